This design comes from an exercise in tuning for small area on the open sky130 flow, not from production work.
At most, simulation tests tie the RTL to the original design; equivalence was not proved.
The runs stand in the order in which they began. Some may have run side by side, so a run need not build on the results above it, and the first need not be the original design.
Not every run is shown, and edits may drop behaviour that the tests do not exercise.
No functional check of the RTL was part of run 7.
Power and IR drop assume default switching activity.

File: flow/design.v
package sdhc_pkg;
   parameter int DATA_W = 32;      
   parameter int ADDR_W = 64;      
   parameter int LEN_W  = 16;      
   parameter int BYTES_PER_WORD = DATA_W / 8;
   typedef enum logic [4:0] {
      IDLE       = 5'b00001,    
      FIFO_RAM   = 5'b00010,    
      RAM_FIFO   = 5'b00100,    
      WAIT_READ  = 5'b01000,    
      WAIT_WRITE = 5'b10000     
   } xfer_state_t;
endpackage
`timescale 1ns/1ps
import sdhc_pkg::*;
module data_fifo #(
   parameter int DEPTH = 8
) (
   input  logic                        CLK,
   input  logic                        reset,
   input  logic                        push_a,
   input  logic [sdhc_pkg::DATA_W-1:0] wdata_a,
   input  logic                        push_b,
   input  logic [sdhc_pkg::DATA_W-1:0] wdata_b,
   input  logic                        pop_a,
   input  logic                        pop_b,
   output logic [sdhc_pkg::DATA_W-1:0] rdata,
   output logic                        empty,
   output logic                        full
);
   localparam int PTR_W = (DEPTH > 1) ? $clog2(DEPTH) : 1;
   localparam int CNT_W = $clog2(DEPTH + 1);
   logic [DATA_W-1:0] mem [DEPTH];
   logic [PTR_W-1:0]  wr_ptr;
   logic [PTR_W-1:0]  rd_ptr;
   logic [CNT_W-1:0]  count;
   logic [DATA_W-1:0] wdata;
   logic              do_push;
   logic              do_pop;
   assign wdata   = push_a ? wdata_a : wdata_b;
   assign do_push = (push_a | push_b) & ~full;     
   assign do_pop  = (pop_a | pop_b) & ~empty;      
   assign rdata = mem[rd_ptr];    
   assign empty = (count == '0);
   assign full  = (count == CNT_W'(DEPTH));
   always_ff @(posedge CLK) begin
      if (do_push) begin
         mem[wr_ptr] <= wdata;
      end
   end
   always_ff @(posedge CLK) begin
      if (reset) begin
         wr_ptr <= '0;
         rd_ptr <= '0;
         count  <= '0;
      end else begin
         if (do_push) begin
            wr_ptr <= (wr_ptr == PTR_W'(DEPTH - 1)) ? '0 : wr_ptr + 1'b1;
         end
         if (do_pop) begin
            rd_ptr <= (rd_ptr == PTR_W'(DEPTH - 1)) ? '0 : rd_ptr + 1'b1;
         end
         if (do_push && !do_pop) begin
            count <= count + 1'b1;
         end else if (do_pop && !do_push) begin
            count <= count - 1'b1;
         end
      end
   end
endmodule
`timescale 1ns/1ps
import sdhc_pkg::*;
module sys_ram #(
   parameter int WORDS = 64
) (
   input  logic                        CLK,
   input  logic                        a_we,
   input  logic [$clog2(WORDS)-1:0]    a_addr,
   input  logic [sdhc_pkg::DATA_W-1:0] a_wdata,
   output logic [sdhc_pkg::DATA_W-1:0] a_rdata,
   input  logic                        b_we,
   input  logic [$clog2(WORDS)-1:0]    b_addr,
   input  logic [sdhc_pkg::DATA_W-1:0] b_wdata,
   output logic [sdhc_pkg::DATA_W-1:0] b_rdata
);
   logic [DATA_W-1:0] mem [WORDS];
   assign a_rdata = mem[a_addr];
   assign b_rdata = mem[b_addr];
   always_ff @(posedge CLK) begin
      if (a_we) begin
         mem[a_addr] <= a_wdata;
      end
      if (b_we) begin
         mem[b_addr] <= b_wdata;
      end
   end
endmodule
`timescale 1ns/1ps
import sdhc_pkg::*;
module dma_transfer (
   input  logic                        CLK,
   input  logic                        reset,
   input  logic                        start,
   input  logic                        direction,      
   input  logic [sdhc_pkg::ADDR_W-1:0] address_init,
   input  logic [sdhc_pkg::LEN_W-1:0]  length,         
   input  logic [sdhc_pkg::DATA_W-1:0] fifo_rdata,
   input  logic                        empty,
   input  logic                        full,
   input  logic [sdhc_pkg::DATA_W-1:0] ram_rdata,
   output logic                        done,
   output logic [sdhc_pkg::ADDR_W-1:0] ram_address,
   output logic                        ram_write,
   output logic [sdhc_pkg::DATA_W-1:0] ram_wdata,
   output logic                        fifo_read,
   output logic                        fifo_write,
   output logic [sdhc_pkg::DATA_W-1:0] fifo_wdata
);
   sdhc_pkg::xfer_state_t state;
   sdhc_pkg::xfer_state_t next_state;
   logic [ADDR_W-1:0] end_address;    
   logic              complete;
   logic              step;           
   assign complete = (ram_address == end_address);
   assign fifo_read  = (state == FIFO_RAM) && !empty && !complete;
   assign fifo_write = (state == RAM_FIFO) && !full && !complete;
   assign ram_write  = fifo_read;     
   assign ram_wdata  = fifo_rdata;
   assign fifo_wdata = ram_rdata;     
   assign step = fifo_read | fifo_write;
   always_comb begin
      next_state = state;
      case (state)
         IDLE: begin
            if (start) begin
               next_state = direction ? RAM_FIFO : FIFO_RAM;
            end
         end
         FIFO_RAM: begin
            if (complete) begin
               next_state = IDLE;
            end else if (empty) begin
               next_state = WAIT_READ;     
            end
         end
         RAM_FIFO: begin
            if (complete) begin
               next_state = IDLE;
            end else if (full) begin
               next_state = WAIT_WRITE;    
            end
         end
         WAIT_READ: begin
            if (!empty) begin
               next_state = FIFO_RAM;
            end
         end
         WAIT_WRITE: begin
            if (!full) begin
               next_state = RAM_FIFO;
            end
         end
         default: begin
            next_state = IDLE;
         end
      endcase
   end
   always_ff @(posedge CLK) begin
      if (reset) begin
         state       <= IDLE;
         done        <= 1'b1;
         ram_address <= '0;
         end_address <= '0;
      end else begin
         state <= next_state;
         done  <= (next_state == IDLE);    
         if (state == IDLE && start) begin
            ram_address <= address_init;
            end_address <= address_init + {{(ADDR_W - LEN_W){1'b0}}, length};
         end else if (step) begin
            ram_address <= ram_address + ADDR_W'(BYTES_PER_WORD);
         end
      end
   end
endmodule
`timescale 1ns/1ps
import sdhc_pkg::*;
module sdhc_dma_top #(
   parameter int FIFO_DEPTH = 8,
   parameter int RAM_WORDS  = 64
) (
   input  logic                         CLK,
   input  logic                         reset,
   input  logic                         start,
   input  logic                         direction,
   input  logic [sdhc_pkg::ADDR_W-1:0]  address_init,
   input  logic [sdhc_pkg::LEN_W-1:0]   length,
   output logic                         done,
   input  logic                         card_push,
   input  logic [sdhc_pkg::DATA_W-1:0]  card_wdata,
   input  logic                         card_pop,
   output logic [sdhc_pkg::DATA_W-1:0]  card_rdata,
   output logic                         card_empty,
   output logic                         card_full,
   input  logic                         host_we,
   input  logic [$clog2(RAM_WORDS)-1:0] host_addr,
   input  logic [sdhc_pkg::DATA_W-1:0]  host_wdata,
   output logic [sdhc_pkg::DATA_W-1:0]  host_rdata
);
   localparam int RAM_AW   = $clog2(RAM_WORDS);
   localparam int WORD_LSB = $clog2(BYTES_PER_WORD);
   logic [ADDR_W-1:0] ram_address;    
   logic              ram_write;
   logic [DATA_W-1:0] ram_wdata;
   logic [DATA_W-1:0] ram_rdata;
   logic              fifo_read;
   logic              fifo_write;
   logic [DATA_W-1:0] fifo_wdata;
   dma_transfer u_transfer (
      .CLK          (CLK),
      .reset        (reset),
      .start        (start),
      .direction    (direction),
      .address_init (address_init),
      .length       (length),
      .fifo_rdata   (card_rdata),     
      .empty        (card_empty),
      .full         (card_full),
      .ram_rdata    (ram_rdata),
      .done         (done),
      .ram_address  (ram_address),
      .ram_write    (ram_write),
      .ram_wdata    (ram_wdata),
      .fifo_read    (fifo_read),
      .fifo_write   (fifo_write),
      .fifo_wdata   (fifo_wdata)
   );
   data_fifo #(.DEPTH(FIFO_DEPTH)) u_fifo (
      .CLK     (CLK),
      .reset   (reset),
      .push_a  (fifo_write),
      .wdata_a (fifo_wdata),
      .push_b  (card_push),
      .wdata_b (card_wdata),
      .pop_a   (fifo_read),
      .pop_b   (card_pop),
      .rdata   (card_rdata),
      .empty   (card_empty),
      .full    (card_full)
   );
   sys_ram #(.WORDS(RAM_WORDS)) u_ram (
      .CLK     (CLK),
      .a_we    (ram_write),
      .a_addr  (ram_address[WORD_LSB +: RAM_AW]),
      .a_wdata (ram_wdata),
      .a_rdata (ram_rdata),
      .b_we    (host_we),
      .b_addr  (host_addr),
      .b_wdata (host_wdata),
      .b_rdata (host_rdata)
   );
endmodule
File: flow/run.sh
#!/bin/bash
# synth_recipe.tcl (not shown) runs the flow's synth.tcl, then flattens the netlist and writes it again
# the make line also repeats each setting of config.mk as NAME=value (left out here)
make -C /OpenROAD-flow-scripts/flow DESIGN_CONFIG=/design/flow/config.mk WORK_HOME=/design/flow/orfs CLKGATE_MAP_FILE= SYNTH_SCRIPT=/design/flow/synth_recipe.tcl finish
File: flow/config.mk
export PLATFORM = sky130hd
export DESIGN_NAME = sdhc_dma_top
export DESIGN_NICKNAME = sdhc_dma_top
export VERILOG_FILES = /design/flow/design.v
export SDC_FILE = /design/flow/constraint.sdc
export NUM_CORES = 4
export LEC_CHECK = 0
export CAP_MARGIN = 20
export CELL_PAD_IN_SITES_DETAIL_PLACEMENT = 2
export CELL_PAD_IN_SITES_GLOBAL_PLACEMENT = 2
export CORE_MARGIN = 2
export CORE_UTILIZATION = 30
export PLACE_DENSITY = 0.45
export SLEW_MARGIN = 20
File: flow/constraint.sdc
create_clock -name core_clock -period 10.0 [get_ports {CLK}]
set_input_delay 2.0000 -clock core_clock [delete_from_list [all_inputs] [get_ports {CLK}]]
set_output_delay 2.0000 -clock core_clock [all_outputs]
set_load 0.01 [all_outputs]
==> impl_metrics.json, run 1 <==
{
  "finalSetupViolations": 0,
  "worst_skew_pair.late_latency_ns": 0.98,
  "synth_flop_cell": "sky130_fd_sc_hd__edfxtp_1",
  "design.die.area_sq_um": 439000,
  "power_density_nw_per_um2": 232,
  "cts_resized": 0,
  "cts_num_sinks": 2457,
  "syn-instance-count": 11700,
  "cts-buffers-inserted": 316,
  "power.share.switching_pct": 34.7,
  "post-synth-top-area-cell": "sky130_fd_sc_hd__edfxtp_1",
  "path_max_fanout": 28,
  "rr_startpoint": "u_transfer.ram_address[5]",
  "worstPathRequired_ns": 8.00,
  "power.combinational.fraction_pct": 28.7,
  "post_cts_repair_setup_buffers": 0,
  "cap_viol_max_count": 0,
  "ys_warnings": 3,
  "start_kind": "input pin",
  "synth_top_cell_area_share_pct": 53.1,
  "grt.met3_usage_pct": 4.69,
  "setup_clock_skew_after_layout_ns": 0.0463,
  "starting_density_of_the_core_pct": 30.2,
  "setup.worst_path.start": "host_addr[0]",
  "hold_class": "register to register",
  "dpl.hpwl_um": 493000,
  "crit_arrival_ns": 6.83,
  "power_leakage_nw": 48.3,
  "wl_per_cell_um": 46.4,
  "tightestPinTransition_ns": 1.38,
  "number_of_top_level_pins": 224,
  "seq_power_share_pct": 37.5,
  "mostFrequentLayoutCell": "sky130_fd_sc_hd__edfxtp_1",
  "grt_pass1_wl_um": 1060000,
  "run_status": "no timing/DRC/antenna violations",
  "endpoint_kind": "output pin",
  "groute.usage.overall_pct": 35.3,
  "vias": 113000,
  "detail_route.iter0.violations": 14300,
  "timing.final.hold_violations": 0,
  "syn-mean-instance-area_sq_um": 11.1,
  "worst-setup-path-type": "input pin to output pin",
  "period_needed_ns": 8.83,
  "global_route.usage.met2_pct": 56.0,
  "final.setup.tns_ns": 0,
  "min_from": "u_transfer.ram_address[0]",
  "max-vdd-ir-drop_v": 0.000218,
  "yosys-top-cells-area": "sky130_fd_sc_hd__edfxtp_1 (53%), sky130_fd_sc_hd__mux4_2 (10%), sky130_fd_sc_hd__a21oi_1 (8.5%)",
  "number_of_synthesized_flops_with_an_enable_pin": 2304,
  "slew_headroom_pct": 7.75,
  "clk_pin_slew_worst_paths_ns": 0.05,
  "gpl.final_weighted_congestion": 0.860,
  "gr-usage-met1_pct": 46.8,
  "synth_fp_nets": 11900,
  "synth-seq-cells": 2457,
  "layout_worst_path_cycle_share_pct": 88.3,
  "grt_setup_unrepaired": "false",
  "route.detailed.drc": 0,
  "floorplan.die.height_um": 663,
  "row_count": 241,
  "placement.setup.worst_slack_ns": 1.10,
  "clockPowerShare_pct": 33.8,
  "cts_tree": "built",
  "ctsLongestPathBuffers": 4,
  "cellInternalPower_mw": 22.8,
  "nets": 11400,
  "final_antenna_net_count": 0,
  "pin_count_of_the_biggest_net_entering_global_routing": 117,
  "detail_route.first_pass.iterations": 6,
  "fmax_ghz": 0.113,
  "maxSlewViolCount": 0,
  "core_area_sq_um": 432000,
  "clock_tree_root_buffer_cell": "sky130_fd_sc_hd__clkbuf_16",
  "timing.hold.ws_ns": 0.481,
  "asyncSetResetFlopFracSynth_pct": 0,
  "initial_antenna_violation_count": 53,
  "grt.busiest_layer": "met2",
  "final_core_util_pct": 34.9,
  "sequential_to_total_area_share_from_yosys_stat_pct": 55.5,
  "setup_ws_ns": 1.17,
  "power_switching_mw": 12.1,
  "io_buffers": 223,
  "mappedNetlistArea_sq_um": 130000,
  "synth.lib_cells_used.distinct": 74,
  "chipWidth_um": 663,
  "cts.htree.levels": 5,
  "viasPerCell": 6.55,
  "wl_um": 800000,
  "first_global_vias": 114000,
  "ctsHoldBuffers": 0,
  "final_cell_mix": "sky130_fd_sc_hd__edfxtp_1 (2,304), sky130_fd_sc_hd__a21oi_1 (2,211), sky130_fd_sc_hd__nor2_1 (2,139)",
  "layout-area-overhead-vs-synth_pct": 15.6,
  "global_route.overflow_total": 0,
  "share_of_layout_cells_above_drive_strength_1_pct": 15.8
}
==> cells in the mapped netlist (7+ instances only) <==
| library cell | count |
|---|---|
| sky130_fd_sc_hd__o21ai_0 | 117 |
| sky130_fd_sc_hd__dfxtp_1 | 153 |
| sky130_fd_sc_hd__mux2i_1 | 38 |
| sky130_fd_sc_hd__clkbuf_1 | 1215 |
| sky130_fd_sc_hd__a31oi_1 | 125 |
| sky130_fd_sc_hd__or2_2 | 9 |
| sky130_fd_sc_hd__inv_1 | 67 |
| sky130_fd_sc_hd__a2111oi_0 | 7 |
| sky130_fd_sc_hd__a22o_1 | 208 |
| sky130_fd_sc_hd__xor2_1 | 43 |
| sky130_fd_sc_hd__or3_1 | 25 |
| sky130_fd_sc_hd__nand4_1 | 194 |
| sky130_fd_sc_hd__o221ai_1 | 35 |
| sky130_fd_sc_hd__and3_1 | 31 |
| sky130_fd_sc_hd__buf_1 | 234 |
| sky130_fd_sc_hd__edfxtp_1 | 2304 |
| sky130_fd_sc_hd__nand2_1 | 204 |
| sky130_fd_sc_hd__o2111ai_1 | 20 |
| sky130_fd_sc_hd__and4_1 | 8 |
| sky130_fd_sc_hd__a221oi_1 | 209 |
| sky130_fd_sc_hd__o31ai_1 | 20 |
| sky130_fd_sc_hd__ha_1 | 24 |
| sky130_fd_sc_hd__nor2b_1 | 10 |
| sky130_fd_sc_hd__a21o_1 | 7 |
| sky130_fd_sc_hd__and2_1 | 16 |
| sky130_fd_sc_hd__or4_1 | 17 |
| sky130_fd_sc_hd__a211oi_1 | 44 |
| sky130_fd_sc_hd__nand3b_1 | 7 |
| sky130_fd_sc_hd__a22oi_1 | 925 |
| sky130_fd_sc_hd__mux4_2 | 576 |
| sky130_fd_sc_hd__buf_2 | 20 |
| sky130_fd_sc_hd__a21oi_1 | 2214 |
| sky130_fd_sc_hd__a311oi_1 | 11 |
| sky130_fd_sc_hd__nor3_1 | 36 |
| sky130_fd_sc_hd__nor2_1 | 2152 |
| sky130_fd_sc_hd__mux2_2 | 36 |
| sky130_fd_sc_hd__xnor2_1 | 85 |
| sky130_fd_sc_hd__nand2b_1 | 10 |
| sky130_fd_sc_hd__o211ai_1 | 17 |
| sky130_fd_sc_hd__nand3_1 | 136 |
| sky130_fd_sc_hd__nor3b_1 | 7 |
| sky130_fd_sc_hd__nor4_1 | 17 |
==> kinds of logic (layout without fill, tap and decap cells) <==
| kind of cell | count (synthesis) | count (layout) | synth area share (%) |
|---|---|---|---|
| compound gates | 4007 | 4007 | 19.0 |
| simple gates | 2900 | 2900 | 9.34 |
| flops | 2457 | 2457 | 55.5 |
| buf+inv | 1538 | 1342 | 4.46 |
| mux | 650 | 650 | 10.6 |
| xor+xnor | 128 | 128 | 0.861 |
| fa+ha+maj | 26 | 26 | 0.261 |
| other cells | 0 | 14 | 0 |
==> power by group through the flow <==
stage	registers, mW	clock network [mW]	logic [mW]
floorplan	13.1	0	5.57
global placement	13.3	0	9.63
detailed placement	13.3	0	9.95
CTS	13.1	11.9	9.96
global route	13.1	12.2	10.6
finish	13.1	11.8	10.0
==> per-stage QoR <==
| step | std cells | total power [mW] | area, sq um |
|---|---|---|---|
| CTS | 17200 | 35.0 | 150000 |
| finish | 17200 | 34.9 | 151000 |
| floorplan | 11700 | 18.7 | 130000 |
| global route | 17200 | 35.9 | 151000 |
| detailed placement | 16700 | 23.2 | 140000 |
| global placement | 16600 | 22.9 | 140000 |
==> worst paths after layout <==
kind | cells past startpoint | slack, ns | endpoint
setup / recovery | 8 | 1.17 | host_rdata[1]
hold / removal | 2 | 0.48 | u_transfer.ram_address[0]
setup reg to reg | 10 | 4.19 | u_ram.mem[7][28]
hold reg to reg | 2 | 0.48 | u_transfer.ram_address[0]
==> layer usage <==
metal  routed length [um]  vias to the layer above
met1               331000                    61600
met5                   98                        -
met3                54500                     1446
met4                51600                       14
li1                     -                    44100
met2               363000                     5731
==> final cells by class <==
cell class	instances	area, sq um
Clock buffer	382	8350
Antenna cell	14	35.0
Inverter	67	251
Fill cell	44600	281000
Sequential cell	2457	72300
Tap cell	5710	7140
Clock inverter	182	1770
Timing Repair Buffer	711	6450
Multi-Input combinational cell	7711	54300
==> flip-flops by register name, summed over array words and instances (netlist names), named ones only <==
register,flops
u_transfer.ram_address,64
u_fifo.count,4
u_ram.mem,2048
u_fifo.mem,256
u_transfer.end_address,64
u_transfer.done,1
u_fifo.rd_ptr,3
u_fifo.wr_ptr,3
u_transfer.state,5
==> critical path: stages <==
cell and delay [ns]:
sky130_fd_sc_hd__clkdlybuf4s50_1 0.73, sky130_fd_sc_hd__and3_4 0.95, sky130_fd_sc_hd__buf_4 0.61, sky130_fd_sc_hd__a22oi_1 0.18, sky130_fd_sc_hd__a31oi_1 0.79, sky130_fd_sc_hd__a21oi_1 0.15
sky130_fd_sc_hd__nand4_1 0.65, sky130_fd_sc_hd__clkdlybuf4s50_1 0.68
==> inputs of run 2 (changes only) <==
==> flow/design.v (replaced) <==
package sdhc_pkg;
   parameter int DATA_W = 32;      
   parameter int ADDR_W = 64;      
   parameter int LEN_W  = 16;      
   parameter int BYTES_PER_WORD = DATA_W / 8;
endpackage
`timescale 1ns/1ps
module data_fifo (
   input  logic        CLK,
   input  logic        reset,
   input  logic        push,
   input  logic [31:0] wdata,
   input  logic        pop,
   output logic [31:0] rdata,
   output logic        empty,
   output logic        full
);
   logic [31:0] mem [8];
   logic [2:0]  wr_ptr;
   logic [2:0]  rd_ptr;
   logic        last_push;
   logic        same;
   logic        do_push;
   logic        do_pop;
   assign same    = (wr_ptr == rd_ptr);
   assign empty   = same & ~last_push;
   assign full    = same & last_push;
   assign do_push = push & ~full;      
   assign do_pop  = pop & ~empty;      
   logic [7:0] rd_sel;
   always_comb begin
      for (int i = 0; i < 8; i++) begin
         rd_sel[i] = (rd_ptr == 3'(i));
      end
   end
   for (genvar b = 0; b < 32; b++) begin : g_rd
      logic [7:0] col;
      for (genvar i = 0; i < 8; i++) begin : g_col
         assign col[i] = mem[i][b];
      end
      sel_or #(.N(8)) u_rd (.s(rd_sel), .d(col), .y(rdata[b]));
   end
   always_ff @(posedge CLK) begin
      if (do_push) begin
         mem[wr_ptr] <= wdata;
      end
   end
   always_ff @(posedge CLK) begin
      if (reset) begin
         wr_ptr    <= '0;
         rd_ptr    <= '0;
         last_push <= 1'b0;
      end else begin
         if (do_push) begin
            wr_ptr <= wr_ptr + 1'b1;
         end
         if (do_pop) begin
            rd_ptr <= rd_ptr + 1'b1;
         end
         if (do_push != do_pop) begin
            last_push <= do_push;
         end
      end
   end
endmodule
`timescale 1ns/1ps
module sel_aoi3 (
   input  logic [2:0] s,
   input  logic [2:0] d,
   output logic       y_n
);
   assign y_n = ~|(s & d);
endmodule
module sel_aoi2 (
   input  logic [1:0] s,
   input  logic [1:0] d,
   output logic       y_n
);
   assign y_n = ~|(s & d);
endmodule
module sel_or #(
   parameter int N = 64
) (
   input  logic [N-1:0] s,
   input  logic [N-1:0] d,
   output logic         y
);
   localparam int N3 = N / 3;
   localparam int R  = N % 3;
   localparam int P  = N3 + (R != 0 ? 1 : 0);
   logic [P-1:0] part_n;
   for (genvar g = 0; g < N3; g++) begin : g_aoi
      sel_aoi3 u_aoi (.s(s[3*g +: 3]), .d(d[3*g +: 3]), .y_n(part_n[g]));
   end
   if (R == 2) begin : g_r2
      sel_aoi2 u_aoi (.s(s[N-1 -: 2]), .d(d[N-1 -: 2]), .y_n(part_n[P-1]));
   end else if (R == 1) begin : g_r1
      assign part_n[P-1] = ~(s[N-1] & d[N-1]);
   end
   assign y = ~&part_n;
endmodule
module sys_ram (
   input  logic        CLK,
   input  logic        we,
   input  logic [5:0]  addr,
   input  logic [31:0] wdata,
   output logic [31:0] rdata
);
   logic [31:0] mem [64];
   logic [63:0] sel;
   always_comb begin
      for (int i = 0; i < 64; i++) begin
         sel[i] = (addr == 6'(i));
      end
   end
   for (genvar b = 0; b < 32; b++) begin : g_rd
      logic [63:0] col;
      for (genvar i = 0; i < 64; i++) begin : g_col
         assign col[i] = mem[i][b];
      end
      sel_or #(.N(64)) u_rd (.s(sel), .d(col), .y(rdata[b]));
   end
   always_ff @(posedge CLK) begin
      for (int i = 0; i < 64; i++) begin
         if (we & sel[i]) begin
            mem[i] <= wdata;
         end
      end
   end
endmodule
`timescale 1ns/1ps
module dma_transfer (
   input  logic        CLK,
   input  logic        reset,
   input  logic        start,
   input  logic        direction,      
   input  logic [5:0]  word_init,      
   input  logic [13:0] words,          
   input  logic        empty,
   input  logic        full,
   output logic        done,
   output logic [5:0]  word_addr,
   output logic        fifo_read,
   output logic        fifo_write
);
   logic        dir;
   logic        waiting;      
   logic [13:0] left;
   logic        complete;
   logic        blocked;
   logic        active;
   assign complete   = (left == '0);
   assign blocked    = dir ? full : empty;
   assign active     = ~done & ~waiting;
   assign fifo_read  = active & ~dir & ~empty & ~complete;
   assign fifo_write = active &  dir & ~full  & ~complete;
   always_ff @(posedge CLK) begin
      if (reset) begin
         done <= 1'b1;
      end else if (done) begin
         done <= ~start;
      end else if (active) begin
         done <= complete;
      end
   end
   always_ff @(posedge CLK) begin
      if (done) begin
         dir       <= direction;
         waiting   <= 1'b0;
         left      <= words;
         word_addr <= word_init;
      end else begin
         if (active) begin
            waiting <= ~complete & blocked;
         end else begin
            waiting <= blocked;
         end
         if (fifo_read | fifo_write) begin
            left      <= left - 1'b1;
            word_addr <= word_addr + 1'b1;
         end
      end
   end
endmodule
`timescale 1ns/1ps
module sdhc_dma_top #(
   parameter int FIFO_DEPTH = 8,
   parameter int RAM_WORDS  = 64
) (
   input  logic                         CLK,
   input  logic                         reset,
   input  logic                         start,
   input  logic                         direction,
   input  logic [63:0]                  address_init,
   input  logic [15:0]                  length,
   output logic                         done,
   input  logic                         card_push,
   input  logic [31:0]                  card_wdata,
   input  logic                         card_pop,
   output logic [31:0]                  card_rdata,
   output logic                         card_empty,
   output logic                         card_full,
   input  logic                         host_we,
   input  logic [$clog2(RAM_WORDS)-1:0] host_addr,
   input  logic [31:0]                  host_wdata,
   output logic [31:0]                  host_rdata
);
   logic [5:0]  word_addr;
   logic        fifo_read;
   logic        fifo_write;
   logic [31:0] ram_rdata;
   dma_transfer u_transfer (
      .CLK        (CLK),
      .reset      (reset),
      .start      (start),
      .direction  (direction),
      .word_init  (address_init[7:2]),
      .words      (length[15:2]),
      .empty      (card_empty),
      .full       (card_full),
      .done       (done),
      .word_addr  (word_addr),
      .fifo_read  (fifo_read),
      .fifo_write (fifo_write)
   );
   data_fifo u_fifo (
      .CLK   (CLK),
      .reset (reset),
      .push  (fifo_write | card_push),
      .wdata (fifo_write ? ram_rdata : card_wdata),
      .pop   (fifo_read | card_pop),
      .rdata (card_rdata),
      .empty (card_empty),
      .full  (card_full)
   );
   sys_ram u_ram (
      .CLK   (CLK),
      .we    (done ? host_we : fifo_read),
      .addr  (done ? host_addr : word_addr),
      .wdata (done ? host_wdata : card_rdata),
      .rdata (ram_rdata)
   );
   assign host_rdata = ram_rdata;
endmodule
--- a/flow/config.mk
+++ b/flow/config.mk
@@ -12,3 +12,4 @@
 export CORE_UTILIZATION = 30
 export PLACE_DENSITY = 0.45
 export SLEW_MARGIN = 20
+export SYNTH_HIERARCHICAL = 1
==> run 2 against run 1 <==
  * Clock power decreased by 21%
  * Largest cell class unchanged
  * Wire length shrank 63%
  * Largest power group unchanged
  * Critical endpoint is now host_rdata[11]
  * Non-clock buffer count is 271 lower
  * Synthesized cell count fell by 67%
  * Still clean
==> impl_metrics.json, run 2 <==
{
  "ctsHoldBuffers": 0,
  "finalSetupViolations": 0,
  "power_density_nw_per_um2": 260,
  "sequential_to_total_area_share_from_yosys_stat_pct": 84.8,
  "syn-mean-instance-area_sq_um": 21.5,
  "ys_warnings": 10,
  "design.die.area_sq_um": 279000,
  "wl_per_cell_um": 35.8,
  "hold_class": "register to register",
  "timing.final.hold_violations": 0,
  "route.detailed.drc": 0,
  "cts_tree": "built",
  "largest_register": "u_ram.mem",
  "yosys.cell_count.top_type": "sky130_fd_sc_hd__edfxtp_1",
  "worst_skew_pair.late_latency_ns": 0.85,
  "row_count": 192,
  "critPathSlowestCell": "sky130_fd_sc_hd__nor4_2",
  "crit_path_frequent_cell": "sky130_fd_sc_hd__clkdlybuf4s50_1",
  "clock_tree_root_buffer_cell": "sky130_fd_sc_hd__clkbuf_16",
  "asyncSetResetFlopFracSynth_pct": 0,
  "synth_fp_nets": 4012,
  "grt_pass1_wl_um": 409000,
  "synth_top_cell_area_share_pct": 84.6,
  "cp_cell_sequence": "clkdlybuf4s50_1, mux2_2, or4b_1, nor2_4, a222oi_1, nand4_1, nor4_2, nand2_1, clkdlybuf4s50_1",
  "final_core_util_pct": 36.5,
  "endpoint_kind": "output pin",
  "maxSlewViolCount": 0,
  "global_route.overflow_total": 0,
  "power.share.switching_pct": 28.7,
  "tightestPinTransition_ns": 1.18,
  "mappedNetlistArea_sq_um": 82500,
  "worstPathRequired_ns": 8.00,
  "largestRegisters": "u_ram.mem (2048), u_fifo.mem (256), u_transfer.left (14)",
  "cap_viol_max_count": 0,
  "seq_power_share_pct": 46.7,
  "post-synth-top-area-cell": "sky130_fd_sc_hd__edfxtp_1",
  "layout_worst_path_cycle_share_pct": 91.8,
  "synth_flop_cell": "sky130_fd_sc_hd__edfxtp_1",
  "cellInternalPower_mw": 18.6,
  "synth.lib_cells_used.distinct": 56,
  "pin_count_of_the_biggest_net_entering_global_routing": 65,
  "worst-setup-path-type": "input pin to output pin",
  "crit_arrival_ns": 7.18,
  "cp_top_family": "simple AND/OR/NAND/NOR gates",
  "period_needed_ns": 9.18,
  "detail_route.iter0.violations": 6643,
  "dp_cells": 7829,
  "setup_clock_skew_after_layout_ns": 0.0514,
  "gpl.final_weighted_congestion": 0.751,
  "viasPerCell": 5.58,
  "synth-seq-cells": 2334,
  "setup_ws_ns": 0.824,
  "first_global_vias": 48300,
  "final.setup.tns_ns": 0,
  "core_area_sq_um": 274000,
  "grt_setup_unrepaired": "false",
  "fmax_ghz": 0.109,
  "flip_flop_count_of_the_largest_register_after_layout": 2048,
  "start_kind": "input pin",
  "layout-area-overhead-vs-synth_pct": 21.1,
  "dpl.hpwl_um": 173000,
  "power.combinational.fraction_pct": 17.4,
  "power_switching_mw": 7.46,
  "final_antenna_net_count": 0,
  "layout.filler_cells": 26100,
  "cts_num_sinks": 2334,
  "share_of_layout_cells_above_drive_strength_1_pct": 19.4,
  "layout.cells.non_filler": 8308,
  "cts.htree.levels": 5,
  "number_of_synthesized_flops_with_an_enable_pin": 2325,
  "starting_density_of_the_core_pct": 30.2,
  "ctsLongestPathBuffers": 4,
  "slew_headroom_pct": 20.9,
  "placement.setup.worst_slack_ns": 0.788,
  "design_power_total_mw": 26.0,
  "syn-instance-count": 3846,
  "number_of_top_level_pins": 224,
  "run_status": "no timing/DRC/antenna violations",
  "path_buf_inv": 2,
  "chipWidth_um": 528,
  "wl_um": 298000,
  "timing.hold.ws_ns": 0.498,
  "max-vdd-ir-drop_v": 0.000148,
  "cts-buffers-inserted": 274,
  "layout.cell_area.non_filler_sq_um": 99900,
  "path_max_fanout": 23,
  "clockPowerShare_pct": 35.9,
  "post_cts_repair_setup_buffers": 0,
  "initial_antenna_violation_count": 19,
  "final_cell_mix": "sky130_fd_sc_hd__edfxtp_1 (2,325), sky130_fd_sc_hd__a222oi_1 (736), sky130_fd_sc_hd__clkbuf_16 (283)",
  "mostFrequentLayoutCell": "sky130_fd_sc_hd__edfxtp_1",
  "groute.usage.overall_pct": 21.0,
  "post_synth_most_frequent_cells": "sky130_fd_sc_hd__edfxtp_1 (2,325), sky130_fd_sc_hd__a222oi_1 (736), sky130_fd_sc_hd__nand4_1 (129)",
  "power_leakage_nw": 30.6,
  "dpl-instance-area_sq_um": 91700,
  "cts_resized": 0,
  "floorplan.die.height_um": 528,
  "yosys-top-cells-area": "sky130_fd_sc_hd__edfxtp_1 (85%), sky130_fd_sc_hd__a222oi_1 (8.9%), sky130_fd_sc_hd__nand4_1 (0.98%)",
  "io_buffers": 163,
  "detail_route.first_pass.iterations": 7,
  "nets": 4682,
  "critical_path.max_stage_delay_ns": 1.04,
  "vias": 46400,
  "clk_pin_slew_worst_paths_ns": 0.05
}
==> run 2: cell count changes in the layout (fill, tap and decap cells not counted), sizes merged, moves of 125 or more <==
cell    before  now
dfxtp      153    9
buf        522  277
a222oi       0  736
a22oi      925   32
nor2      2152  139
a22o       208    0
a31oi      125    0
a21oi     2214    1
mux4       576    0
a221oi     209    0
==> run 2: final timing paths <==
kind / startpoint / to / slack (ns) / depth (start not counted)
worst max register to register: u_transfer.done / u_fifo.mem[2][20] / 4.15 / 10
worst min register to register: u_transfer.waiting / u_transfer.waiting / 0.50 / 2
worst max-delay path: host_addr[0] / host_rdata[11] / 0.82 / 9
worst min-delay path: u_transfer.waiting / u_transfer.waiting / 0.50 / 2
==> run 2: power by group through the flow <==
stage	clock (mW)	combinational [mW]	sequential [mW]
floorplan	0	1.62	12.3
global placement	0	4.52	12.3
detailed placement	0	4.61	12.4
CTS	9.59	4.63	12.1
global route	9.93	4.75	12.2
finish	9.34	4.53	12.2
==> run 2: final cells by class <==
class	instances	area, sq um	area share (%)
sequential	2334	70000	70.1
timing repair buffer	440	3790	3.79
clock inverter	118	855	0.855
antenna	11	27.5	0.0276
clock buffer	350	7330	7.34
tap	3589	4490	4.49
multi-input combinational	1457	13400	13.4
inverter	9	33.8	0.0338
==> run 2: worst min-delay path, delay by kind of cell, from the launching register on <==
kind	cells	cell delay, ns
buf+inv	1	0.07
flops	1	0.31
compound gates	1	0.06
==> run 2: per-module statistics from Yosys, one instance, submodules excluded, excerpt <==
module        flops+latches  times used  cells inside
data_fifo               263           1           333
dma_transfer             23           1           117
sdhc_dma_top              0           1            81
sel_aoi2                  0          32             1
sel_aoi3                  0         736             1
sys_ram                2048           1          2227
==> run 2: cell families after synthesis <==
logic type	Yosys count	share of synthesized area, %
mux	81	1.16
simple gates	518	3.33
xor+xnor	21	0.232
compound gates	828	9.94
fa+ha+maj	9	0.136
buf+inv	55	0.379
flops	2334	84.8
==> run 2: layer usage <==
layer / vias to the layer above / part of all wire (%) / global-route usage [%]
li1: 19200 / - / -
met2: 1446 / 47 / 33.8
met3: 353 / 5.1 / 2.41
met4: 6 / 2.5 / 5.19
met1: 25400 / 45 / 30.1
met5: - / 0.016 / 0
==> inputs of run 3 (changes only) <==
==> flow/config.mk (replaced) <==
export PLATFORM = sky130hd
export DESIGN_NAME = sdhc_dma_top
export DESIGN_NICKNAME = sdhc_dma_top
export VERILOG_FILES = /design/flow/design.v
export SDC_FILE = /design/flow/constraint.sdc
export NUM_CORES = 4
export LEC_CHECK = 0
export CAP_MARGIN = 20
export CELL_PAD_IN_SITES_DETAIL_PLACEMENT = 1
export CELL_PAD_IN_SITES_GLOBAL_PLACEMENT = 1
export CORE_MARGIN = 2
export CORE_UTILIZATION = 60
export PLACE_DENSITY = 0.7
export SLEW_MARGIN = 20
export SYNTH_HIERARCHICAL = 1
==> run 3 against run 2 <==
  * Critical path depth is 1 higher
  * Register-to-register slack improved by 0.13 ns
  * Global-route usage grew 16 points
  * Sequential share of layout area up 3.0 points
  * First-iteration DRC count rose by 65%
  * Critical path type unchanged
  * Highest routed layer unchanged
  * Clock-buffer cell count decreased by 84
  * Clock skew is 0.024 ns lower
  * Still clean
  * Fmax decreased by 3.1%
  * Wire length down 13%
  * Final area is 4.1% lower
  * Area after synthesis is the same
==> impl_metrics.json, run 3 <==
{
  "run_status": "no timing/DRC/antenna violations",
  "pin_count_of_the_biggest_net_entering_global_routing": 67,
  "setup_ws_ns": 0.531,
  "seq_power_share_pct": 49.6,
  "design_power_total_mw": 24.5,
  "start_kind": "input pin",
  "clockPowerShare_pct": 33.3,
  "wl_per_cell_um": 40.6,
  "power.share.switching_pct": 27.7,
  "power_leakage_nw": 29.7,
  "final_antenna_net_count": 0,
  "crit_arrival_ns": 7.47,
  "synth.lib_cells_used.distinct": 56,
  "endpoint_kind": "output pin",
  "design.die.area_sq_um": 141000,
  "layout_worst_path_cycle_share_pct": 94.7,
  "critical_path.max_stage_delay_ns": 1.06,
  "vias": 47800,
  "cts.htree.levels": 4,
  "nets": 4565,
  "timing.hold.ws_ns": 0.517,
  "cts_tree": "built",
  "period_needed_ns": 9.47,
  "ctsHoldBuffers": 0,
  "route.detailed.drc": 0,
  "ctsLongestPathBuffers": 3,
  "layout.cells.non_filler": 6377,
  "core_area_sq_um": 137000,
  "first_global_vias": 48400,
  "synth_flop_cell": "sky130_fd_sc_hd__edfxtp_1",
  "post_synth_most_frequent_cells": "sky130_fd_sc_hd__edfxtp_1 (2,325), sky130_fd_sc_hd__a222oi_1 (736), sky130_fd_sc_hd__nand4_1 (129)",
  "fmax_ghz": 0.106,
  "initial_antenna_violation_count": 15,
  "global_route.overflow_total": 0,
  "hold_class": "register to register",
  "largest_register": "u_ram.mem",
  "clk_pin_slew_worst_paths_ns": 0.06,
  "post_synth_and_or_nand_nor_area_fraction_pct": 3.33,
  "layout.cell_area.non_filler_sq_um": 95800,
  "finalSetupViolations": 0,
  "viasPerCell": 7.50,
  "crit_path_frequent_cell": "sky130_fd_sc_hd__clkdlybuf4s50_1",
  "power_switching_mw": 6.79,
  "final.setup.tns_ns": 0,
  "cts_resized": 0,
  "final_core_util_pct": 69.9,
  "mappedNetlistArea_sq_um": 82500,
  "share_of_layout_cells_above_drive_strength_1_pct": 17.4,
  "ys_warnings": 10,
  "adder_cell_fraction_of_synth_area_pct": 0.136,
  "rr_startpoint": "u_transfer.done",
  "main_combinational_cell_family_by_area_after_synthesis": "compound AO/OA/AOI/OAI gates",
  "wl_um": 259000,
  "asyncSetResetFlopFracSynth_pct": 0,
  "number_of_synthesized_flops_with_an_enable_pin": 2325,
  "final_cell_mix": "sky130_fd_sc_hd__edfxtp_1 (2,325), sky130_fd_sc_hd__a222oi_1 (736), sky130_fd_sc_hd__clkbuf_16 (223)",
  "complex_gate_fraction_of_the_synthesized_area_pct": 9.94,
  "detail_route.first_pass.iterations": 10,
  "dpl-instance-area_sq_um": 88600,
  "synth_xor_xnor_area_share_pct": 0.232,
  "cp_cell_sequence": "clkdlybuf4s50_1, mux2_2, nand2b_1, nor2_2, buf_4, a222oi_1, nand4_1, nor4_2, nand2_1, clkdlybuf4s50_1",
  "sequential_to_total_area_share_from_yosys_stat_pct": 84.8,
  "critPathSlowestCell": "sky130_fd_sc_hd__nor4_2",
  "setup_clock_skew_after_layout_ns": 0.0272,
  "syn-mean-instance-area_sq_um": 21.5,
  "muxShareOfSynthArea_pct": 1.16,
  "power.combinational.fraction_pct": 17.1,
  "timing.final.hold_violations": 0,
  "min_from": "u_transfer.waiting",
  "gpl.final_weighted_congestion": 0.858,
  "setup.worst_path.start": "host_addr[5]",
  "floorplan.die.height_um": 375,
  "synth_top_cell_area_share_pct": 84.6,
  "cts_num_sinks": 2334,
  "grt_setup_unrepaired": "false",
  "row_count": 136,
  "chipWidth_um": 375,
  "cellInternalPower_mw": 17.7,
  "dpl.hpwl_um": 145000,
  "path_max_fanout": 19,
  "groute.usage.overall_pct": 36.7,
  "layout-area-overhead-vs-synth_pct": 16.1,
  "max-vdd-ir-drop_v": 0.000180,
  "power_density_nw_per_um2": 256,
  "cap_viol_max_count": 0,
  "post-synth-top-area-cell": "sky130_fd_sc_hd__edfxtp_1",
  "flip_flop_count_of_the_largest_register_after_layout": 2048,
  "detail_route.iter0.violations": 10900,
  "maxSlewViolCount": 0,
  "worstPathRequired_ns": 8.00,
  "number_of_top_level_pins": 224,
  "worst_skew_pair.late_latency_ns": 0.85,
  "io_buffers": 163,
  "synth-seq-cells": 2334,
  "clock_tree_root_buffer_cell": "sky130_fd_sc_hd__clkbuf_16",
  "largestRegisters": "u_ram.mem (2048), u_fifo.mem (256), u_transfer.left (14)",
  "synth_fp_nets": 4012,
  "tightestPinTransition_ns": 1.20,
  "slew_headroom_pct": 19.1,
  "cts-buffers-inserted": 220,
  "grt_pass1_wl_um": 360000,
  "worst-setup-path-type": "input pin to output pin",
  "mostFrequentLayoutCell": "sky130_fd_sc_hd__edfxtp_1",
  "starting_density_of_the_core_pct": 60.2,
  "yosys.cell_count.top_type": "sky130_fd_sc_hd__edfxtp_1",
  "placement.setup.worst_slack_ns": 0.779,
  "post_cts_repair_setup_buffers": 0,
  "yosys-top-cells-area": "sky130_fd_sc_hd__edfxtp_1 (85%), sky130_fd_sc_hd__a222oi_1 (8.9%), sky130_fd_sc_hd__nand4_1 (0.98%)",
  "syn-instance-count": 3846,
  "dp_cells": 5961
}
-- run 3: critical path: cells and delay by family --
family	cells	cell delay [ns]
and+or+nand+nor	5	3.18
AOI/OAI and AO/OA	1	0.40
muxes	1	0.41
buffers and inverters	3	1.43
-- run 3: worst paths after layout --
kind | to | slack (ns) | cells after the start
setup / recovery | host_rdata[6] | 0.53 | 10
hold / removal | u_transfer.waiting | 0.52 | 2
setup reg to reg | u_fifo.mem[4][6] | 4.28 | 9
hold reg to reg | u_transfer.waiting | 0.52 | 2
-- run 3: cells by family after synthesis --
| family | after synthesis |
|---|---|
| DFF | 2334 |
| and+or+nand+nor | 518 |
| buffers and inverters | 55 |
| AOI/OAI and AO/OA | 828 |
| xor gates and xnor gates | 21 |
| muxes | 81 |
| adders and majority gates | 9 |
-- run 3: layer usage --
layer	part of all wire (%)	GRT usage, %	wire length, um	vias to the layer above
met3	12	6.62	30600	483
met4	4.4	15.9	11300	2
li1	-	-	-	18900
met1	36	50.8	92900	24700
met5	0.0050	0	13	-
met2	48	58.1	124000	3734
-- run 3: layout make-up --
cell class	instances	area, sq um
flip-flops and latches	2334	70000
fillers	10600	41200
multi-input cells	1457	13000
clock buffers	266	5740
repair buffers	377	3510
well taps	1794	2240
clock inverters	138	1260
inverters	9	33.8
diodes	2	5.00
-- run 3: Yosys stat by module, one instance, submodules excluded, a selection --
module	flip-flops and latches	cell area, sq um	cells inside	copies in the design
sdhc_dma_top	0	930	81	1
data_fifo	263	8360	333	1
sel_aoi2	0	12.5	1	32
sys_ram	2048	62400	2227	1
dma_transfer	23	1290	117	1
sel_aoi3	0	10.0	1	736
-- run 3: power by group through the flow --
stage / clock [mW] / sequential (mW) / combinational (mW)
after floorplan: 0 / 12.3 / 1.62
after global placement: 0 / 12.3 / 3.85
after detailed placement: 0 / 12.4 / 4.08
after CTS: 8.23 / 12.2 / 4.11
after global routing: 8.55 / 12.2 / 4.28
final: 8.18 / 12.2 / 4.20
==> inputs of run 4 (changes only) <==
--- a/flow/config.mk
+++ b/flow/config.mk
@@ -5,11 +5,12 @@
 export SDC_FILE = /design/flow/constraint.sdc
 export NUM_CORES = 4
 export LEC_CHECK = 0
-export CAP_MARGIN = 20
+export CAP_MARGIN = 0
 export CELL_PAD_IN_SITES_DETAIL_PLACEMENT = 1
 export CELL_PAD_IN_SITES_GLOBAL_PLACEMENT = 1
 export CORE_MARGIN = 2
 export CORE_UTILIZATION = 60
+export CTS_BUF_LIST = sky130_fd_sc_hd__clkbuf_4 sky130_fd_sc_hd__clkbuf_8
 export PLACE_DENSITY = 0.7
-export SLEW_MARGIN = 20
+export SLEW_MARGIN = 0
 export SYNTH_HIERARCHICAL = 1
==> run 4 against run 3 <==
  * Critical path type unchanged
  * Register-to-register slack lost 0.12 ns
  * Critical endpoint is now host_rdata[24]
  * Die area is the same
  * Fmax shrank 0.80%
  * Worst hold slack gained 0.025 ns
  * Core utilization shrank 0.41 points
  * Clock skew grew 0.023 ns
  * Largest power group unchanged
  * Synthesized cell count is the same
==> impl_metrics.json, run 4 <==
{
  "run_status": "no timing/DRC/antenna violations",
  "largestRegisters": "u_ram.mem (2048), u_fifo.mem (256), u_transfer.left (14)",
  "grt_pass1_wl_um": 361000,
  "worst_skew_pair.late_latency_ns": 1.05,
  "viasPerCell": 7.32,
  "layout_worst_path_cycle_share_pct": 95.5,
  "slew_headroom_pct": 10.6,
  "period_needed_ns": 9.55,
  "synth_flop_cell": "sky130_fd_sc_hd__edfxtp_1",
  "first_global_vias": 49700,
  "power.share.switching_pct": 28.4,
  "groute.usage.overall_pct": 36.7,
  "core_area_sq_um": 137000,
  "detail_route.first_pass.iterations": 10,
  "cts.htree.levels": 5,
  "path_max_fanout": 19,
  "syn-mean-instance-area_sq_um": 21.5,
  "ctsHoldBuffers": 0,
  "tightestPinTransition_ns": 1.34,
  "cp_cell_sequence": "clkdlybuf4s50_1, mux2_2, nand2_1, nor2_2, a222oi_1, nand4_1, nor4_1, nand2_1, clkdlybuf4s50_1",
  "rr_startpoint": "u_transfer.done",
  "cts_num_sinks": 2334,
  "synth_fp_nets": 4012,
  "power_switching_mw": 6.86,
  "path_buf_inv": 2,
  "min_from": "u_transfer.waiting",
  "ys_warnings": 10,
  "route.detailed.drc": 0,
  "finalSetupViolations": 0,
  "placement.setup.worst_slack_ns": 0.820,
  "cellInternalPower_mw": 17.3,
  "synth-seq-cells": 2334,
  "power_density_nw_per_um2": 253,
  "critical_path.max_stage_delay_ns": 1.15,
  "share_of_layout_cells_above_drive_strength_1_pct": 21.2,
  "final_antenna_net_count": 0,
  "cells_on_worst_reg2reg_path": 8,
  "mostFrequentLayoutCell": "sky130_fd_sc_hd__edfxtp_1",
  "maxSlewViolCount": 0,
  "layout.cells.non_filler": 6576,
  "crit_arrival_ns": 7.55,
  "design.die.area_sq_um": 141000,
  "number_of_top_level_pins": 224,
  "starting_density_of_the_core_pct": 60.2,
  "clockPowerShare_pct": 32.3,
  "synth_top_cell_area_share_pct": 84.6,
  "cts_tree": "built",
  "max-vdd-ir-drop_v": 0.000188,
  "sequential_to_total_area_share_from_yosys_stat_pct": 84.8,
  "number_of_synthesized_flops_with_an_enable_pin": 2325,
  "worst-setup-path-type": "input pin to output pin",
  "layout-area-overhead-vs-synth_pct": 15.4,
  "post-synth-top-area-cell": "sky130_fd_sc_hd__edfxtp_1",
  "fmax_ghz": 0.105,
  "setup_ws_ns": 0.454,
  "r2r_end": "u_fifo.mem[6][24]",
  "nets": 4694,
  "hold_class": "register to register",
  "yosys-top-cells-area": "sky130_fd_sc_hd__edfxtp_1 (85%), sky130_fd_sc_hd__a222oi_1 (8.9%), sky130_fd_sc_hd__nand4_1 (0.98%)",
  "row_count": 136,
  "cts-buffers-inserted": 369,
  "vias": 48100,
  "post_synth_most_frequent_cells": "sky130_fd_sc_hd__edfxtp_1 (2,325), sky130_fd_sc_hd__a222oi_1 (736), sky130_fd_sc_hd__nand4_1 (129)",
  "yosys.cell_count.top_type": "sky130_fd_sc_hd__edfxtp_1",
  "chipWidth_um": 375,
  "initial_antenna_violation_count": 16,
  "io_buffers": 163,
  "largest_register": "u_ram.mem",
  "power.combinational.fraction_pct": 17.4,
  "dpl-instance-area_sq_um": 88300,
  "pin_count_of_the_biggest_net_entering_global_routing": 67,
  "floorplan.die.height_um": 375,
  "final.setup.tns_ns": 0,
  "design_power_total_mw": 24.1,
  "syn-instance-count": 3846,
  "final_cell_mix": "sky130_fd_sc_hd__edfxtp_1 (2,325), sky130_fd_sc_hd__a222oi_1 (736), sky130_fd_sc_hd__clkbuf_8 (379)",
  "setup_clock_skew_after_layout_ns": 0.0501,
  "endpoint_kind": "output pin",
  "r2r_slack_ns": 4.16,
  "worstPathRequired_ns": 8.00,
  "clk_pin_slew_worst_paths_ns": 0.06,
  "layout.filler_cells": 10800,
  "dp_cells": 5951,
  "grt_setup_unrepaired": "false",
  "start_kind": "input pin",
  "post_cts_repair_setup_buffers": 0,
  "asyncSetResetFlopFracSynth_pct": 0,
  "dpl.hpwl_um": 143000,
  "hold_end": "u_transfer.waiting",
  "wl_per_cell_um": 39.3,
  "global_route.overflow_total": 0,
  "flip_flop_count_of_the_largest_register_after_layout": 2048,
  "cts_resized": 0,
  "timing.hold.ws_ns": 0.542,
  "cp_top_family": "simple AND/OR/NAND/NOR gates",
  "detail_route.iter0.violations": 10600,
  "mappedNetlistArea_sq_um": 82500,
  "seq_power_share_pct": 50.4,
  "clock_tree_root_buffer_cell": "sky130_fd_sc_hd__clkbuf_8",
  "ctsLongestPathBuffers": 4,
  "min_delay_path_depth": 2,
  "power_leakage_nw": 29.8,
  "final_core_util_pct": 69.5,
  "cap_viol_max_count": 0,
  "timing.final.hold_violations": 0,
  "synth.lib_cells_used.distinct": 56,
  "wl_um": 258000,
  "critPathSlowestCell": "sky130_fd_sc_hd__nor4_1",
  "gpl.final_weighted_congestion": 0.858,
  "layout.cell_area.non_filler_sq_um": 95200
}
## run 4: cell count changes in the layout (fill, tap and decap cells not counted), moves of 4 or more
cell	before	now
sky130_fd_sc_hd__diode_2	2	6
sky130_fd_sc_hd__clkinvlp_4	7	1
sky130_fd_sc_hd__bufinv_16	23	12
sky130_fd_sc_hd__clkinv_1	61	84
sky130_fd_sc_hd__clkbuf_4	0	105
sky130_fd_sc_hd__clkbuf_1	43	0
sky130_fd_sc_hd__buf_12	17	0
sky130_fd_sc_hd__clkbuf_16	223	0
sky130_fd_sc_hd__inv_6	4	0
sky130_fd_sc_hd__clkbuf_8	0	379
## run 4: worst register-to-register path, stage by stage (launching register included)
cell and delay (ns):
sky130_fd_sc_hd__dfxtp_4 0.47, sky130_fd_sc_hd__mux2_2 0.55, sky130_fd_sc_hd__nand2_1 0.85, sky130_fd_sc_hd__nor2_2 0.46, sky130_fd_sc_hd__a222oi_1 0.62, sky130_fd_sc_hd__nand4_1 0.51
sky130_fd_sc_hd__nor4_1 1.16, sky130_fd_sc_hd__nand2_1 0.49, sky130_fd_sc_hd__mux2_2 0.48
## run 4: worst max path at each step
stage	slack (ns)	depth (start not counted)	to	start
after floorplan	3.37	8	host_rdata[0]	host_addr[0]
after global placement	0.90	10	host_rdata[6]	host_addr[5]
after detailed placement	0.82	9	host_rdata[24]	host_addr[5]
after CTS	0.75	9	host_rdata[24]	host_addr[5]
after global routing	0.66	10	host_rdata[12]	host_addr[5]
final	0.45	9	host_rdata[24]	host_addr[5]
## run 4: modules after synthesis (local to each module, per instance), excerpt
module        area (sq um)  cells inside  flip-flops and latches  copies in the design
sys_ram              62400          2227                    2048                     1
data_fifo             8360           333                     263                     1
dma_transfer          1290           117                      23                     1
sdhc_dma_top           930            81                       0                     1
sel_aoi2              12.5             1                       0                    32
sel_aoi3              10.0             1                       0                   736
## run 4: area by class of cell
class | instances | area, sq um | share of cell area (%)
Timing Repair Buffer | 357 | 3090 | 3.24
Inverter | 9 | 33.8 | 0.0355
Multi-Input combinational cell | 1457 | 13000 | 13.6
Tap cell | 1794 | 2240 | 2.36
Clock buffer | 484 | 6000 | 6.30
Sequential cell | 2334 | 70000 | 73.5
Antenna cell | 6 | 15.0 | 0.0158
Clock inverter | 135 | 873 | 0.917
## run 4: logic make-up after synthesis
group / Yosys count / synth area share (%)
DFF: 2334 / 84.8
AOI/OAI and AO/OA: 828 / 9.94
and+or+nand+nor: 518 / 3.33
muxes: 81 / 1.16
buffers and inverters: 55 / 0.379
xor gates and xnor gates: 21 / 0.232
adders and majority gates: 9 / 0.136
## run 4: power groups by stage
| stage | registers [mW] | logic [mW] | clock network [mW] |
|---|---|---|---|
| floorplan | 12.3 | 1.62 | 0 |
| global placement | 12.3 | 3.85 | 0 |
| detailed placement | 12.4 | 4.07 | 0 |
| CTS | 12.2 | 4.10 | 7.85 |
| global route | 12.2 | 4.27 | 8.22 |
| finish | 12.2 | 4.19 | 7.78 |
## run 4: layer usage
| metal | GRT usage [%] | wire (um) | vias up |
|---|---|---|---|
| met3 | 9.22 | 32300 | 567 |
| li1 | - | - | 19100 |
| met1 | 50.0 | 93300 | 24700 |
| met4 | 17.3 | 12200 | 6 |
| met5 | 0 | 36 | - |
| met2 | 56.4 | 120000 | 3676 |
==> inputs of run 5 (changes only) <==
==> flow/flow/run.sh (new file) <==
#!/bin/bash
# Standard layout, but the port buffers use the smallest buffer cell
# instead of the one buffer_ports picks by default.
export BUFFER_PORTS_ARGS="-buffer_cell sky130_fd_sc_hd__buf_1"
bash standard.sh > standard.log 2>&1
==> flow/standard.sh (new file) <==
#!/bin/bash
# synth_recipe.tcl (not shown) runs the flow's synth.tcl, then flattens the netlist and writes it again
# the make line also repeats each setting of config.mk as NAME=value (left out here)
make -C /OpenROAD-flow-scripts/flow DESIGN_CONFIG=/design/flow/config.mk WORK_HOME=/design/flow/orfs CLKGATE_MAP_FILE= SYNTH_SCRIPT=/design/flow/synth_recipe.tcl "${@:-finish}"
--- a/flow/config.mk
+++ b/flow/config.mk
@@ -10,7 +10,9 @@
 export CELL_PAD_IN_SITES_GLOBAL_PLACEMENT = 1
 export CORE_MARGIN = 2
 export CORE_UTILIZATION = 60
-export CTS_BUF_LIST = sky130_fd_sc_hd__clkbuf_4 sky130_fd_sc_hd__clkbuf_8
+export CTS_BUF_LIST = sky130_fd_sc_hd__clkbuf_16
+export CTS_CLUSTER_DIAMETER = 100
+export CTS_CLUSTER_SIZE = 30
 export PLACE_DENSITY = 0.7
 export SLEW_MARGIN = 0
 export SYNTH_HIERARCHICAL = 1
removed: flow/run.sh
==> run 5 against run 4 <==
  * Still clean on timing, DRC and antenna
  * Synthesized cell count unchanged
  * Critical path depth is 1 higher
  * Register-to-register slack better by 0.11 ns
  * Final cell count decreased by 8.0%
  * Flip-flop and latch count unchanged
  * Highest routed layer unchanged
==> impl_metrics.json, run 5 <==
{
  "power_density_nw_per_um2": 227,
  "initial_antenna_violation_count": 17,
  "ctsHoldBuffers": 0,
  "detail_route.first_pass.iterations": 9,
  "first_global_vias": 46200,
  "dpl.hpwl_um": 143000,
  "wl_um": 249000,
  "worst-setup-path-type": "input pin to output pin",
  "worstPathRequired_ns": 8.00,
  "design.die.area_sq_um": 141000,
  "global_route.overflow_total": 0,
  "wl_per_cell_um": 41.2,
  "cts_resized": 0,
  "hold_class": "register to register",
  "post-synth-top-area-cell": "sky130_fd_sc_hd__edfxtp_1",
  "share_of_layout_cells_above_drive_strength_1_pct": 13.4,
  "maxSlewViolCount": 0,
  "yosys.cell_count.top_type": "sky130_fd_sc_hd__edfxtp_1",
  "period_needed_ns": 8.85,
  "path_max_fanout": 18,
  "yosys-top-cells-area": "sky130_fd_sc_hd__edfxtp_1 (85%), sky130_fd_sc_hd__a222oi_1 (8.9%), sky130_fd_sc_hd__nand4_1 (0.98%)",
  "number_of_synthesized_flops_with_an_enable_pin": 2325,
  "viasPerCell": 7.64,
  "power_leakage_nw": 26.8,
  "slew_headroom_pct": 16.1,
  "synth_top_cell_area_share_pct": 84.6,
  "setup_clock_skew_after_layout_ns": 0.0319,
  "starting_density_of_the_core_pct": 60.2,
  "gpl.final_weighted_congestion": 0.843,
  "vias": 46200,
  "crit_arrival_ns": 6.85,
  "layout_worst_path_cycle_share_pct": 88.5,
  "run_status": "no timing/DRC/antenna violations",
  "floorplan.die.height_um": 375,
  "chipWidth_um": 375,
  "route.detailed.drc": 0,
  "row_count": 136,
  "pin_count_of_the_biggest_net_entering_global_routing": 67,
  "worst_skew_pair.late_latency_ns": 0.77,
  "cts_tree": "built",
  "sequential_to_total_area_share_from_yosys_stat_pct": 84.8,
  "core_area_sq_um": 137000,
  "cap_viol_max_count": 0,
  "ys_warnings": 10,
  "number_of_top_level_pins": 224,
  "layout-area-overhead-vs-synth_pct": 8.96,
  "cts.htree.levels": 3,
  "mostFrequentLayoutCell": "sky130_fd_sc_hd__edfxtp_1",
  "nets": 4407,
  "cts_num_sinks": 2334,
  "grt_setup_unrepaired": "false",
  "timing.hold.ws_ns": 0.518,
  "groute.usage.overall_pct": 35.3,
  "layout.cells.non_filler": 6050,
  "post_synth_most_frequent_cells": "sky130_fd_sc_hd__edfxtp_1 (2,325), sky130_fd_sc_hd__a222oi_1 (736), sky130_fd_sc_hd__nand4_1 (129)",
  "largestRegisters": "u_ram.mem (2048), u_fifo.mem (256), u_transfer.left (14)",
  "syn-mean-instance-area_sq_um": 21.5,
  "design_power_total_mw": 20.4,
  "cts-buffers-inserted": 88,
  "tightestPinTransition_ns": 1.26,
  "final_cell_mix": "sky130_fd_sc_hd__edfxtp_1 (2,325), sky130_fd_sc_hd__a222oi_1 (736), sky130_fd_sc_hd__buf_4 (188)",
  "finalSetupViolations": 0,
  "start_kind": "input pin",
  "clk_pin_slew_worst_paths_ns": 0.10,
  "post_cts_repair_setup_buffers": 0,
  "grt_pass1_wl_um": 347000,
  "ctsLongestPathBuffers": 3,
  "io_buffers": 163,
  "syn-instance-count": 3846,
  "final_antenna_net_count": 0,
  "timing.final.hold_violations": 0,
  "flip_flop_count_of_the_largest_register_after_layout": 2048,
  "synth_fp_nets": 4012,
  "synth-seq-cells": 2334,
  "fmax_ghz": 0.113,
  "asyncSetResetFlopFracSynth_pct": 0,
  "synth_flop_cell": "sky130_fd_sc_hd__edfxtp_1",
  "mappedNetlistArea_sq_um": 82500,
  "layout.filler_cells": 10900,
  "r2r_slack_ns": 4.27,
  "detail_route.iter0.violations": 10200,
  "endpoint_kind": "output pin",
  "clock_tree_root_buffer_cell": "sky130_fd_sc_hd__clkbuf_16",
  "max-vdd-ir-drop_v": 0.000238,
  "synth.lib_cells_used.distinct": 56,
  "dp_cells": 5945,
  "largest_register": "u_ram.mem",
  "final.setup.tns_ns": 0
}
run 5: cell counts after synthesis:
No cell type changed its count.
run 5: cells by family after synthesis:
group                      count (synthesis)  share of synthesized area [%]
and+or+nand+nor                          518                           3.33
AOI/OAI and AO/OA                        828                           9.94
DFF                                     2334                           84.8
muxes                                     81                           1.16
xor gates and xnor gates                  21                          0.232
adders and majority gates                  9                          0.136
buffers and inverters                     55                          0.379
run 5: worst max-delay path, cell delays in order:
cell and delay, ns:
sky130_fd_sc_hd__buf_1 0.12, sky130_fd_sc_hd__mux2_2 0.43, sky130_fd_sc_hd__nand2b_2 0.80, sky130_fd_sc_hd__nor2_4 0.33, sky130_fd_sc_hd__buf_4 0.33, sky130_fd_sc_hd__a222oi_1 0.47, sky130_fd_sc_hd__nand4_1 0.49, sky130_fd_sc_hd__nor4_1 1.06
sky130_fd_sc_hd__nand2_1 0.52, sky130_fd_sc_hd__buf_1 0.25
run 5: power breakdown:
| part | internal [mW] | switching [mW] | total (mW) | leakage, nW |
|---|---|---|---|---|
| clock | 1.63 | 2.78 | 4.41 | 1.15 |
| sequential | 12.0 | 0.119 | 12.1 | 21.1 |
| combinational | 0.751 | 3.10 | 3.85 | 4.59 |
run 5: area by class of cell:
type | count | area, sq um | area share [%]
antenna | 8 | 20.0 | 0.0223
multi-input combinational | 1457 | 13200 | 14.7
sequential | 2334 | 70000 | 77.8
timing repair buffer | 351 | 2020 | 2.25
tap | 1794 | 2240 | 2.50
clock inverter | 8 | 125 | 0.139
clock buffer | 89 | 2230 | 2.48
inverter | 9 | 33.8 | 0.0376
run 5: path summary, 6_finish.rpt:
kind	cells past startpoint	end	from
min	2	u_transfer.waiting	u_transfer.waiting
max	10	host_rdata[29]	host_addr[4]
min reg2reg	2	u_transfer.waiting	u_transfer.waiting
max reg2reg	9	u_fifo.mem[4][29]	u_transfer.done
run 5: layer usage:
metal / global-route usage, % / share of wire [%] / up-vias / wire length (um)
li1: - / - / 18400 / -
met1: 50.1 / 37 / 24300 / 91600
met2: 56.1 / 47 / 3211 / 118000
met3: 5.42 / 12 / 399 / 28800
met4: 13.8 / 4.2 / 14 / 10600
met5: 0 / 0.043 / - / 108
run 5: modules after synthesis, one instance, submodules excluded, a selection:
module	flip-flops and latches	copies in the design	cells
data_fifo	263	1	333
dma_transfer	23	1	117
sel_aoi2	0	32	1
sel_aoi3	0	736	1
sys_ram	2048	1	2227
sdhc_dma_top	0	1	81
run 5: stage by stage:
step                      setup slack [ns]  util, %  instance area, sq um
after floorplan                       3.37        -                 82500
after global placement                1.53     63.9                 87500
after detailed placement              1.34     63.9                 87500
after CTS                             1.32     65.6                 89900
after global routing                  1.35     65.6                 89900
final                                 1.15     65.6                 89900
==> inputs of run 6 (changes only) <==
--- a/flow/config.mk
+++ b/flow/config.mk
@@ -10,9 +10,9 @@
 export CELL_PAD_IN_SITES_GLOBAL_PLACEMENT = 1
 export CORE_MARGIN = 2
 export CORE_UTILIZATION = 60
-export CTS_BUF_LIST = sky130_fd_sc_hd__clkbuf_16
-export CTS_CLUSTER_DIAMETER = 100
-export CTS_CLUSTER_SIZE = 30
+export CTS_BUF_LIST = sky130_fd_sc_hd__clkbuf_8
+export CTS_CLUSTER_DIAMETER = 60
+export CTS_CLUSTER_SIZE = 18
 export PLACE_DENSITY = 0.7
 export SLEW_MARGIN = 0
 export SYNTH_HIERARCHICAL = 1
==> run 6 against run 5 <==
  * Still clean on timing, DRC and antenna
  * Area after synthesis stayed put
  * Register-to-register slack better by 0.03 ns
  * Global-route usage rose by 0.29 points
  * Sequential share of layout area fell by 0.42 points
  * Core utilization grew 0.36 points
  * Sequential power about the same
  * Largest cell class unchanged
  * Highest routed layer unchanged
==> impl_metrics.json, run 6 <==
{
  "core_area_sq_um": 137000,
  "ctsLongestPathBuffers": 3,
  "run_status": "no timing/DRC/antenna violations",
  "vias": 46700,
  "syn-instance-count": 3846,
  "power_switching_mw": 6.17,
  "syn-mean-instance-area_sq_um": 21.5,
  "power_density_nw_per_um2": 229,
  "maxSlewViolCount": 0,
  "synth-seq-cells": 2334,
  "layout.area.seq_sq_um": 70000,
  "first_global_vias": 46700,
  "mappedNetlistArea_sq_um": 82500,
  "gpl.final_weighted_congestion": 0.843,
  "critPathSlowestCell": "sky130_fd_sc_hd__nor4_1",
  "path_max_fanout": 18,
  "final.setup.tns_ns": 0,
  "route.detailed.drc": 0,
  "detail_route.iter0.violations": 10100,
  "finalSetupViolations": 0,
  "worstPathRequired_ns": 8.00,
  "cp_cell_sequence": "buf_1, mux2_2, nand2b_2, nor2_4, buf_4, a222oi_1, nand4_1, nor4_1, nand2_1, buf_1",
  "chipWidth_um": 375,
  "ctsHoldBuffers": 0,
  "start_kind": "input pin",
  "layout-area-overhead-vs-synth_pct": 9.55,
  "cellInternalPower_mw": 14.5,
  "post_synth_most_frequent_cells": "sky130_fd_sc_hd__edfxtp_1 (2,325), sky130_fd_sc_hd__a222oi_1 (736), sky130_fd_sc_hd__nand4_1 (129)",
  "setup_clock_skew_after_layout_ns": 0.0419,
  "asyncSetResetFlopFracSynth_pct": 0,
  "slew_headroom_pct": 14.2,
  "cap_viol_max_count": 0,
  "yosys-top-cells-area": "sky130_fd_sc_hd__edfxtp_1 (85%), sky130_fd_sc_hd__a222oi_1 (8.9%), sky130_fd_sc_hd__nand4_1 (0.98%)",
  "synth_fp_nets": 4012,
  "design_power_total_mw": 20.7,
  "grt_pass1_wl_um": 349000,
  "post-synth-top-area-cell": "sky130_fd_sc_hd__edfxtp_1",
  "worst-setup-path-type": "input pin to output pin",
  "largestRegisters": "u_ram.mem (2048), u_fifo.mem (256), u_transfer.left (14)",
  "layout_worst_path_cycle_share_pct": 87.5,
  "yosys.cell_count.top_type": "sky130_fd_sc_hd__edfxtp_1",
  "grt_setup_unrepaired": "false",
  "cts-buffers-inserted": 159,
  "endpoint_kind": "output pin",
  "detail_route.first_pass.iterations": 10,
  "number_of_top_level_pins": 224,
  "power.share.switching_pct": 29.9,
  "cts_resized": 0,
  "fmax_ghz": 0.114,
  "flip_flop_count_of_the_largest_register_after_layout": 2048,
  "wl_per_cell_um": 40.7,
  "synth_flop_cell": "sky130_fd_sc_hd__edfxtp_1",
  "period_needed_ns": 8.75,
  "cts_num_sinks": 2334,
  "nets": 4478,
  "post_cts_repair_setup_buffers": 0,
  "clockPowerShare_pct": 22.7,
  "timing.hold.ws_ns": 0.492,
  "row_count": 136,
  "worst_skew_pair.late_latency_ns": 0.95,
  "timing.final.hold_violations": 0,
  "pin_count_of_the_biggest_net_entering_global_routing": 67,
  "initial_antenna_violation_count": 19,
  "power_leakage_nw": 27.1,
  "max-vdd-ir-drop_v": 0.000180,
  "cts.htree.levels": 4,
  "multiInputGateArea_sq_um": 13200,
  "critical_path.max_stage_delay_ns": 1.03,
  "crit_arrival_ns": 6.75,
  "power.combinational.fraction_pct": 18.7,
  "seq_power_share_pct": 58.7,
  "global_route.overflow_total": 0,
  "floorplan.die.height_um": 375,
  "hold_class": "register to register",
  "number_of_synthesized_flops_with_an_enable_pin": 2325,
  "cts_tree": "built",
  "ys_warnings": 10,
  "sequential_to_total_area_share_from_yosys_stat_pct": 84.8,
  "design.die.area_sq_um": 141000,
  "groute.usage.overall_pct": 35.6,
  "largest_register": "u_ram.mem",
  "wl_um": 251000,
  "mostFrequentLayoutCell": "sky130_fd_sc_hd__edfxtp_1",
  "io_buffers": 163,
  "synth_top_cell_area_share_pct": 84.6,
  "final_core_util_pct": 66.0,
  "layout.filler_cells": 11000,
  "final_cell_mix": "sky130_fd_sc_hd__edfxtp_1 (2,325), sky130_fd_sc_hd__a222oi_1 (736), sky130_fd_sc_hd__buf_4 (188)",
  "clock_tree_root_buffer_cell": "sky130_fd_sc_hd__clkbuf_8",
  "final_antenna_net_count": 0,
  "clk_pin_slew_worst_paths_ns": 0.10,
  "share_of_layout_cells_above_drive_strength_1_pct": 15.5,
  "tightestPinTransition_ns": 1.28,
  "crit_path_frequent_cell": "sky130_fd_sc_hd__buf_1",
  "synth.lib_cells_used.distinct": 56,
  "dpl.hpwl_um": 143000,
  "starting_density_of_the_core_pct": 60.2,
  "viasPerCell": 7.56
}
==> run 6: changes by cell type in the layout (fill, tap and decap cells not counted) <==
cell                         previous run  this run
sky130_fd_sc_hd__clkinv_2               0         6
sky130_fd_sc_hd__diode_2                8        10
sky130_fd_sc_hd__clkinv_1               0        11
sky130_fd_sc_hd__clkinv_8               3         2
sky130_fd_sc_hd__inv_6                  3         7
sky130_fd_sc_hd__inv_8                  0         4
sky130_fd_sc_hd__clkinv_4               0         2
sky130_fd_sc_hd__inv_16                 1         0
sky130_fd_sc_hd__clkinv_16              1         0
sky130_fd_sc_hd__clkbuf_8               0       167
sky130_fd_sc_hd__bufinv_16              0         7
sky130_fd_sc_hd__clkbuf_16             89         0
sky130_fd_sc_hd__clkinvlp_4             0         9
sky130_fd_sc_hd__inv_1                  9        17
==> run 6: critical path, delay by kind of cell <==
kind / cells / cell delay [ns]
AO/OA/AOI/OAI: 1 / 0.45
buffers and inverters: 3 / 0.69
multiplexers: 1 / 0.42
AND/OR/NAND/NOR: 5 / 3.14
==> run 6: cell type report <==
| class | instances | share of cell area [%] |
|---|---|---|
| diodes | 10 | 0.0277 |
| clock inverters | 56 | 0.592 |
| flip-flops and latches | 2334 | 77.4 |
| well taps | 1794 | 2.48 |
| repair buffers | 351 | 2.24 |
| multi-input cells | 1457 | 14.6 |
| inverters | 9 | 0.0374 |
| clock buffers | 167 | 2.54 |
==> run 6: per-module statistics from Yosys (local to each module, per instance), excerpt <==
module,times used,cell area (sq um),flip-flops and latches
sys_ram,1,62400,2048
sdhc_dma_top,1,930,0
sel_aoi2,32,12.5,0
data_fifo,1,8360,263
dma_transfer,1,1290,23
sel_aoi3,736,10.0,0
==> run 6: layer usage <==
layer | track usage [%] | up-vias | share of wire, %
met5 | 0 | - | 0.043
met4 | 14.4 | 16 | 4.3
met3 | 6.19 | 468 | 11
met2 | 56.1 | 3366 | 47
met1 | 50.3 | 24300 | 37
li1 | - | 18500 | -
==> run 6: path summary, 6_finish.rpt <==
kind	from	endpoint	slack [ns]	depth (start not counted)
worst min register to register	u_transfer.waiting	u_transfer.waiting	0.49	2
worst max register to register	u_transfer.done	u_fifo.mem[6][12]	4.30	9
worst max-delay path	host_addr[4]	host_rdata[29]	1.25	10
worst min-delay path	u_transfer.waiting	u_transfer.waiting	0.49	2
==> run 6: power by group through the flow <==
stage	sequential, mW	clock (mW)	combinational, mW
detailed placement	12.3	0	3.76
global placement	12.3	0	3.62
global route	12.2	5.02	3.94
CTS	12.1	4.73	3.78
floorplan	12.3	0	1.62
finish	12.1	4.69	3.86
==> run 6: cells by family after synthesis <==
family,count (synthesis),synth area share [%]
AO/OA/AOI/OAI,828,9.94
XOR/XNOR,21,0.232
adder cells (fa/ha/maj),9,0.136
buffers and inverters,55,0.379
flip-flops,2334,84.8
multiplexers,81,1.16
AND/OR/NAND/NOR,518,3.33
==> run 6: per-stage QoR <==
stage          setup WS (ns)  cells  cell area [sq um]
6_report                1.25   6178              90400
5_1_grt                 1.36   6173              90400
4_1_cts                 1.33   6168              90400
3_5_place_dp            1.34   5945              87500
3_3_place_gp            1.53   5945              87500
2_1_floorplan           3.37   3846              82500
==> inputs of run 7 (changes only) <==
--- a/flow/design.v
+++ b/flow/design.v
@@ -5,6 +5,13 @@
    parameter int BYTES_PER_WORD = DATA_W / 8;
 endpackage
 `timescale 1ns/1ps
+module fifo_rd_bit (
+   input  logic [7:0] s,
+   input  logic [7:0] d,
+   output logic       y
+);
+   assign y = |(s & d);
+endmodule
 module data_fifo (
    input  logic        CLK,
    input  logic        reset,
@@ -38,7 +45,7 @@
       for (genvar i = 0; i < 8; i++) begin : g_col
          assign col[i] = mem[i][b];
       end
-      sel_or #(.N(8)) u_rd (.s(rd_sel), .d(col), .y(rdata[b]));
+      fifo_rd_bit u_rd (.s(rd_sel), .d(col), .y(rdata[b]));
    end
    always_ff @(posedge CLK) begin
       if (do_push) begin
@@ -99,20 +106,35 @@
    end
    assign y = ~&part_n;
 endmodule
-module sys_ram (
-   input  logic        CLK,
-   input  logic        we,
+module word_mux3 (
+   input  logic [2:0] s,
+   input  logic [2:0] d,
+   output logic       y
+);
+   assign y = |(s & d);
+endmodule
+module ram_decode (
    input  logic [5:0]  addr,
-   input  logic [31:0] wdata,
-   output logic [31:0] rdata
-);
-   logic [31:0] mem [64];
-   logic [63:0] sel;
+   output logic [63:0] sel
+);
    always_comb begin
       for (int i = 0; i < 64; i++) begin
          sel[i] = (addr == 6'(i));
       end
    end
+endmodule
+module sys_ram (
+   input  logic        CLK,
+   input  logic        we_a,       
+   input  logic [31:0] wdata_a,
+   input  logic        we_b,       
+   input  logic [31:0] wdata_b,
+   input  logic [5:0]  addr,
+   output logic [31:0] rdata
+);
+   logic [31:0] mem [64];
+   logic [63:0] sel;
+   ram_decode u_dec (.addr(addr), .sel(sel));
    for (genvar b = 0; b < 32; b++) begin : g_rd
       logic [63:0] col;
       for (genvar i = 0; i < 64; i++) begin : g_col
@@ -120,10 +142,20 @@
       end
       sel_or #(.N(64)) u_rd (.s(sel), .d(col), .y(rdata[b]));
    end
+   logic [31:0] next_word;
+   logic        keep;
+   assign keep = ~(we_a | we_b);
+   for (genvar b = 0; b < 32; b++) begin : g_next
+      word_mux3 u_mux (
+         .s ({keep, we_b, we_a}),
+         .d ({rdata[b], wdata_b[b], wdata_a[b]}),
+         .y (next_word[b])
+      );
+   end
    always_ff @(posedge CLK) begin
       for (int i = 0; i < 64; i++) begin
-         if (we & sel[i]) begin
-            mem[i] <= wdata;
+         if (sel[i]) begin
+            mem[i] <= next_word;
          end
       end
    end
@@ -234,11 +266,13 @@
       .full  (card_full)
    );
    sys_ram u_ram (
-      .CLK   (CLK),
-      .we    (done ? host_we : fifo_read),
-      .addr  (done ? host_addr : word_addr),
-      .wdata (done ? host_wdata : card_rdata),
-      .rdata (ram_rdata)
+      .CLK     (CLK),
+      .we_a    (fifo_read),
+      .wdata_a (card_rdata),
+      .we_b    (done & host_we),
+      .wdata_b (host_wdata),
+      .addr    (done ? host_addr : word_addr),
+      .rdata   (ram_rdata)
    );
    assign host_rdata = ram_rdata;
 endmodule
==> flow/flow/run.sh (replaced) <==
#!/bin/bash
# Standard layout, but the port buffers use the smallest buffer cell
# instead of the one buffer_ports picks by default, and gates off the
# critical paths are downsized after global routing.
export BUFFER_PORTS_ARGS="-buffer_cell sky130_fd_sc_hd__buf_1"
export RECOVER_POWER=100
bash standard.sh > standard.log 2>&1
==> run 7 against run 6 <==
  * Now fails the layout checks on capacitance limit, slew limit
  * Critical path depth up 1
  * Clock power down 3%
  * Die area shrank 0.36%
  * Global-route usage is 4.4 points lower
  * Register-to-register slack got worse by 3.1 ns
  * Fmax down 2.9%
  * Worst hold slack improved by 0.023 ns
  * Final area down 1.3%
  * Largest power group unchanged
  * Worst setup slack lost 0.26 ns
  * Final cell count grew 0.53%
  * Sequential share of layout area is 0.98 points higher
==> impl_metrics.json, run 7 <==
{
  "worst-setup-path-type": "register to output pin",
  "min_delay_path_depth": 2,
  "crit_arrival_ns": 7.00,
  "yosys-top-cells-area": "sky130_fd_sc_hd__edfxtp_1 (85%), sky130_fd_sc_hd__a222oi_1 (8.6%), sky130_fd_sc_hd__nand4_1 (1.2%)",
  "setup_clock_skew_after_layout_ns": 0.0407,
  "mostFrequentLayoutCell": "sky130_fd_sc_hd__edfxtp_1",
  "main_combinational_cell_family_by_area_after_synthesis": "compound AO/OA/AOI/OAI gates",
  "final.setup.tns_ns": 0,
  "cts-buffers-inserted": 157,
  "worst_skew_pair.late_latency_ns": 0.93,
  "cts_resized": 0,
  "yosys.cell_count.top_type": "sky130_fd_sc_hd__edfxtp_1",
  "slew_headroom_pct": -99.3,
  "ys_warnings": 11,
  "starting_density_of_the_core_pct": 60.5,
  "synth.lib_cells_used.distinct": 53,
  "r2r_slack_ns": 1.18,
  "synth_flop_cell": "sky130_fd_sc_hd__edfxtp_1",
  "maxSlewViolCount": 2372,
  "final_cell_mix": "sky130_fd_sc_hd__edfxtp_1 (2,325), sky130_fd_sc_hd__a222oi_1 (704), sky130_fd_sc_hd__clkbuf_8 (165)",
  "rr_startpoint": "u_transfer.done",
  "cellInternalPower_mw": 15.4,
  "violatedChecks": "capacitance limit, slew limit",
  "finalSetupViolations": 0,
  "adder_cell_fraction_of_synth_area_pct": 0.137,
  "global_route.overflow_total": 0,
  "dpl.hpwl_um": 133000,
  "chipWidth_um": 374,
  "path_max_fanout": 22,
  "synth_fp_nets": 3990,
  "power.combinational.fraction_pct": 19.0,
  "fmax_ghz": 0.111,
  "io_buffers": 163,
  "cap_viol_max_count": 73,
  "cts_num_sinks": 2334,
  "cts.htree.levels": 4,
  "worstPathRequired_ns": 8.00,
  "synth-seq-cells": 2334,
  "share_of_layout_cells_above_drive_strength_1_pct": 7.82,
  "setup_ws_ns": 0.997,
  "first_global_vias": 45500,
  "clk_pin_slew_worst_paths_ns": 0.11,
  "timing.hold.ws_ns": 0.515,
  "power_leakage_nw": 27.0,
  "setup.worst_path.start": "u_transfer.done",
  "timing.final.hold_violations": 0,
  "cells_on_worst_reg2reg_path": 13,
  "ctsLongestPathBuffers": 3,
  "r2r_end": "u_ram.mem[61][12]",
  "gpl.final_weighted_congestion": 0.796,
  "layout-area-overhead-vs-synth_pct": 8.57,
  "hold_end": "u_transfer.waiting",
  "max-vdd-ir-drop_v": 0.000154,
  "route.detailed.drc": 0,
  "run_status": "failed layout checks",
  "syn-instance-count": 3824,
  "power_density_nw_per_um2": 245,
  "final_antenna_net_count": 0,
  "period_needed_ns": 9.00,
  "grt_pass1_wl_um": 319000,
  "wl_um": 219000,
  "row_count": 135,
  "min_from": "u_transfer.waiting",
  "synth_top_cell_area_share_pct": 84.9,
  "start_kind": "register",
  "power.share.switching_pct": 29.7,
  "power_switching_mw": 6.51,
  "hold_class": "register to register",
  "placement.setup.worst_slack_ns": 1.58,
  "number_of_top_level_pins": 224,
  "groute.usage.overall_pct": 31.2,
  "detail_route.first_pass.iterations": 10,
  "synth_xor_xnor_area_share_pct": 0.233,
  "post_synth_and_or_nand_nor_area_fraction_pct": 3.02,
  "vias": 45400,
  "flip_flop_count_of_the_largest_register_after_layout": 2048,
  "pin_count_of_the_biggest_net_entering_global_routing": 65,
  "largest_register": "u_ram.mem",
  "number_of_synthesized_flops_with_an_enable_pin": 2325,
  "asyncSetResetFlopFracSynth_pct": 0,
  "muxShareOfSynthArea_pct": 0.794,
  "post_synth_most_frequent_cells": "sky130_fd_sc_hd__edfxtp_1 (2,325), sky130_fd_sc_hd__a222oi_1 (704), sky130_fd_sc_hd__nand4_1 (161)",
  "floorplan.die.height_um": 374,
  "seq_power_share_pct": 60.2,
  "post_cts_repair_setup_buffers": 0,
  "sequential_to_total_area_share_from_yosys_stat_pct": 85.1,
  "nets": 4517,
  "complex_gate_fraction_of_the_synthesized_area_pct": 10.3,
  "ctsHoldBuffers": 0,
  "clockPowerShare_pct": 20.8,
  "syn-mean-instance-area_sq_um": 21.5,
  "core_area_sq_um": 136000,
  "clock_tree_root_buffer_cell": "sky130_fd_sc_hd__clkbuf_8",
  "initial_antenna_violation_count": 10,
  "post-synth-top-area-cell": "sky130_fd_sc_hd__edfxtp_1",
  "layout_worst_path_cycle_share_pct": 90.0,
  "mappedNetlistArea_sq_um": 82200,
  "largestRegisters": "u_ram.mem (2048), u_fifo.mem (256), u_transfer.left (14)",
  "design.die.area_sq_um": 140000,
  "tightestPinTransition_ns": 2.99,
  "detail_route.iter0.violations": 8180,
  "viasPerCell": 7.30,
  "cts_tree": "built",
  "wl_per_cell_um": 35.2,
  "grt_setup_unrepaired": "false",
  "endpoint_kind": "output pin"
}
[run 7: cell types whose count changed after synthesis, sizes merged, moves of 2 or more]
cell	delta
nand4	+32
a222oi	-32
nor2	-63
clkbuf	-4
buf	-15
nand3	-33
nand3b	-2
mux2	-33
a22oi	+96
inv	+32
[run 7: metrics by stage]
| step | power, mW | std cells | cell area (sq um) | utilization, % |
|---|---|---|---|---|
| detailed placement | 17.6 | 5973 | 87600 | 64.5 |
| global route | 22.6 | 6205 | 89300 | 65.7 |
| CTS | 22.0 | 6203 | 90400 | 66.5 |
| global placement | 17.4 | 5973 | 87600 | 64.5 |
| finish | 21.9 | 6211 | 89300 | 65.7 |
| floorplan | 15.3 | 3824 | 82200 | - |
[run 7: kinds of logic after synthesis]
family	after synthesis
buf+inv	68
flops	2334
mux	48
xor+xnor	21
fa+ha+maj	9
compound gates	892
simple gates	452
[run 7: area by class of cell]
cell class | count | area [sq um]
Antenna cell | 8 | 20.0
Clock buffer | 165 | 2270
Clock inverter | 65 | 489
Fill cell | 11100 | 46500
Inverter | 41 | 154
Multi-Input combinational cell | 1422 | 11900
Sequential cell | 2334 | 70000
Tap cell | 1781 | 2230
Timing Repair Buffer | 395 | 2210
[run 7: metal layers]
metal / track usage (%) / share of wire (%) / vias up
met1: 46.3 / 40 / 23900
met2: 49.0 / 48 / 2489
met4: 9.03 / 2.9 / 6
met3: 4.64 / 9.4 / 293
li1: - / - / 18700
met5: 0 / 0.012 / -
[run 7: critical path, stage by stage, from the launching register on]
cell                        delay, ns
sky130_fd_sc_hd__dfxtp_1         0.76
sky130_fd_sc_hd__buf_4           0.48
sky130_fd_sc_hd__mux2_1          0.60
sky130_fd_sc_hd__nand4bb_1       0.44
sky130_fd_sc_hd__nor2_1          1.54
sky130_fd_sc_hd__clkbuf_1        0.69
sky130_fd_sc_hd__clkbuf_1        0.68
sky130_fd_sc_hd__a222oi_1        0.17
sky130_fd_sc_hd__nand2_1         0.12
sky130_fd_sc_hd__a211oi_1        0.06
sky130_fd_sc_hd__nand2_1         0.31
sky130_fd_sc_hd__buf_1           0.19
[run 7: Yosys stat by module (local to each module, per instance), excerpt]
| module | flops+latches | cells inside |
|---|---|---|
| sys_ram | 2048 | 2049 |
| data_fifo | 263 | 333 |
| dma_transfer | 23 | 117 |
| sdhc_dma_top | 0 | 46 |
| ram_decode | 0 | 95 |
| fifo_rd_bit | 0 | 5 |
| word_mux3 | 0 | 2 |
| sel_aoi3 | 0 | 1 |
[run 7: worst max path at each step]
stage	end	slack (ns)	depth (start not counted)
after global routing	host_rdata[28]	0.75	10
final	host_rdata[17]	1.0	11
after floorplan	host_rdata[10]	1.77	9
after detailed placement	host_rdata[28]	1.58	11
after CTS	host_rdata[28]	1.56	11
after global placement	host_rdata[29]	1.74	10
[run 7: power by group through the flow]
stage | sequential (mW) | clock (mW) | combinational, mW
after floorplan | 13.2 | 0 | 2.02
after global routing | 13.2 | 4.92 | 4.44
final | 13.2 | 4.56 | 4.16
after CTS | 13.0 | 4.66 | 4.35
after detailed placement | 13.3 | 0 | 4.36
after global placement | 13.2 | 0 | 4.16
==> inputs of run 8 (changes only) <==
--- a/flow/design.v
+++ b/flow/design.v
@@ -106,35 +106,20 @@
    end
    assign y = ~&part_n;
 endmodule
-module word_mux3 (
-   input  logic [2:0] s,
-   input  logic [2:0] d,
-   output logic       y
-);
-   assign y = |(s & d);
-endmodule
-module ram_decode (
+module sys_ram (
+   input  logic        CLK,
+   input  logic        we,
    input  logic [5:0]  addr,
-   output logic [63:0] sel
-);
+   input  logic [31:0] wdata,
+   output logic [31:0] rdata
+);
+   logic [31:0] mem [64];
+   logic [63:0] sel;
    always_comb begin
       for (int i = 0; i < 64; i++) begin
          sel[i] = (addr == 6'(i));
       end
    end
-endmodule
-module sys_ram (
-   input  logic        CLK,
-   input  logic        we_a,       
-   input  logic [31:0] wdata_a,
-   input  logic        we_b,       
-   input  logic [31:0] wdata_b,
-   input  logic [5:0]  addr,
-   output logic [31:0] rdata
-);
-   logic [31:0] mem [64];
-   logic [63:0] sel;
-   ram_decode u_dec (.addr(addr), .sel(sel));
    for (genvar b = 0; b < 32; b++) begin : g_rd
       logic [63:0] col;
       for (genvar i = 0; i < 64; i++) begin : g_col
@@ -142,20 +127,10 @@
       end
       sel_or #(.N(64)) u_rd (.s(sel), .d(col), .y(rdata[b]));
    end
-   logic [31:0] next_word;
-   logic        keep;
-   assign keep = ~(we_a | we_b);
-   for (genvar b = 0; b < 32; b++) begin : g_next
-      word_mux3 u_mux (
-         .s ({keep, we_b, we_a}),
-         .d ({rdata[b], wdata_b[b], wdata_a[b]}),
-         .y (next_word[b])
-      );
-   end
    always_ff @(posedge CLK) begin
       for (int i = 0; i < 64; i++) begin
-         if (sel[i]) begin
-            mem[i] <= next_word;
+         if (we & sel[i]) begin
+            mem[i] <= wdata;
          end
       end
    end
@@ -266,13 +241,11 @@
       .full  (card_full)
    );
    sys_ram u_ram (
-      .CLK     (CLK),
-      .we_a    (fifo_read),
-      .wdata_a (card_rdata),
-      .we_b    (done & host_we),
-      .wdata_b (host_wdata),
-      .addr    (done ? host_addr : word_addr),
-      .rdata   (ram_rdata)
+      .CLK   (CLK),
+      .we    (done ? host_we : fifo_read),
+      .addr  (done ? host_addr : word_addr),
+      .wdata (done ? host_wdata : card_rdata),
+      .rdata (ram_rdata)
    );
    assign host_rdata = ram_rdata;
 endmodule
==> flow/flow/run.sh (replaced) <==
#!/bin/bash
# Standard layout, but the port buffers use the smallest buffer cell
# instead of the one buffer_ports picks by default.
export BUFFER_PORTS_ARGS="-buffer_cell sky130_fd_sc_hd__buf_1"
bash standard.sh > standard.log 2>&1
--- a/flow/config.mk
+++ b/flow/config.mk
@@ -10,9 +10,9 @@
 export CELL_PAD_IN_SITES_GLOBAL_PLACEMENT = 1
 export CORE_MARGIN = 2
 export CORE_UTILIZATION = 60
-export CTS_BUF_LIST = sky130_fd_sc_hd__clkbuf_8
-export CTS_CLUSTER_DIAMETER = 60
-export CTS_CLUSTER_SIZE = 18
+export CTS_BUF_LIST = sky130_fd_sc_hd__clkbuf_16
+export CTS_CLUSTER_DIAMETER = 80
+export CTS_CLUSTER_SIZE = 28
 export PLACE_DENSITY = 0.7
 export SLEW_MARGIN = 0
 export SYNTH_HIERARCHICAL = 1
==> run 8 against run 7 <==
  * The run now finishes clean
  * Synthesized cell count rose by 1.4%
  * Die area up 0.31%
  * Flip-flop and latch count unchanged
  * Final area rose by 1.2%
  * Wire length increased by 14%
  * Global-route usage grew 4.3 points
  * Register-to-register slack improved by 3.2 ns
  * Core utilization increased by 0.23 points
  * Clock skew shrank 0.0070 ns
  * Critical path depth shrank 1
  * Largest power group unchanged
  * Highest routed layer unchanged
==> impl_metrics.json, run 8 <==
{
  "syn-instance-count": 3878,
  "power.share.switching_pct": 29.6,
  "fmax_ghz": 0.116,
  "final_cell_mix": "sky130_fd_sc_hd__edfxtp_1 (2,325), sky130_fd_sc_hd__a222oi_1 (672), sky130_fd_sc_hd__buf_4 (173)",
  "ys_warnings": 10,
  "clockPowerShare_pct": 23.4,
  "r2r_end": "u_fifo.mem[6][13]",
  "mappedNetlistArea_sq_um": 82500,
  "number_of_top_level_pins": 224,
  "wl_per_cell_um": 40.9,
  "grt_setup_unrepaired": "false",
  "hold_class": "register to register",
  "pin_count_of_the_biggest_net_entering_global_routing": 65,
  "ctsLongestPathBuffers": 3,
  "design.die.area_sq_um": 140000,
  "cellInternalPower_mw": 14.7,
  "start_kind": "input pin",
  "nets": 4436,
  "slew_headroom_pct": 14.1,
  "layout-area-overhead-vs-synth_pct": 9.55,
  "first_global_vias": 46600,
  "cts.htree.levels": 3,
  "critPathSlowestCell": "sky130_fd_sc_hd__nor4_2",
  "viasPerCell": 7.60,
  "finalSetupViolations": 0,
  "cap_viol_max_count": 0,
  "core_area_sq_um": 137000,
  "vias": 46500,
  "cells_on_worst_reg2reg_path": 9,
  "asyncSetResetFlopFracSynth_pct": 0,
  "initial_antenna_violation_count": 16,
  "detail_route.iter0.violations": 9713,
  "min_delay_path_depth": 2,
  "synth_flop_cell": "sky130_fd_sc_hd__edfxtp_1",
  "worstPathRequired_ns": 8.00,
  "ctsHoldBuffers": 0,
  "global_route.overflow_total": 0,
  "starting_density_of_the_core_pct": 60.2,
  "dpl.hpwl_um": 143000,
  "cts_resized": 0,
  "post_cts_repair_setup_buffers": 0,
  "largest_register": "u_ram.mem",
  "period_needed_ns": 8.63,
  "endpoint_kind": "output pin",
  "rr_startpoint": "u_transfer.done",
  "power.combinational.fraction_pct": 18.5,
  "number_of_synthesized_flops_with_an_enable_pin": 2325,
  "max-vdd-ir-drop_v": 0.000211,
  "critical_path.max_stage_delay_ns": 1.07,
  "layout_worst_path_cycle_share_pct": 86.3,
  "setup.worst_path.start": "host_addr[4]",
  "mostFrequentLayoutCell": "sky130_fd_sc_hd__edfxtp_1",
  "maxSlewViolCount": 0,
  "timing.final.hold_violations": 0,
  "cp_cell_sequence": "buf_1, mux2_2, nand2b_2, nor2_4, buf_4, a222oi_1, nand4_1, nor4_2, nand2_1, buf_1",
  "gpl.final_weighted_congestion": 0.803,
  "chipWidth_um": 375,
  "final.setup.tns_ns": 0,
  "cts_tree": "built",
  "tightestPinTransition_ns": 1.29,
  "crit_path_frequent_cell": "sky130_fd_sc_hd__buf_1",
  "flip_flop_count_of_the_largest_register_after_layout": 2048,
  "share_of_layout_cells_above_drive_strength_1_pct": 12.9,
  "path_max_fanout": 18,
  "clk_pin_slew_worst_paths_ns": 0.09,
  "detail_route.first_pass.iterations": 11,
  "largestRegisters": "u_ram.mem (2048), u_fifo.mem (256), u_transfer.left (14)",
  "setup_clock_skew_after_layout_ns": 0.0337,
  "row_count": 136,
  "final_antenna_net_count": 0,
  "crit_arrival_ns": 6.63,
  "synth_top_cell_area_share_pct": 84.6,
  "syn-mean-instance-area_sq_um": 21.3,
  "power_switching_mw": 6.18,
  "power_leakage_nw": 27.0,
  "wl_um": 250000,
  "clock_tree_root_buffer_cell": "sky130_fd_sc_hd__clkbuf_16",
  "seq_power_share_pct": 58.1,
  "post-synth-top-area-cell": "sky130_fd_sc_hd__edfxtp_1",
  "post_synth_most_frequent_cells": "sky130_fd_sc_hd__edfxtp_1 (2,325), sky130_fd_sc_hd__a222oi_1 (672), sky130_fd_sc_hd__nand4_1 (161)",
  "run_status": "no timing/DRC/antenna violations",
  "floorplan.die.height_um": 375,
  "design_power_total_mw": 20.9,
  "min_from": "u_transfer.waiting",
  "io_buffers": 163,
  "sequential_to_total_area_share_from_yosys_stat_pct": 84.9,
  "final_core_util_pct": 66.0,
  "route.detailed.drc": 0,
  "cts_num_sinks": 2334,
  "yosys-top-cells-area": "sky130_fd_sc_hd__edfxtp_1 (85%), sky130_fd_sc_hd__a222oi_1 (8.2%), sky130_fd_sc_hd__nand4_1 (1.2%)",
  "cts-buffers-inserted": 100,
  "synth-seq-cells": 2334,
  "groute.usage.overall_pct": 35.5,
  "worst_skew_pair.late_latency_ns": 0.78,
  "worst-setup-path-type": "input pin to output pin",
  "yosys.cell_count.top_type": "sky130_fd_sc_hd__edfxtp_1",
  "power_density_nw_per_um2": 231,
  "grt_pass1_wl_um": 350000,
  "synth.lib_cells_used.distinct": 56,
  "r2r_slack_ns": 4.40,
  "hold_end": "u_transfer.waiting",
  "synth_fp_nets": 4044
}
[run 8: area by class of cell]
cell class	instances	area, sq um
Antenna cell	7	17.5
Clock buffer	100	2500
Clock inverter	42	448
Fill cell	10900	46600
Inverter	9	33.8
Multi-Input combinational cell	1489	13200
Sequential cell	2334	70000
Tap cell	1794	2240
Timing Repair Buffer	336	1910
[run 8: power groups by stage]
stage          Sequential (mW)  Combinational, mW  Clock [mW]
6_report                  12.1               3.85        4.88
5_1_grt                   12.2               3.96        5.20
2_1_floorplan             12.3               1.62           0
3_3_place_gp              12.3               3.62           0
4_1_cts                   12.1               3.78        4.92
3_5_place_dp              12.4               3.76           0
[run 8: how the worst max path moves through the flow]
stage                                end  slack, ns
final                     host_rdata[13]       1.37
after CTS                 host_rdata[13]       1.51
after global placement     host_rdata[2]       1.72
after global routing      host_rdata[23]       1.47
after floorplan            host_rdata[0]       3.37
after detailed placement  host_rdata[13]       1.55
[run 8: stage by stage]
stage	cells	cell area, sq um	hold slack, ns	setup WS (ns)
after global placement	5962	87400	0.469	1.72
after global routing	6105	90300	0.546	1.47
final	6111	90400	0.491	1.37
after CTS	6104	90300	0.488	1.51
after floorplan	3878	82500	0.454	3.37
after detailed placement	5962	87400	0.470	1.55
[run 8: per-module statistics from Yosys, one instance, submodules excluded, a selection]
| module | times used | area, sq um |
|---|---|---|
| sys_ram | 1 | 62400 |
| data_fifo | 1 | 8360 |
| dma_transfer | 1 | 1290 |
| sdhc_dma_top | 1 | 930 |
| fifo_rd_bit | 32 | 36.3 |
| sel_aoi3 | 672 | 10.0 |
[run 8: kinds of logic (layout without fill, tap and decap cells)]
kind of cell / Yosys count / after routing / synth area share, %
xor gates and xnor gates: 21 / 21 / 0.232
other: 0 / 7 / 0
and+or+nand+nor: 518 / 518 / 3.38
muxes: 81 / 81 / 1.16
AOI/OAI and AO/OA: 860 / 860 / 9.85
adders and majority gates: 9 / 9 / 0.137
DFF: 2334 / 2334 / 84.9
buffers and inverters: 55 / 487 / 0.379
[run 8: worst max-delay path: cells and delay by family]
family	cells	cell delay (ns)
mux	1	0.38
buf+inv	3	0.61
compound gates	1	0.51
simple gates	5	3.09
[run 8: layer usage]
layer | GRT usage, % | routed length (um) | share of wire (%) | vias to the layer above
met5 | 0 | 45 | 0.018 | -
met4 | 14.9 | 11500 | 4.6 | 6
met3 | 6.63 | 30100 | 12 | 441
met2 | 54.8 | 117000 | 47 | 3340
met1 | 50.6 | 91600 | 37 | 24200
li1 | - | - | - | 18500
==> inputs of run 9 (changes only) <==
--- a/flow/config.mk
+++ b/flow/config.mk
@@ -9,10 +9,10 @@
 export CELL_PAD_IN_SITES_DETAIL_PLACEMENT = 1
 export CELL_PAD_IN_SITES_GLOBAL_PLACEMENT = 1
 export CORE_MARGIN = 2
-export CORE_UTILIZATION = 60
+export CORE_UTILIZATION = 65
 export CTS_BUF_LIST = sky130_fd_sc_hd__clkbuf_16
 export CTS_CLUSTER_DIAMETER = 80
 export CTS_CLUSTER_SIZE = 28
-export PLACE_DENSITY = 0.7
+export PLACE_DENSITY = 0.75
 export SLEW_MARGIN = 0
 export SYNTH_HIERARCHICAL = 1
==> run 9 against run 8 <==
  * Still clean
  * Final cell count is 2.1% lower
  * Flip-flop and latch count is the same
  * Register-to-register slack improved by 0.08 ns
  * Critical path type unchanged
  * Highest routed layer unchanged
==> impl_metrics.json, run 9 <==
{
  "gpl.final_weighted_congestion": 0.862,
  "largest_register": "u_ram.mem",
  "global_route.overflow_total": 0,
  "synth.lib_cells_used.distinct": 56,
  "final_core_util_pct": 71.6,
  "power_density_nw_per_um2": 231,
  "run_status": "no timing/DRC/antenna violations",
  "starting_density_of_the_core_pct": 65.6,
  "cap_viol_max_count": 0,
  "synth-seq-cells": 2334,
  "grt_pass1_wl_um": 352000,
  "setup_ws_ns": 1.30,
  "share_of_layout_cells_above_drive_strength_1_pct": 13.1,
  "wl_per_cell_um": 42.2,
  "cts_tree": "built",
  "layout.cell_area.non_filler_sq_um": 90000,
  "ctsHoldBuffers": 0,
  "cts-buffers-inserted": 98,
  "final_antenna_net_count": 0,
  "r2r_end": "u_fifo.mem[4][22]",
  "timing.final.hold_violations": 0,
  "floorplan.die.height_um": 360,
  "groute.usage.overall_pct": 38.7,
  "cts_resized": 0,
  "syn-mean-instance-area_sq_um": 21.3,
  "dpl.hpwl_um": 141000,
  "rr_startpoint": "u_transfer.done",
  "chipWidth_um": 360,
  "ys_warnings": 10,
  "max-vdd-ir-drop_v": 0.000217,
  "syn-instance-count": 3878,
  "layout_worst_path_cycle_share_pct": 87.0,
  "cts.htree.levels": 3,
  "final_cell_mix": "sky130_fd_sc_hd__edfxtp_1 (2,325), sky130_fd_sc_hd__a222oi_1 (672), sky130_fd_sc_hd__buf_4 (199)",
  "layout.cells.non_filler": 5983,
  "period_needed_ns": 8.70,
  "design.die.area_sq_um": 130000,
  "dp_cells": 5844,
  "core_area_sq_um": 126000,
  "fmax_ghz": 0.115,
  "mostFrequentLayoutCell": "sky130_fd_sc_hd__edfxtp_1",
  "placement.setup.worst_slack_ns": 1.58,
  "worst_skew_pair.late_latency_ns": 0.77,
  "setup.worst_path.start": "host_addr[2]",
  "route.detailed.drc": 0,
  "setup_clock_skew_after_layout_ns": 0.0286,
  "clock_tree_root_buffer_cell": "sky130_fd_sc_hd__clkbuf_16",
  "synth_top_cell_area_share_pct": 84.6,
  "initial_antenna_violation_count": 17,
  "asyncSetResetFlopFracSynth_pct": 0,
  "cells_on_worst_reg2reg_path": 9,
  "crit_arrival_ns": 6.70,
  "power_leakage_nw": 27.1,
  "detail_route.first_pass.iterations": 13,
  "cts_num_sinks": 2334,
  "slew_headroom_pct": 9.20,
  "pin_count_of_the_biggest_net_entering_global_routing": 76,
  "layout-area-overhead-vs-synth_pct": 9.11,
  "worst-setup-path-type": "input pin to output pin",
  "dpl-instance-area_sq_um": 87100,
  "r2r_slack_ns": 4.48,
  "wl_um": 252000,
  "tightestPinTransition_ns": 1.35,
  "yosys-top-cells-area": "sky130_fd_sc_hd__edfxtp_1 (85%), sky130_fd_sc_hd__a222oi_1 (8.2%), sky130_fd_sc_hd__nand4_1 (1.2%)",
  "post_synth_most_frequent_cells": "sky130_fd_sc_hd__edfxtp_1 (2,325), sky130_fd_sc_hd__a222oi_1 (672), sky130_fd_sc_hd__nand4_1 (161)",
  "yosys.cell_count.top_type": "sky130_fd_sc_hd__edfxtp_1",
  "sequential_to_total_area_share_from_yosys_stat_pct": 84.9,
  "ctsLongestPathBuffers": 3,
  "finalSetupViolations": 0,
  "nets": 4460,
  "final.setup.tns_ns": 0,
  "endpoint_kind": "output pin",
  "number_of_synthesized_flops_with_an_enable_pin": 2325,
  "number_of_top_level_pins": 224,
  "worstPathRequired_ns": 8.00,
  "maxSlewViolCount": 0,
  "viasPerCell": 7.95,
  "row_count": 130,
  "start_kind": "input pin",
  "largestRegisters": "u_ram.mem (2048), u_fifo.mem (256), u_transfer.left (14)",
  "path_max_fanout": 32,
  "mappedNetlistArea_sq_um": 82500,
  "clk_pin_slew_worst_paths_ns": 0.10,
  "post_cts_repair_setup_buffers": 0,
  "detail_route.iter0.violations": 11500,
  "synth_flop_cell": "sky130_fd_sc_hd__edfxtp_1",
  "first_global_vias": 47500,
  "vias": 47500,
  "grt_setup_unrepaired": "false",
  "io_buffers": 163,
  "synth_fp_nets": 4044,
  "post-synth-top-area-cell": "sky130_fd_sc_hd__edfxtp_1",
  "timing.critical_path.to": "host_rdata[23]",
  "layout.filler_cells": 9735,
  "hold_class": "register to register",
  "flip_flop_count_of_the_largest_register_after_layout": 2048
}
## run 9: how the worst min path moves through the flow
stage | slack [ns] | to | start | cells after the start
after global routing | 0.57 | u_transfer.waiting | u_transfer.waiting | 2
after detailed placement | 0.50 | u_transfer.waiting | u_transfer.waiting | 2
after floorplan | 0.45 | u_transfer.waiting | u_transfer.waiting | 2
after global placement | 0.47 | u_transfer.waiting | u_transfer.waiting | 2
final | 0.51 | u_transfer.waiting | u_transfer.waiting | 2
after CTS | 0.52 | u_transfer.waiting | u_transfer.waiting | 2
## run 9: modules after synthesis (local to each module, per instance), a selection
module / cell area [sq um] / cells / times used
data_fifo: 8360 / 333 / 1
dma_transfer: 1290 / 117 / 1
fifo_rd_bit: 36.3 / 5 / 32
sdhc_dma_top: 930 / 81 / 1
sel_aoi3: 10.0 / 1 / 672
sys_ram: 62400 / 2227 / 1
## run 9: final cells by class
type / count / area, sq um / area share (%)
Antenna cell: 6 / 15.0 / 0.0167
Clock buffer: 99 / 2480 / 2.75
Clock inverter: 34 / 389 / 0.432
Inverter: 9 / 33.8 / 0.0375
Multi-Input combinational cell: 1489 / 12900 / 14.3
Sequential cell: 2334 / 70000 / 77.8
Tap cell: 1650 / 2060 / 2.29
Timing Repair Buffer: 362 / 2110 / 2.34
## run 9: kinds of logic (layout without fill, tap and decap cells)
group           Yosys count  in the layout  synth area share, %
mux                      81             81                 1.16
simple gates            518            518                 3.38
compound gates          860            860                 9.85
flops                  2334           2334                 84.9
xor+xnor                 21             21                0.232
other cells               0              6                    0
buf+inv                  55            504                0.379
fa+ha+maj                 9              9                0.137
## run 9: power breakdown
group          total (mW)  internal, mW  switching [mW]
clock network        4.79          1.94            2.85
logic                3.85         0.750            3.10
registers            12.1          12.0           0.129
total                20.8          14.7            6.08
## run 9: stage by stage
stage	hold WS [ns]	power, mW
floorplan	0.454	13.9
global placement	0.469	15.8
detailed placement	0.500	16.1
CTS	0.517	20.7
global route	0.568	21.1
finish	0.510	20.8
## run 9: worst max-delay path, cell delays in order
cell and delay (ns):
sky130_fd_sc_hd__buf_1 0.19, sky130_fd_sc_hd__mux2_2 0.48, sky130_fd_sc_hd__or4b_1 0.84, sky130_fd_sc_hd__nor2_2 0.09, sky130_fd_sc_hd__buf_4 0.33, sky130_fd_sc_hd__a222oi_1 0.60
sky130_fd_sc_hd__nand4_1 0.58, sky130_fd_sc_hd__nor4_1 0.92, sky130_fd_sc_hd__nand2_1 0.40, sky130_fd_sc_hd__buf_1 0.23
## run 9: metal layers
metal	wire, um	global-route usage, %
met1	86600	53.3
met2	118000	59.6
met3	33600	8.29
met4	14400	19.3
met5	63	0
==> inputs of run 10 (changes only) <==
==> flow/config.mk (replaced) <==
export PLATFORM = sky130hd
export DESIGN_NAME = sdhc_dma_top
export DESIGN_NICKNAME = sdhc_dma_top
export VERILOG_FILES = /design/flow/design.v
export SDC_FILE = /design/flow/constraint.sdc
export NUM_CORES = 4
export LEC_CHECK = 0
export CAP_MARGIN = 0
export CELL_PAD_IN_SITES_DETAIL_PLACEMENT = 0
export CELL_PAD_IN_SITES_GLOBAL_PLACEMENT = 0
export CORE_MARGIN = 2
export CORE_UTILIZATION = 65
export CTS_BUF_LIST = sky130_fd_sc_hd__clkbuf_16
export CTS_CLUSTER_DIAMETER = 70
export CTS_CLUSTER_SIZE = 30
export PLACE_DENSITY = 0.75
export SLEW_MARGIN = 0
export SYNTH_HIERARCHICAL = 1
==> run 10 against run 9 <==
  * Still clean
  * Power increased by 1.9%
  * Synthesized cell count unchanged
  * Clock power increased by 12%
  * Via count decreased by 3.6%
  * Global-route usage decreased by 5.4 points
  * Clock skew increased by 0.0089 ns
  * Critical path depth unchanged
  * Die area unchanged
  * Fmax increased by 2.6%
  * Combinational power decreased by 5%
  * Sequential share of layout area decreased by 0.64 points
  * Core utilization increased by 0.60 points
  * Largest power group unchanged
  * Highest routed layer unchanged
==> impl_metrics.json, run 10 <==
{
  "timing.hold.ws_ns": 0.503,
  "r2r_slack_ns": 4.14,
  "mappedNetlistArea_sq_um": 82500,
  "number_of_top_level_pins": 224,
  "layout.cell_area.non_filler_sq_um": 90700,
  "cells_on_worst_reg2reg_path": 9,
  "worst_skew_pair.late_latency_ns": 0.77,
  "syn-instance-count": 3878,
  "wl_per_cell_um": 36.4,
  "ys_warnings": 10,
  "fmax_ghz": 0.118,
  "cts_resized": 0,
  "final.setup.tns_ns": 0,
  "worst-setup-path-type": "input pin to output pin",
  "power_leakage_nw": 27.3,
  "cts-buffers-inserted": 106,
  "groute.usage.overall_pct": 33.3,
  "layout_worst_path_cycle_share_pct": 84.8,
  "power_density_nw_per_um2": 233,
  "largestRegisters": "u_ram.mem (2048), u_fifo.mem (256), u_transfer.left (14)",
  "mostFrequentLayoutCell": "sky130_fd_sc_hd__edfxtp_1",
  "path_max_fanout": 18,
  "gpl.final_weighted_congestion": 0.888,
  "starting_density_of_the_core_pct": 65.6,
  "hold_class": "register to register",
  "ctsHoldBuffers": 0,
  "yosys-top-cells-area": "sky130_fd_sc_hd__edfxtp_1 (85%), sky130_fd_sc_hd__a222oi_1 (8.2%), sky130_fd_sc_hd__nand4_1 (1.2%)",
  "nets": 4445,
  "synth_flop_cell": "sky130_fd_sc_hd__edfxtp_1",
  "run_status": "no timing/DRC/antenna violations",
  "core_area_sq_um": 126000,
  "post_cts_repair_setup_buffers": 0,
  "yosys.cell_count.top_type": "sky130_fd_sc_hd__edfxtp_1",
  "detail_route.iter0.violations": 10800,
  "r2r_end": "u_fifo.mem[1][9]",
  "max-vdd-ir-drop_v": 0.000245,
  "worstPathRequired_ns": 8.00,
  "dpl-instance-area_sq_um": 87100,
  "chipWidth_um": 360,
  "cap_viol_max_count": 0,
  "global_route.overflow_total": 0,
  "maxSlewViolCount": 0,
  "dpl.hpwl_um": 122000,
  "grt_setup_unrepaired": "false",
  "share_of_layout_cells_above_drive_strength_1_pct": 13.6,
  "synth-seq-cells": 2334,
  "setup_ws_ns": 1.52,
  "hold_end": "u_transfer.waiting",
  "tightestPinTransition_ns": 1.29,
  "layout.filler_cells": 7225,
  "final_cell_mix": "sky130_fd_sc_hd__edfxtp_1 (2,325), sky130_fd_sc_hd__a222oi_1 (672), sky130_fd_sc_hd__buf_4 (176)",
  "timing.final.hold_violations": 0,
  "cts_tree": "built",
  "setup_clock_skew_after_layout_ns": 0.0374,
  "grt_pass1_wl_um": 307000,
  "final_core_util_pct": 72.2,
  "synth.lib_cells_used.distinct": 56,
  "flip_flop_count_of_the_largest_register_after_layout": 2048,
  "largest_register": "u_ram.mem",
  "viasPerCell": 7.63,
  "io_buffers": 163,
  "row_count": 130,
  "wl_um": 219000,
  "floorplan.die.height_um": 360,
  "post_synth_most_frequent_cells": "sky130_fd_sc_hd__edfxtp_1 (2,325), sky130_fd_sc_hd__a222oi_1 (672), sky130_fd_sc_hd__nand4_1 (161)",
  "detail_route.first_pass.iterations": 9,
  "rr_startpoint": "u_transfer.done",
  "design_power_total_mw": 21.2,
  "cts.htree.levels": 3,
  "endpoint_kind": "output pin",
  "dp_cells": 5821,
  "period_needed_ns": 8.48,
  "synth_top_cell_area_share_pct": 84.6,
  "start_kind": "input pin",
  "pin_count_of_the_biggest_net_entering_global_routing": 65,
  "design.die.area_sq_um": 130000,
  "route.detailed.drc": 0,
  "ctsLongestPathBuffers": 3,
  "layout-area-overhead-vs-synth_pct": 10.0,
  "min_delay_path_depth": 2,
  "post-synth-top-area-cell": "sky130_fd_sc_hd__edfxtp_1",
  "slew_headroom_pct": 14.0,
  "placement.setup.worst_slack_ns": 1.75,
  "vias": 45800,
  "finalSetupViolations": 0,
  "cts_num_sinks": 2334,
  "number_of_synthesized_flops_with_an_enable_pin": 2325,
  "sequential_to_total_area_share_from_yosys_stat_pct": 84.9,
  "syn-mean-instance-area_sq_um": 21.3,
  "asyncSetResetFlopFracSynth_pct": 0,
  "crit_arrival_ns": 6.48,
  "synth_fp_nets": 4044,
  "final_antenna_net_count": 0,
  "clk_pin_slew_worst_paths_ns": 0.09,
  "clock_tree_root_buffer_cell": "sky130_fd_sc_hd__clkbuf_16",
  "first_global_vias": 43300,
  "initial_antenna_violation_count": 11,
  "layout.cells.non_filler": 6008,
  "min_from": "u_transfer.waiting"
}
-- run 10: kinds of logic after synthesis --
kind of cell,Yosys count,share of synthesized area [%]
xor+xnor,21,0.232
simple gates,518,3.38
buf+inv,55,0.379
flops,2334,84.9
mux,81,1.16
compound gates,860,9.85
fa+ha+maj,9,0.137
-- run 10: per-module statistics from Yosys (local to each module, per instance), a selection --
| module | cell area (sq um) | flip-flops and latches | cells inside |
|---|---|---|---|
| sel_aoi3 | 10.0 | 0 | 1 |
| dma_transfer | 1290 | 23 | 117 |
| data_fifo | 8360 | 263 | 333 |
| fifo_rd_bit | 36.3 | 0 | 5 |
| sdhc_dma_top | 930 | 0 | 81 |
| sys_ram | 62400 | 2048 | 2227 |
-- run 10: worst max-delay path, stage by stage --
cell	delay, ns
sky130_fd_sc_hd__buf_1	0.09
sky130_fd_sc_hd__mux2_2	0.38
sky130_fd_sc_hd__nand2b_2	0.89
sky130_fd_sc_hd__nor2_4	0.29
sky130_fd_sc_hd__buf_4	0.34
sky130_fd_sc_hd__a222oi_1	0.44
sky130_fd_sc_hd__nand4_1	0.32
sky130_fd_sc_hd__nor4_1	0.99
sky130_fd_sc_hd__nand2_1	0.43
sky130_fd_sc_hd__buf_1	0.24
-- run 10: area by class of cell --
| class | count | area (sq um) | share of cell area, % |
|---|---|---|---|
| tap | 1650 | 2060 | 2.28 |
| antenna | 7 | 17.5 | 0.0193 |
| inverter | 9 | 33.8 | 0.0372 |
| timing repair buffer | 339 | 1930 | 2.13 |
| clock inverter | 72 | 971 | 1.07 |
| multi-input combinational | 1489 | 13000 | 14.4 |
| sequential | 2334 | 70000 | 77.1 |
| clock buffer | 108 | 2700 | 2.98 |
-- run 10: worst max-delay path by stage --
| stage | from | slack, ns | endpoint |
|---|---|---|---|
| 6_report | host_addr[5] | 1.52 | host_rdata[9] |
| 3_3_place_gp | host_addr[5] | 1.76 | host_rdata[28] |
| 2_1_floorplan | host_addr[0] | 3.37 | host_rdata[0] |
| 5_1_grt | host_addr[5] | 1.66 | host_rdata[7] |
| 3_5_place_dp | host_addr[5] | 1.75 | host_rdata[28] |
| 4_1_cts | host_addr[5] | 1.73 | host_rdata[28] |
-- run 10: metal layers --
layer | track usage (%) | part of all wire, %
met5 | 0 | 0.011
met2 | 50.4 | 46
met3 | 7.65 | 14
met4 | 14.3 | 4.7
met1 | 47.5 | 35
-- run 10: where the power goes --
group	internal (mW)	switching, mW
Clock	2.29	3.09
Sequential	12.0	0.118
Combinational	0.747	2.91
==> inputs of run 11 (changes only) <==
--- a/flow/design.v
+++ b/flow/design.v
@@ -155,37 +155,24 @@
    logic [13:0] left;
    logic        complete;
    logic        blocked;
-   logic        active;
+   logic        step;         
    assign complete   = (left == '0);
    assign blocked    = dir ? full : empty;
-   assign active     = ~done & ~waiting;
-   assign fifo_read  = active & ~dir & ~empty & ~complete;
-   assign fifo_write = active &  dir & ~full  & ~complete;
-   always_ff @(posedge CLK) begin
-      if (reset) begin
-         done <= 1'b1;
-      end else if (done) begin
-         done <= ~start;
-      end else if (active) begin
-         done <= complete;
-      end
+   assign step       = ~done & ~waiting & ~complete & ~blocked;
+   assign fifo_read  = step & ~dir;
+   assign fifo_write = step &  dir;
+   always_ff @(posedge CLK) begin
+      done    <= reset | (done ? ~start : (~waiting & complete));
+      waiting <= ~done & blocked & (waiting | ~complete);
    end
    always_ff @(posedge CLK) begin
       if (done) begin
          dir       <= direction;
-         waiting   <= 1'b0;
          left      <= words;
          word_addr <= word_init;
-      end else begin
-         if (active) begin
-            waiting <= ~complete & blocked;
-         end else begin
-            waiting <= blocked;
-         end
-         if (fifo_read | fifo_write) begin
-            left      <= left - 1'b1;
-            word_addr <= word_addr + 1'b1;
-         end
+      end else if (step) begin
+         left      <= left - 1'b1;
+         word_addr <= word_addr + 1'b1;
       end
    end
 endmodule
==> flow/config.mk (replaced) <==
export PLATFORM = sky130hd
export DESIGN_NAME = sdhc_dma_top
export DESIGN_NICKNAME = sdhc_dma_top
export VERILOG_FILES = /design/flow/design.v
export SDC_FILE = /design/flow/constraint.sdc
export NUM_CORES = 4
export LEC_CHECK = 0
export CAP_MARGIN = 0
export CELL_PAD_IN_SITES_DETAIL_PLACEMENT = 1
export CELL_PAD_IN_SITES_GLOBAL_PLACEMENT = 1
export CORE_MARGIN = 2
export CORE_UTILIZATION = 65
export CTS_BUF_LIST = sky130_fd_sc_hd__clkbuf_8
export CTS_CLUSTER_DIAMETER = 60
export CTS_CLUSTER_SIZE = 18
export PLACE_DENSITY = 0.75
export SLEW_MARGIN = 0
export SYNTH_HIERARCHICAL = 1
==> run 11 against run 10 <==
  * Clock power down 17%
  * Power shrank 6.3%
  * Flip-flop and latch count stayed put
  * Critical path depth rose by 1
  * Area after synthesis about the same
  * Clock skew up 0.011 ns
  * Largest cell class unchanged
  * Largest power group unchanged
==> impl_metrics.json, run 11 <==
{
  "cts-buffers-inserted": 154,
  "cells_on_worst_reg2reg_path": 9,
  "design.die.area_sq_um": 130000,
  "final_antenna_net_count": 0,
  "maxSlewViolCount": 0,
  "start_kind": "input pin",
  "core_area_sq_um": 126000,
  "sequential_to_total_area_share_from_yosys_stat_pct": 84.9,
  "grt.busiest_layer": "met2",
  "path_max_fanout": 18,
  "post-synth-top-area-cell": "sky130_fd_sc_hd__edfxtp_1",
  "power_density_nw_per_um2": 221,
  "global_route.overflow_total": 0,
  "synth-seq-cells": 2334,
  "grt_pass1_wl_um": 351000,
  "floorplan.die.height_um": 360,
  "cp_cell_sequence": "buf_1, mux2_2, nand2b_1, buf_4, nor2_2, buf_4, a222oi_1, nand4_1, nor4_2, nand2_1, buf_1",
  "pin_count_of_the_biggest_net_entering_global_routing": 65,
  "first_global_vias": 47800,
  "finalSetupViolations": 0,
  "worst-setup-path-type": "input pin to output pin",
  "number_of_top_level_pins": 224,
  "worst_skew_pair.late_latency_ns": 0.95,
  "yosys.cell_count.top_type": "sky130_fd_sc_hd__edfxtp_1",
  "timing.critical_path.to": "host_rdata[30]",
  "synth_top_cell_area_share_pct": 84.7,
  "fmax_ghz": 0.118,
  "worst-path-stages": 11,
  "asyncSetResetFlopFracSynth_pct": 0,
  "synth.lib_cells_used.distinct": 50,
  "nets": 4517,
  "vias": 47700,
  "cts_num_sinks": 2334,
  "layout.cell_area.non_filler_sq_um": 89600,
  "final_core_util_pct": 71.3,
  "detail_route.first_pass.iterations": 11,
  "crit_arrival_ns": 6.47,
  "row_count": 130,
  "flip_flop_count_of_the_largest_register_after_layout": 2048,
  "number_of_synthesized_flops_with_an_enable_pin": 2325,
  "grt_setup_unrepaired": "false",
  "ctsHoldBuffers": 0,
  "global_route.usage.met2_pct": 60.5,
  "cts_resized": 0,
  "run_status": "no timing/DRC/antenna violations",
  "hold_class": "register to register",
  "chipWidth_um": 360,
  "starting_density_of_the_core_pct": 65.6,
  "rr_startpoint": "u_transfer.done",
  "ctsLongestPathBuffers": 3,
  "path_buf_inv": 4,
  "r2r_end": "u_fifo.mem[0][30]",
  "setup_clock_skew_after_layout_ns": 0.0487,
  "cp_top_family": "simple AND/OR/NAND/NOR gates",
  "gr-usage-met1_pct": 53.9,
  "synth_flop_cell": "sky130_fd_sc_hd__edfxtp_1",
  "grt.met3_usage_pct": 8.35,
  "route.detailed.drc": 0,
  "ys_warnings": 10,
  "slew_headroom_pct": 4.96,
  "yosys-top-cells-area": "sky130_fd_sc_hd__edfxtp_1 (85%), sky130_fd_sc_hd__a222oi_1 (8.2%), sky130_fd_sc_hd__nand4_1 (1.2%)",
  "largest_register": "u_ram.mem",
  "critPathSlowestCell": "sky130_fd_sc_hd__nor4_2",
  "critical_path.max_stage_delay_ns": 0.98,
  "largestRegisters": "u_ram.mem (2048), u_fifo.mem (256), u_transfer.left (14)",
  "viasPerCell": 7.86,
  "mostFrequentLayoutCell": "sky130_fd_sc_hd__edfxtp_1",
  "max-vdd-ir-drop_v": 0.000150,
  "worstPathRequired_ns": 8.00,
  "cts.htree.levels": 4,
  "wl_um": 253000,
  "synth_fp_nets": 4046,
  "dpl-instance-area_sq_um": 87000,
  "initial_antenna_violation_count": 29,
  "endpoint_kind": "output pin",
  "dpl.hpwl_um": 143000,
  "syn-instance-count": 3880,
  "timing.final.hold_violations": 0,
  "r2r_slack_ns": 4.32,
  "period_needed_ns": 8.47,
  "layout_worst_path_cycle_share_pct": 84.7,
  "setup.worst_path.start": "host_addr[4]",
  "wl_per_cell_um": 41.8,
  "post_cts_repair_setup_buffers": 0,
  "groute.usage.overall_pct": 38.8,
  "clock_tree_root_buffer_cell": "sky130_fd_sc_hd__clkbuf_8",
  "final_cell_mix": "sky130_fd_sc_hd__edfxtp_1 (2,325), sky130_fd_sc_hd__a222oi_1 (672), sky130_fd_sc_hd__buf_4 (200)",
  "power_leakage_nw": 27.0,
  "layout-area-overhead-vs-synth_pct": 8.72,
  "mappedNetlistArea_sq_um": 82400,
  "post_synth_most_frequent_cells": "sky130_fd_sc_hd__edfxtp_1 (2,325), sky130_fd_sc_hd__a222oi_1 (672), sky130_fd_sc_hd__nand4_1 (161)",
  "syn-mean-instance-area_sq_um": 21.2,
  "gpl.final_weighted_congestion": 0.863,
  "share_of_layout_cells_above_drive_strength_1_pct": 14.2,
  "cap_viol_max_count": 0,
  "final.setup.tns_ns": 0,
  "clk_pin_slew_worst_paths_ns": 0.10,
  "cts_tree": "built",
  "io_buffers": 163,
  "tightestPinTransition_ns": 1.42,
  "detail_route.iter0.violations": 12000
}
[run 11: cell types whose count changed after synthesis, sizes merged, moves of 2 or more]
cell,change
nand2,-3
o31ai,+2
clkbuf,+3
a21oi,+2
[run 11: cell families (layout without fill, tap and decap cells)]
group           Yosys count  in the layout  share of synthesized area, %
flops                  2334           2334                          84.9
compound gates          861            861                          9.86
simple gates            518            518                          3.33
mux                      81             81                          1.16
buf+inv                  57            581                         0.387
xor+xnor                 20             20                         0.222
fa+ha+maj                 9              9                         0.137
other cells               0             11                             0
[run 11: final cells by class]
class	count	area [sq um]
Clock inverter	48	369
Clock buffer	161	2220
Tap cell	1650	2060
Multi-Input combinational cell	1489	12800
Sequential cell	2334	70000
Inverter	9	33.8
Antenna cell	11	27.5
Timing Repair Buffer	363	2110
Fill cell	9794	36100
[run 11: layer usage]
| metal | share of wire [%] | wire length, um |
|---|---|---|
| met3 | 14 | 35500 |
| met5 | 0.051 | 129 |
| met2 | 47 | 119000 |
| met1 | 34 | 87300 |
| met4 | 4.6 | 11700 |
[run 11: per-module statistics from Yosys (local to each module, per instance), excerpt]
module | cells | area, sq um | times used
sdhc_dma_top | 81 | 930 | 1
dma_transfer | 119 | 1250 | 1
data_fifo | 333 | 8360 | 1
fifo_rd_bit | 5 | 36.3 | 32
sel_aoi3 | 1 | 10.0 | 672
sys_ram | 2227 | 62400 | 1
[run 11: where the power goes]
group / switching, mW / internal (mW)
Clock: 2.87 / 1.59
Combinational: 2.67 / 0.628
Sequential: 0.110 / 11.9
[run 11: stage by stage]
stage / worst slack, ns / instances / hold slack (ns) / total power, mW
finish: 1.53 / 6065 / 0.486 / 19.8
global route: 1.51 / 6061 / 0.509 / 20.2
CTS: 1.70 / 6054 / 0.490 / 19.7
detailed placement: 1.65 / 5845 / 0.469 / 15.5
global placement: 1.80 / 5845 / 0.446 / 15.2
floorplan: 3.37 / 3880 / 0.442 / 13.6
[run 11: worst reg2reg max path, cell delays in order (launching register included)]
cell and delay (ns):
sky130_fd_sc_hd__dfxtp_4 0.80, sky130_fd_sc_hd__mux2_2 0.59, sky130_fd_sc_hd__nand4b_1 0.93, sky130_fd_sc_hd__nor2_2 0.10
sky130_fd_sc_hd__buf_4 0.34, sky130_fd_sc_hd__a222oi_1 0.44, sky130_fd_sc_hd__nand4_1 0.42, sky130_fd_sc_hd__nor4_2 0.98
sky130_fd_sc_hd__nand2_1 0.36, sky130_fd_sc_hd__mux2_2 0.45
[run 11: worst min-delay path by stage]
stage / depth (start not counted) / startpoint / slack [ns] / to
floorplan: 1 / u_transfer.waiting / 0.44 / u_transfer.done
global route: 1 / u_transfer.waiting / 0.51 / u_transfer.done
detailed placement: 1 / u_transfer.waiting / 0.47 / u_transfer.done
finish: 1 / u_transfer.waiting / 0.49 / u_transfer.done
CTS: 1 / u_transfer.waiting / 0.49 / u_transfer.done
global placement: 1 / u_transfer.waiting / 0.45 / u_transfer.done
==> inputs of run 12 (changes only) <==
--- a/flow/config.mk
+++ b/flow/config.mk
@@ -10,9 +10,9 @@
 export CELL_PAD_IN_SITES_GLOBAL_PLACEMENT = 1
 export CORE_MARGIN = 2
 export CORE_UTILIZATION = 65
-export CTS_BUF_LIST = sky130_fd_sc_hd__clkbuf_8
-export CTS_CLUSTER_DIAMETER = 60
-export CTS_CLUSTER_SIZE = 18
+export CTS_BUF_LIST = sky130_fd_sc_hd__clkbuf_16
+export CTS_CLUSTER_DIAMETER = 100
+export CTS_CLUSTER_SIZE = 30
 export PLACE_DENSITY = 0.75
 export SLEW_MARGIN = 0
 export SYNTH_HIERARCHICAL = 1
==> run 12 against run 11 <==
  * First-iteration DRC count rose by 0.43%
  * Clock-buffer cell count down 71
  * Final area is 0.29% lower
  * Still clean
  * Largest cell class unchanged
==> impl_metrics.json, run 12 <==
{
  "run_status": "no timing/DRC/antenna violations",
  "design.die.area_sq_um": 130000,
  "dpl.hpwl_um": 143000,
  "seq_power_share_pct": 61.1,
  "ys_warnings": 10,
  "hold_class": "register to register",
  "clk_pin_slew_worst_paths_ns": 0.12,
  "io_buffers": 163,
  "vias": 47200,
  "dp_cells": 5845,
  "power_density_nw_per_um2": 221,
  "core_area_sq_um": 126000,
  "dpl-instance-area_sq_um": 87000,
  "first_global_vias": 46900,
  "asyncSetResetFlopFracSynth_pct": 0,
  "number_of_synthesized_flops_with_an_enable_pin": 2325,
  "synth_top_cell_area_share_pct": 84.7,
  "detail_route.first_pass.iterations": 10,
  "syn-instance-count": 3880,
  "cts.htree.levels": 3,
  "setup_clock_skew_after_layout_ns": 0.0384,
  "post-synth-top-area-cell": "sky130_fd_sc_hd__edfxtp_1",
  "route.detailed.drc": 0,
  "power.combinational.fraction_pct": 16.8,
  "cts_resized": 0,
  "initial_antenna_violation_count": 29,
  "path_buf_inv": 4,
  "layout.cell_area.non_filler_sq_um": 89400,
  "grt_pass1_wl_um": 350000,
  "slew_headroom_pct": 7.14,
  "layout_worst_path_cycle_share_pct": 84.8,
  "gpl.final_weighted_congestion": 0.863,
  "cp_top_family": "simple AND/OR/NAND/NOR gates",
  "synth-seq-cells": 2334,
  "finalSetupViolations": 0,
  "nets": 4450,
  "mostFrequentLayoutCell": "sky130_fd_sc_hd__edfxtp_1",
  "syn-mean-instance-area_sq_um": 21.2,
  "wl_um": 253000,
  "setup_ws_ns": 1.52,
  "synth.lib_cells_used.distinct": 50,
  "worstPathRequired_ns": 8.00,
  "timing.final.hold_violations": 0,
  "max-vdd-ir-drop_v": 0.000224,
  "design_power_total_mw": 19.7,
  "detail_route.iter0.violations": 12000,
  "pin_count_of_the_biggest_net_entering_global_routing": 65,
  "cts_num_sinks": 2334,
  "power_leakage_nw": 26.8,
  "critical_path.max_stage_delay_ns": 1.06,
  "grt_setup_unrepaired": "false",
  "fmax_ghz": 0.118,
  "tightestPinTransition_ns": 1.39,
  "placement.setup.worst_slack_ns": 1.65,
  "post_synth_most_frequent_cells": "sky130_fd_sc_hd__edfxtp_1 (2,325), sky130_fd_sc_hd__a222oi_1 (672), sky130_fd_sc_hd__nand4_1 (161)",
  "ctsLongestPathBuffers": 3,
  "number_of_top_level_pins": 224,
  "largestRegisters": "u_ram.mem (2048), u_fifo.mem (256), u_transfer.left (14)",
  "period_needed_ns": 8.48,
  "global_route.overflow_total": 0,
  "synth_flop_cell": "sky130_fd_sc_hd__edfxtp_1",
  "layout-area-overhead-vs-synth_pct": 8.40,
  "final_cell_mix": "sky130_fd_sc_hd__edfxtp_1 (2,325), sky130_fd_sc_hd__a222oi_1 (672), sky130_fd_sc_hd__buf_4 (200)",
  "ctsHoldBuffers": 0,
  "path_max_fanout": 19,
  "layout.cells.non_filler": 5958,
  "cts_tree": "built",
  "power_switching_mw": 5.51,
  "chipWidth_um": 360,
  "final.setup.tns_ns": 0,
  "groute.usage.overall_pct": 38.6,
  "yosys.cell_count.top_type": "sky130_fd_sc_hd__edfxtp_1",
  "cap_viol_max_count": 0,
  "endpoint_kind": "output pin",
  "clock_tree_root_buffer_cell": "sky130_fd_sc_hd__clkbuf_16",
  "worst_skew_pair.late_latency_ns": 0.74,
  "timing.hold.ws_ns": 0.487,
  "start_kind": "input pin",
  "yosys-top-cells-area": "sky130_fd_sc_hd__edfxtp_1 (85%), sky130_fd_sc_hd__a222oi_1 (8.2%), sky130_fd_sc_hd__nand4_1 (1.2%)",
  "maxSlewViolCount": 0,
  "cellInternalPower_mw": 14.2,
  "share_of_layout_cells_above_drive_strength_1_pct": 12.3,
  "flip_flop_count_of_the_largest_register_after_layout": 2048,
  "largest_register": "u_ram.mem",
  "synth_fp_nets": 4046,
  "final_antenna_net_count": 0,
  "floorplan.die.height_um": 360,
  "power.share.switching_pct": 28.0,
  "row_count": 130,
  "final_core_util_pct": 71.1,
  "wl_per_cell_um": 42.4,
  "starting_density_of_the_core_pct": 65.6,
  "cp_cell_sequence": "buf_1, mux2_2, nand4b_1, nor2_2, buf_4, a222oi_1, nand4_1, nor4_1, buf_4, nand2_1, buf_1",
  "worst-setup-path-type": "input pin to output pin",
  "sequential_to_total_area_share_from_yosys_stat_pct": 84.9,
  "clockPowerShare_pct": 22.1,
  "mappedNetlistArea_sq_um": 82400,
  "cts-buffers-inserted": 87,
  "post_cts_repair_setup_buffers": 0,
  "crit_arrival_ns": 6.48,
  "viasPerCell": 7.92,
  "critPathSlowestCell": "sky130_fd_sc_hd__nand4b_1"
}
==> run 12: cell families (layout without fill, tap and decap cells) <==
kind of cell | after synthesis | count (layout) | share of synthesized area, %
AOI/OAI and AO/OA | 861 | 861 | 9.86
DFF | 2334 | 2334 | 84.9
other | 0 | 13 | 0
buffers and inverters | 57 | 472 | 0.387
adders and majority gates | 9 | 9 | 0.137
xor gates and xnor gates | 20 | 20 | 0.222
and+or+nand+nor | 518 | 518 | 3.33
muxes | 81 | 81 | 1.16
==> run 12: path summary, 6_finish.rpt <==
path | slack, ns | startpoint | endpoint | cells past startpoint
setup reg to reg | 4.23 | u_transfer.done | u_fifo.mem[2][29] | 8
hold / removal | 0.49 | u_transfer.waiting | u_transfer.done | 1
setup / recovery | 1.52 | host_addr[2] | host_rdata[3] | 11
hold reg to reg | 0.49 | u_transfer.waiting | u_transfer.done | 1
==> run 12: final cells by class <==
class / instances / area, sq um
inverters: 9 / 33.8
repair buffers: 363 / 2110
clock buffers: 90 / 2250
well taps: 1650 / 2060
flip-flops and latches: 2334 / 70000
fillers: 9725 / 36400
clock inverters: 10 / 65.1
multi-input cells: 1489 / 12800
diodes: 13 / 32.5
==> run 12: worst reg2reg max path, cell delays in order (launching register included) <==
cell                       delay [ns]
sky130_fd_sc_hd__dfxtp_4         0.79
sky130_fd_sc_hd__mux2_2          0.60
sky130_fd_sc_hd__nand4b_1        0.93
sky130_fd_sc_hd__nor2_2          0.40
sky130_fd_sc_hd__a222oi_1        0.45
sky130_fd_sc_hd__nand4_1         0.52
sky130_fd_sc_hd__nor4_1          0.90
sky130_fd_sc_hd__nand2_1         0.42
sky130_fd_sc_hd__mux2_2          0.47
==> run 12: power groups by stage <==
stage	combinational [mW]	sequential [mW]	clock [mW]
2_1_floorplan	1.41	12.2	0
3_3_place_gp	2.98	12.2	0
3_5_place_dp	3.19	12.3	0
4_1_cts	3.20	12.1	4.35
5_1_grt	3.38	12.1	4.59
6_report	3.31	12.1	4.36
==> run 12: routing by layer <==
| layer | part of all wire [%] | track usage (%) |
|---|---|---|
| met1 | 35 | 54.3 |
| met2 | 47 | 60.4 |
| met3 | 13 | 7.38 |
| met4 | 5.0 | 16.7 |
| met5 | 0.045 | 0 |
==> run 12: modules after synthesis, one instance, submodules excluded, excerpt <==
module	copies in the design	cells	flops+latches	area (sq um)
dma_transfer	1	119	23	1250
sys_ram	1	2227	2048	62400
data_fifo	1	333	263	8360
sel_aoi3	672	1	0	10.0
sdhc_dma_top	1	81	0	930
fifo_rd_bit	32	5	0	36.3

separate check: timing with driven ports:
The flow's constraints put no driver on any port. The routed layouts listed below were extracted and timed again, unchanged, in two steps. Step 1: set_driving_cell puts a clkbuf_16 on CLK and a buf_2 on each other input, an assumption about the parent block. Step 2, shift: input delay + t, output delay - t, t = (earliest + latest rising clock arrival at the registers) / 2. This alone moves slack from input paths to output paths. Three values: no drivers, after step 1, after step 2; two values: the first two.
run | t (ns) | slack for setup (ns) | hold WS [ns] | worst setup path at the end
run 1 | 1.079 | 1.172 / 1.141 / 1.141 | 0.481 / 0.481 / 0.481 | input to output
run 2 | 0.925 | 0.824 / 0.787 / 0.787 | 0.498 / 0.498 / 0.498 | input to output
run 3 | 0.920 | 0.531 / 0.457 / 0.457 | 0.517 / 0.517 / 0.517 | input to output
run 4 | 1.103 | 0.454 / 0.395 / 0.395 | 0.542 / 0.542 / 0.542 | input to output
run 5 | 0.826 | 1.151 / 1.122 / 1.122 | 0.518 / 0.518 / 0.518 | input to output
run 6 | 1.006 | 1.255 / 1.226 / 1.226 | 0.492 / 0.492 / 0.492 | input to output
run 7 | 0.986 | 0.997 / 0.924 / 0.407 | 0.515 / 0.515 / 0.515 | input to register
run 8 | 0.841 | 1.375 / 1.326 / 1.326 | 0.491 / 0.491 / 0.491 | input to output
run 9 | 0.837 | 1.299 / 1.259 / 1.259 | 0.510 / 0.510 / 0.510 | input to output
run 10 | 0.829 | 1.521 / 1.479 / 1.479 | 0.503 / 0.503 / 0.503 | input to output
run 11 | 1.000 | 1.527 / 1.500 / 1.500 | 0.486 / 0.486 / 0.486 | input to output
run 12 | 0.804 | 1.522 / 1.492 / 1.492 | 0.487 / 0.487 / 0.487 | input to output
For run 7, which loses most, drivers alone change the setup slack by -0.073 ns; drivers and shift together by -0.590 ns.
